Context: an optimization exercise on an open-source flow, tuned for small area. The choices shown serve that exercise and are no tape-out recipe. At most, simulation tests tie the RTL to the original design; equivalence was not proved. Order is by start time. A run may have started before the one above it ended, and the first run may already hold edits. Not every run is shown, and edits may drop behaviour that the tests do not exercise. For runs 1 and 3, only the layout was checked, not whether the RTL still works. Power is estimated from default activity; no workload was simulated.

==> design/flow/config.mk <==
export PLATFORM = sky130hd
export DESIGN_NAME = mw_writeback
export DESIGN_NICKNAME = mw_writeback
export VERILOG_FILES = /design/flow/design.v
export SDC_FILE = /design/flow/constraint.sdc
export NUM_CORES = 4
export LEC_CHECK = 0
export CAP_MARGIN = 20
export CORE_MARGIN = 2
export CORE_UTILIZATION = 40
export PLACE_DENSITY = 0.6
export SLEW_MARGIN = 20
==> design/flow/constraint.sdc <==
create_clock -name core_clock -period 6.5 [get_ports {clk}]
set_input_delay 1.3000 -clock core_clock [delete_from_list [all_inputs] [get_ports {clk}]]
set_output_delay 1.3000 -clock core_clock [all_outputs]
set_load 0.01 [all_outputs]
==> design/flow/design.v <==
package mw_writeback_pkg;
    localparam logic [1:0]  M2SEL_ALU    = 2'b00;
    localparam logic [1:0]  M2SEL_DM     = 2'b01;
    localparam logic [1:0]  M2SEL_PC8    = 2'b10;
    localparam logic [31:0] PC_RESET_VAL = 32'h0000_3000;
    localparam logic [31:0] NOP          = 32'h0;
endpackage
module grf (
    input  logic        i_clk,
    input  logic        i_reset,
    input  logic        i_we,
    input  logic [4:0]  i_waddr,
    input  logic [31:0] i_wdata,
    input  logic [31:0] i_pc,
    input  logic [4:0]  i_ra1,
    input  logic [4:0]  i_ra2,
    output logic [31:0] o_rd1,
    output logic [31:0] o_rd2
);
    logic [31:0] r_regs [32];
    logic        w_wr;
    assign w_wr = i_we && (i_waddr != 5'd0);
    always_ff @(posedge i_clk) begin
        if (i_reset) begin
            for (int i = 0; i < 32; i++) begin
                r_regs[i] <= '0;
            end
        end else if (w_wr) begin
            r_regs[i_waddr] <= i_wdata;
        end
    end
    always_comb begin
        o_rd1 = r_regs[i_ra1];
        if (i_ra1 == 5'd0) begin
            o_rd1 = '0;
        end else if (w_wr && (i_ra1 == i_waddr)) begin
            o_rd1 = i_wdata;
        end
    end
    always_comb begin
        o_rd2 = r_regs[i_ra2];
        if (i_ra2 == 5'd0) begin
            o_rd2 = '0;
        end else if (w_wr && (i_ra2 == i_waddr)) begin
            o_rd2 = i_wdata;
        end
    end
    logic w_unused_pc;
    assign w_unused_pc = ^i_pc;
endmodule
module mw_writeback #(
    parameter logic [31:0] PC_RESET = mw_writeback_pkg::PC_RESET_VAL
) (
    input  logic        clk,
    input  logic        reset,
    input  logic [31:0] instr_m,
    input  logic [31:0] pc_m,
    input  logic [31:0] alu_m,
    input  logic [31:0] dmrd_m,
    output logic [31:0] instr_w,
    output logic [31:0] pc_w,
    input  logic [4:0]  w_rfdst,
    input  logic        rfwr,
    input  logic [1:0]  m2sel,
    output logic [31:0] wd_w,
    input  logic [4:0]  ra1,
    input  logic [4:0]  ra2,
    output logic [31:0] rd1,
    output logic [31:0] rd2
);
    logic [31:0] r_instr;
    logic [31:0] r_pc;
    logic [31:0] r_alu;
    logic [31:0] r_dmrd;
    logic [31:0] w_wd;
    always_ff @(posedge clk) begin
        if (reset) begin
            r_instr <= mw_writeback_pkg::NOP;
            r_pc    <= PC_RESET;
            r_alu   <= '0;
            r_dmrd  <= '0;
        end else begin
            r_instr <= instr_m;
            r_pc    <= pc_m;
            r_alu   <= alu_m;
            r_dmrd  <= dmrd_m;
        end
    end
    always_comb begin
        w_wd = '0;
        case (m2sel)
            mw_writeback_pkg::M2SEL_ALU: w_wd = r_alu;
            mw_writeback_pkg::M2SEL_DM:  w_wd = r_dmrd;
            mw_writeback_pkg::M2SEL_PC8: w_wd = r_pc + 32'd8;
            default:   w_wd = '0;
        endcase
    end
    assign instr_w = r_instr;
    assign pc_w    = r_pc;
    assign wd_w    = w_wd;
    grf u_grf (
        .i_clk   (clk),
        .i_reset (reset),
        .i_we    (rfwr),
        .i_waddr (w_rfdst),
        .i_wdata (w_wd),
        .i_pc    (r_pc),
        .i_ra1   (ra1),
        .i_ra2   (ra2),
        .o_rd1   (rd1),
        .o_rd2   (rd2)
    );
endmodule
==> design/flow/run.sh <==
#!/bin/bash
# synth_recipe.tcl (not shown) runs the flow's synth.tcl, then flattens the netlist and writes it again
# the make line also repeats each setting of config.mk as NAME=value (left out here)
make -C /OpenROAD-flow-scripts/flow DESIGN_CONFIG=/design/flow/config.mk WORK_HOME=/design/flow/orfs CLKGATE_MAP_FILE= SYNTH_SCRIPT=/design/flow/synth_recipe.tcl finish
==> results of run 1 <==
through the flow:
step | cell area, um2 | hold WS [ns] | power (mW)
final | 68220 | 0.6824 | 18.11
after CTS | 68210 | 0.6984 | 18.15
after detailed placement | 63980 | 0.7044 | 10.78
after global placement | 63980 | 0.6977 | 10.76
after floorplan | 57690 | 0.6013 | 9.697
after global routing | 68220 | 0.7106 | 18.56
registers in the layout, indices dropped and copies added, names as in the netlist:
name and cells:
r_alu 32, r_dmrd 32, r_instr 32, r_pc 32, u_grf.r_regs 1024
path summary, 6_finish.rpt:
check | start | to | slack [ns]
setup / recovery | w_rfdst[4] | rd1[12] | 0.17
hold / removal | r_dmrd[5] | u_grf.r_regs[9][5] | 0.68
hold reg to reg | r_dmrd[5] | u_grf.r_regs[9][5] | 0.68
setup reg to reg | r_pc[3] | u_grf.r_regs[24][27] | 3.18
power groups by stage:
stage               combinational, mW  clock (mW)  sequential [mW]
floorplan                        1.18           0             8.52
global placement                 2.23           0             8.53
detailed placement               2.23           0             8.55
CTS                              2.24        7.52             8.39
global route                     2.34        7.80             8.42
finish                           2.27        7.45             8.40
routing by layer:
| metal | part of all wire, % | vias up | wire length (um) | GRT usage, % |
|---|---|---|---|---|
| li1 | - | 16400 | - | - |
| met1 | 36 | 21080 | 78770 | 38.56 |
| met2 | 46 | 2910 | 99260 | 45.05 |
| met3 | 12 | 566 | 26650 | 8.138 |
| met4 | 5.8 | 2 | 12570 | 15.24 |
| met5 | 0.0032 | - | 7 | 0 |
layout by cell type (no fill, tap or decap), types with 47 or more instances in the layout:
| cell type | instances |
|---|---|
| nor2b_1 | 157 |
| a211oi_1 | 75 |
| buf_4 | 256 |
| dfxtp_1 | 128 |
| nand2_1 | 70 |
| mux4_2 | 498 |
| a21oi_1 | 47 |
| a22oi_1 | 68 |
| nor2_1 | 1078 |
| mux2i_1 | 113 |
| clkdlybuf4s50_1 | 295 |
| clkbuf_16 | 137 |
| edfxtp_1 | 1024 |
critical path: cells and delay by family:
family | cells | cell delay (ns)
buffers and inverters | 4 | 1.99
AO/OA/AOI/OAI | 1 | 0.95
XOR/XNOR | 1 | 0.17
AND/OR/NAND/NOR | 3 | 0.59
area by class of cell:
cell class | instances | area share (%)
sequential | 1152 | 48.83
antenna | 3 | 0.01100
clock inverter | 64 | 0.9739
clock buffer | 166 | 5.220
timing repair buffer | 580 | 7.866
tap | 1903 | 3.490
multi-input combinational | 2585 | 33.38
inverter | 42 | 0.2311
kinds of logic after synthesis:
| family | Yosys count |
|---|---|
| and+or+nand+nor | 1500 |
| DFF | 1152 |
| muxes | 639 |
| buffers and inverters | 462 |
| AOI/OAI and AO/OA | 379 |
| xor gates and xnor gates | 34 |
| adders and majority gates | 1 |
| other | 1 |
==> metrics.csv, run 1 <==
stage,metric,value,unit
outcome,status,"complete, no violations",
timing,Fin Setup TNS,0,ns
final_layout,Final Util,47.61,%
power,Combinational Power Share,12.5,%
global_route,largest net degree at the start of global routing,137,
power,clock share of power,41.1,%
global_route,initial antenna violation count,4,
power,PwrDens,265.5,nW/um2
synth,post-synthesis compound-gate area fraction,4.742,%
timing,Max Clock Skew,0.03058,ns
global_route,first-pass GRT wire length,303800,um
power,sw frac,25.26,%
final_layout,area growth from synthesis to layout,18.49,%
clocking,clock sinks,1152,
synth,Synth area leaders,"edfxtp_1 53%, mux4_2 19%, nor2_1 7.0%",
synth,Main synth FF type,edfxtp_1,
min_path,Hold Path Depth,2,
detailed_routing,DRC,0,
global_route,vias in the first global route,41200,
synth,register area share after synthesis,57.86,%
final_layout,Multi-input gate area,22770,um2
place,port buffer count,307,
timing,Setup WS post-layout,0.1708,ns
place,placed cell count,6262,
setup_path,Required @ worst endpoint,5.20,ns
flow_run,max cap viols,0,
synth,xor and xnor area share after synthesis,0.5172,%
synth,asr flop ratio synth,0,%
detailed_routing,final wirelength,217300,um
final_layout,sequential standard cell area,33310,um2
timing,final setup fails,0,
detailed_routing,Vias/cell,6.306,
final_layout,# nets final,4642,
setup_path,Worst setup SP type,input pin,
place,DP Wirelength,140800,um
clocking,Post-CTS Setup Inserts,0,
setup_path,Slowest cell on crit path,a21boi_0,
clocking,cts hold-fix bufs,0,
clocking,post_cts resized,0,
synth,Yosys top cell by area,edfxtp_1,
synth,Netlist cell types,69,
place,Setup WS pre-CTS,0.5306,ns
synth,Synthesis Warnings,2,
synth,main combinational cell family by area after synthesis,multiplexers,
power,switching power,4.576,mW
final_layout,Fill cells,12630,
setup_path,CP Max Fanout,40,
synth,"top cells by count, synth","1080 x nor2_1, 1024 x edfxtp_1, 498 x mux4_2",
timing,Slew @ Worst Pin,1.208,ns
clocking,CTS root buffer,clkbuf_16,
clocking,Max clock buf depth,3,
final_layout,share of layout cells above drive strength 1,24.19,%
place,routability cong.,0.9407,
power,Reg power frac,46.4,%
synth,number of enable-type register cells in the synthesized netlist,1024,
detailed_routing,drt pass-1 iters,8,
setup_path,Worst setup EP type,output port,
die,die footprint,147000,um2
clocking,clock transition at the registers of the reported paths,0.06,ns
timing,RSZ-0062 raised after global routing,false,
timing,Rel. slew slack,18.76,%
die,core footprint,143300,um2
clocking,worst-skew pair later-pin latency,0.79,ns
synth,Cells after Synth,4168,
setup_path,FF-to-FF path depth,8,
clocking,Num CTS Buffers,132,
synth,average size of a mapped cell,13.81,um2
timing,minimum clock period,6.329,ns
setup_path,Crit path largest cell delay,0.95,ns
timing,share of the clock period used by the worst path,97.37,%
final_layout,fin cells,6495,
die,Initial Util,40.18,%
detailed_routing,routed length per instance,33.45,um
power,leak pwr,24.06,nW
die,Die H,383.4,um
global_route,Total Routing Usage GR,29.48,%
clocking,H-Tree Depth,4,
synth,Adder-Cell Fraction of Synth Area,0.02173,%
setup_path,Critical Path Most Common Cell,clkdlybuf4s50_1,
min_path,Hold Crit Class,reg2reg,
setup_path,CP arrival,5.03,ns
synth,"count leader, synth",nor2_1,
detailed_routing,post-route ant nets,0,
clocking,TritonCTS clock tree,built,
detailed_routing,drt first-iter violations,6266,
power,Peak supply drop,0.0002506,V
die,die width,383.4,um
synth,post-synth top area share,53.41,%
synth,mux contribution to synthesized area,21.99,%
die,num rows,139,
synth,mapped cell area,57580,um2
timing,Max Slew Vio Count,0,
detailed_routing,Vias,40960,
power,Int Pwr,13.54,mW
global_route,grt total ovfl,0,
timing,Fmax achieved,0.1580,GHz
synth,simple-gate share of the synthesized area,11.22,%
setup_path,CP Cell Sequence,clkdlybuf4s50_1 > xnor2_1 > nand3_1 > nor4_4 > buf_12 > inv_2 > nand4_1 > a21boi_0 > clkdlybuf4s50_1,
setup_path,critical path class,in2out,
die,Ports,308,
synth,register bit count reported by yosys,1152,
timing,Final Hold Viols,0,
==> inputs of run 2 (changes only) <==
--- a/design/flow/design.v
+++ b/design/flow/design.v
@@ -13,3 +13,2 @@
     input  logic [31:0] i_wdata,
-    input  logic [31:0] i_pc,
     input  logic [4:0]  i_ra1,
@@ -19,12 +18,23 @@
 );
-    logic [31:0] r_regs [32];
-    logic        w_wr;
-    assign w_wr = i_we && (i_waddr != 5'd0);
+    logic [31:0] r_regs [1:31];
+    logic [31:1] w_wen;      
+    logic [31:1] w_sel1;     
+    logic [31:1] w_sel2;
+    logic        w_byp1, w_byp2;
+    logic [31:0] w_wdata_r;  
+    assign w_wdata_r = i_wdata & {32{!i_reset}};
+    always_comb begin
+        w_byp1 = 1'b0;
+        w_byp2 = 1'b0;
+        for (int k = 1; k < 32; k++) begin
+            w_wen[k]  = i_we && (i_waddr == 5'(k));
+            w_sel1[k] = (i_ra1 == 5'(k)) && !w_wen[k];
+            w_sel2[k] = (i_ra2 == 5'(k)) && !w_wen[k];
+            w_byp1    = w_byp1 | ((i_ra1 == 5'(k)) && w_wen[k]);
+            w_byp2    = w_byp2 | ((i_ra2 == 5'(k)) && w_wen[k]);
+        end
+    end
     always_ff @(posedge i_clk) begin
-        if (i_reset) begin
-            for (int i = 0; i < 32; i++) begin
-                r_regs[i] <= '0;
-            end
-        end else if (w_wr) begin
-            r_regs[i_waddr] <= i_wdata;
+        for (int k = 1; k < 32; k++) begin
+            if (i_reset || w_wen[k]) r_regs[k] <= w_wdata_r;
         end
@@ -32,19 +42,9 @@
     always_comb begin
-        o_rd1 = r_regs[i_ra1];
-        if (i_ra1 == 5'd0) begin
-            o_rd1 = '0;
-        end else if (w_wr && (i_ra1 == i_waddr)) begin
-            o_rd1 = i_wdata;
+        o_rd1 = {32{w_byp1}} & i_wdata;
+        o_rd2 = {32{w_byp2}} & i_wdata;
+        for (int k = 1; k < 32; k++) begin
+            o_rd1 = o_rd1 | ({32{w_sel1[k]}} & r_regs[k]);
+            o_rd2 = o_rd2 | ({32{w_sel2[k]}} & r_regs[k]);
         end
     end
-    always_comb begin
-        o_rd2 = r_regs[i_ra2];
-        if (i_ra2 == 5'd0) begin
-            o_rd2 = '0;
-        end else if (w_wr && (i_ra2 == i_waddr)) begin
-            o_rd2 = i_wdata;
-        end
-    end
-    logic w_unused_pc;
-    assign w_unused_pc = ^i_pc;
 endmodule
@@ -74,4 +74,10 @@
     logic [31:0] r_dmrd;
+    logic        r_rst;
     logic [31:0] w_wd;
+    logic [31:0] w_pc8;
+    logic        w_sel_alu, w_sel_dm, w_sel_pc8;
     always_ff @(posedge clk) begin
+        r_rst  <= reset;
+        r_alu  <= alu_m;
+        r_dmrd <= dmrd_m;
         if (reset) begin
@@ -79,4 +85,2 @@
             r_pc    <= PC_RESET;
-            r_alu   <= '0;
-            r_dmrd  <= '0;
         end else begin
@@ -84,15 +88,11 @@
             r_pc    <= pc_m;
-            r_alu   <= alu_m;
-            r_dmrd  <= dmrd_m;
         end
     end
-    always_comb begin
-        w_wd = '0;
-        case (m2sel)
-            mw_writeback_pkg::M2SEL_ALU: w_wd = r_alu;
-            mw_writeback_pkg::M2SEL_DM:  w_wd = r_dmrd;
-            mw_writeback_pkg::M2SEL_PC8: w_wd = r_pc + 32'd8;
-            default:   w_wd = '0;
-        endcase
-    end
+    assign w_pc8     = r_pc + 32'd8;
+    assign w_sel_alu = (m2sel == mw_writeback_pkg::M2SEL_ALU) && !r_rst;
+    assign w_sel_dm  = (m2sel == mw_writeback_pkg::M2SEL_DM)  && !r_rst;
+    assign w_sel_pc8 = (m2sel == mw_writeback_pkg::M2SEL_PC8);
+    assign w_wd = ({32{w_sel_alu}} & r_alu)
+                | ({32{w_sel_dm}}  & r_dmrd)
+                | ({32{w_sel_pc8}} & w_pc8);
     assign instr_w = r_instr;
@@ -106,3 +106,2 @@
         .i_wdata (w_wd),
-        .i_pc    (r_pc),
         .i_ra1   (ra1),
==> metrics.csv, run 2 <==
stage,metric,value,unit
final_layout,sequential standard cell area,32370,um2
final_layout,area growth from synthesis to layout,25.89,%
place,routability cong.,0.9783,
synth,register area share after synthesis,68.97,%
setup_path,r2r setup slk,2.38,ns
min_path,Hold Crit Start,r_pc[0],
clocking,H-Tree Depth,3,
final_layout,share of layout cells above drive strength 1,16.79,%
timing,Final Hold Viols,0,
final_layout,most frequent cells in the layout,"992 x edfxtp_1, 770 x a22oi_1, 301 x clkdlybuf4s50_1, 275 x buf_4, 158 x nand4_1",
die,Initial Util,40.33,%
detailed_routing,routed length per instance,44.12,um
global_route,largest net degree at the start of global routing,61,
global_route,GRT Max-Usage Layer,met2,
synth,Synth area leaders,"edfxtp_1 63%, a22oi_1 12%, dfxtp_1 5.5%",
synth,mapped cell area,46930,um2
detailed_routing,final wirelength,239800,um
power,clock share of power,40.4,%
timing,Fin Setup TNS,-0.01676,ns
global_route,grt total ovfl,0,
die,core footprint,116400,um2
synth,asr flop ratio synth,0,%
timing,final setup fails,2,
place,DP Wirelength,141100,um
final_layout,Top reg by flops,u_grf.r_regs,
power,PwrDens,289.0,nW/um2
global_route,M3 GR Usage,18.40,%
setup_path,Bufs and invs on worst path,5,
synth,Synthesis Warnings,3,
min_path,Hold Path Depth,3,
synth,Netlist cell types,62,
power,leak pwr,20.61,nW
clocking,TritonCTS clock tree,built,
synth,Main synth FF type,edfxtp_1,
timing,Max Slew Vio Count,0,
synth,register bit count reported by yosys,1121,
power,sw frac,25.41,%
synth,average size of a mapped cell,14.22,um2
power,switching power,4.340,mW
clocking,cts hold-fix bufs,0,
timing,share of the clock period used by the worst path,100.3,%
die,die width,346.5,um
min_path,Hold EP,u_grf.r_regs[1][0],
outcome,status,finished with violations,
setup_path,Crit path max-delay family,buffers and inverters,
detailed_routing,drt first-iter violations,10360,
timing,Slew @ Worst Pin,1.306,ns
timing,Fmax achieved,0.1535,GHz
setup_path,Crit path largest cell delay,0.88,ns
clocking,clock sinks,1121,
setup_path,Critical Path Most Common Cell,buf_4,
setup_path,Worst setup EP type,output port,
synth,"top cells by count, synth","992 x edfxtp_1, 770 x a22oi_1, 158 x nand4_1",
setup_path,Worst setup SP type,input pin,
final_layout,Multi-input gate area,14210,um2
global_route,M1 GR Usage,48.05,%
timing,minimum clock period,6.516,ns
timing,Max Clock Skew,0.04102,ns
setup_path,FF-to-FF path depth,9,
flow_run,max cap viols,0,
timing,Setup WS post-layout,-0.01640,ns
clocking,Num CTS Buffers,114,
synth,number of enable-type register cells in the synthesized netlist,992,
global_route,initial antenna violation count,12,
die,Die H,346.5,um
final_layout,max FFs per register,992,
power,Peak supply drop,0.0002217,V
power,Reg power frac,50.0,%
setup_path,Required @ worst endpoint,5.20,ns
detailed_routing,drt pass-1 iters,20,
setup_path,critical path class,in2out,
final_layout,# nets final,3950,
timing,RSZ-0062 raised after global routing,false,
global_route,vias in the first global route,38340,
setup_path,CP Cell Sequence,clkdlybuf4s50_1 > nand2b_1 > a211oi_4 > buf_4 > a22oi_1 > nand3_1 > nor4_1 > buf_4 > o21ai_0 > buf_4 > clkdlybuf4s50_1,
power,Combinational Power Share,9.6,%
min_path,Hold Crit Class,reg2reg,
detailed_routing,Vias,40840,
detailed_routing,Vias/cell,7.515,
die,Ports,308,
synth,Cells after Synth,3301,
die,die footprint,120100,um2
global_route,Total Routing Usage GR,38.79,%
setup_path,Reg-to-Reg Start,r_pc[14],
final_layout,"commonest non-fill, non-tap cell in the layout",edfxtp_1,
final_layout,Fill cells,9873,
clocking,CTS root buffer,clkbuf_16,
clocking,worst-skew pair later-pin latency,0.76,ns
setup_path,CP arrival,5.22,ns
synth,"count leader, synth",edfxtp_1,
setup_path,CP Max Fanout,13,
clocking,Max clock buf depth,3,
power,Int Pwr,12.74,mW
synth,Yosys top cell by area,edfxtp_1,
detailed_routing,DRC,0,
setup_path,Reg-to-Reg End,u_grf.r_regs[1][26],
place,port buffer count,307,
outcome,SO Viols,setup timing,
timing,Rel. slew slack,12.67,%
setup_path,Slowest cell on crit path,a211oi_4,
synth,post-synth top area share,63.47,%
clocking,clock transition at the registers of the reported paths,0.07,ns
die,num rows,125,
timing,Hold Worst Slack,0.8836,ns
global_route,GR Util met2,55.39,%
detailed_routing,post-route ant nets,0,
global_route,first-pass GRT wire length,320900,um
[run 2: cell types whose count changed in the layout (fill, tap and decap cells not counted), moves of 53 or more]
cell | previous run | this run
a22o_1 | 4 | 65
nand4_1 | 10 | 158
nor2_1 | 1078 | 92
nor2b_1 | 157 | 64
a221oi_1 | 12 | 65
mux4_2 | 498 | 0
a222oi_1 | 0 | 64
a211oi_1 | 75 | 1
mux2i_1 | 113 | 29
nand3_1 | 19 | 85
a22oi_1 | 68 | 770
[run 2: how the worst max path moves through the flow]
stage / from / cells past startpoint / to / slack [ns]
6_report: ra2[2] / 11 / rd2[9] / -0.02
5_1_grt: ra1[2] / 14 / rd1[24] / 0.01
4_1_cts: w_rfdst[2] / 13 / rd1[24] / 0.005
3_5_place_dp: w_rfdst[2] / 12 / rd1[24] / -0.22
3_3_place_gp: w_rfdst[2] / 12 / rd1[24] / -0.31
2_1_floorplan: ra1[0] / 10 / rd1[0] / 1.94
[run 2: kinds of logic (layout without fill, tap and decap cells)]
logic type,after synthesis,after routing,share of synthesized area (%)
multiplexers,29,29,0.6185
AND/OR/NAND/NOR,638,638,7.648
flip-flops,1121,1121,68.97
adder cells (fa/ha/maj),1,1,0.02665
XOR/XNOR,36,36,0.6718
other,0,8,0
AO/OA/AOI/OAI,1171,1171,19.16
buffers and inverters,305,906,2.900
[run 2: cell type report]
class	instances	share of cell area, %
Tap cell	1524	3.227
Multi-Input combinational cell	1875	24.04
Sequential cell	1121	54.79
Clock buffer	149	5.377
Inverter	39	0.2478
Timing Repair Buffer	650	11.01
Antenna cell	8	0.03388
Clock inverter	68	1.275
[run 2: metal layers]
layer | part of all wire [%] | up-vias | routed length [um]
li1 | - | 14840 | -
met1 | 33 | 19610 | 79060
met2 | 40 | 5071 | 97080
met3 | 19 | 1300 | 45010
met4 | 7.7 | 18 | 18440
met5 | 0.070 | - | 167
[run 2: tightest hold or removal path, cell delays in order (launching register included)]
cell	delay (ns)
dfxtp_1	0.37
a21oi_1	0.08
buf_4	0.19
nor2_1	0.13
[run 2: through the flow]
step,cells,power (mW),area (um2),setup slack (ns),util [%]
finish,5434,17.08,59090,-0.01640,50.78
global route,5426,17.38,59070,0.01215,50.76
floorplan,3301,9.113,46930,1.936,-
CTS,5423,16.97,59010,0.005280,50.71
detailed placement,5204,10.22,55050,-0.2186,47.31
global placement,5204,10.22,55040,-0.3115,47.30
[run 2: power groups by stage]
stage,sequential [mW],clock (mW),combinational [mW]
2_1_floorplan,8.57,0,0.543
3_3_place_gp,8.66,0,1.56
3_5_place_dp,8.66,0,1.56
4_1_cts,8.51,6.89,1.56
5_1_grt,8.55,7.18,1.65
6_report,8.53,6.90,1.64
[run 2: repair_timing]
action,CTS,global route
pin swaps,1,1
setup buffers,2,3
cloned,0,0
gates resized for setup,2,8
endpoints found under the setup margin,3,6
==> inputs of run 3 (changes only) <==
==> design/flow/design.v (replaced) <==
package mw_writeback_pkg;
    localparam logic [1:0]  M2SEL_ALU    = 2'b00;
    localparam logic [1:0]  M2SEL_DM     = 2'b01;
    localparam logic [1:0]  M2SEL_PC8    = 2'b10;
    localparam logic [31:0] PC_RESET_VAL = 32'h0000_3000;
    localparam logic [31:0] NOP          = 32'h0;
endpackage
module wb_inc8 (
    input  logic [31:0] i_a,
    output logic [31:0] o_y
);
    logic [32:3] w_c;
    always_comb begin
        w_c[3] = 1'b1;
        for (int i = 3; i < 32; i++) begin
            o_y[i]   = i_a[i] ^ w_c[i];
            w_c[i+1] = i_a[i] & w_c[i];
        end
        o_y[2:0] = i_a[2:0];
    end
endmodule
module grf_aoi222 (
    input  logic i_a0, i_b0, i_a1, i_b1, i_a2, i_b2,
    output logic o_y
);
    assign o_y = !((i_a0 & i_b0) | (i_a1 & i_b1) | (i_a2 & i_b2));
endmodule
module grf_aoi22 (
    input  logic i_a0, i_b0, i_a1, i_b1,
    output logic o_y
);
    assign o_y = !((i_a0 & i_b0) | (i_a1 & i_b1));
endmodule
module grf_nand11 (
    input  logic [10:0] i_x,
    output logic        o_y
);
    assign o_y = !(&i_x);
endmodule
module grf_rdport (
    input  logic [1023:0] i_data,    
    input  logic [31:0]   i_sel,     
    output logic [31:0]   o_rd
);
    for (genvar b = 0; b < 32; b++) begin : g_bit
        logic [10:0] w_t;
        for (genvar g = 0; g < 10; g++) begin : g_grp
            grf_aoi222 u_aoi (
                .i_a0(i_data[32*(3*g)   + b]), .i_b0(i_sel[3*g]),
                .i_a1(i_data[32*(3*g+1) + b]), .i_b1(i_sel[3*g+1]),
                .i_a2(i_data[32*(3*g+2) + b]), .i_b2(i_sel[3*g+2]),
                .o_y(w_t[g])
            );
        end
        grf_aoi22 u_aoi (
            .i_a0(i_data[32*30 + b]), .i_b0(i_sel[30]),
            .i_a1(i_data[32*31 + b]), .i_b1(i_sel[31]),
            .o_y(w_t[10])
        );
        grf_nand11 u_or (.i_x(w_t), .o_y(o_rd[b]));
    end
endmodule
module mw_writeback #(
    parameter logic [31:0] PC_RESET = mw_writeback_pkg::PC_RESET_VAL
) (
    input  logic        clk,
    input  logic        reset,
    input  logic [31:0] instr_m,
    input  logic [31:0] pc_m,
    input  logic [31:0] alu_m,
    input  logic [31:0] dmrd_m,
    output logic [31:0] instr_w,
    output logic [31:0] pc_w,
    input  logic [4:0]  w_rfdst,
    input  logic        rfwr,
    input  logic [1:0]  m2sel,
    output logic [31:0] wd_w,
    input  logic [4:0]  ra1,
    input  logic [4:0]  ra2,
    output logic [31:0] rd1,
    output logic [31:0] rd2
);
    logic [31:0] r_instr;
    logic [31:0] r_pc;
    logic [31:0] r_alu;
    logic [31:0] r_dmrd;
    logic        r_rst;
    logic [31:0] r_regs [1:31];    
    logic [31:0] w_wd;
    logic [31:0] w_pc8;
    logic        w_sel_alu, w_sel_dm, w_sel_pc8;
    always_ff @(posedge clk) begin
        r_rst  <= reset;
        r_alu  <= alu_m;
        r_dmrd <= dmrd_m;
        if (reset) begin
            r_instr <= mw_writeback_pkg::NOP;
            r_pc    <= PC_RESET;
        end else begin
            r_instr <= instr_m;
            r_pc    <= pc_m;
        end
    end
    wb_inc8 u_inc8 (.i_a(r_pc), .o_y(w_pc8));
    assign w_sel_alu = (m2sel == mw_writeback_pkg::M2SEL_ALU) && !r_rst;
    assign w_sel_dm  = (m2sel == mw_writeback_pkg::M2SEL_DM)  && !r_rst;
    assign w_sel_pc8 = (m2sel == mw_writeback_pkg::M2SEL_PC8);
    assign w_wd = ({32{w_sel_alu}} & r_alu)
                | ({32{w_sel_dm}}  & r_dmrd)
                | ({32{w_sel_pc8}} & w_pc8);
    assign instr_w = r_instr;
    assign pc_w    = r_pc;
    assign wd_w    = w_wd;
    logic [31:1] w_wen;       
    logic [31:0] w_sel1;      
    logic [31:0] w_sel2;
    logic [31:0] w_wdata_r;   
    logic [1023:0] w_rdata;   
    assign w_wdata_r = w_wd & {32{!reset}};
    always_comb begin
        w_sel1[0] = 1'b0;
        w_sel2[0] = 1'b0;
        for (int k = 1; k < 32; k++) begin
            w_wen[k]  = rfwr && (w_rfdst == 5'(k));
            w_sel1[k] = (ra1 == 5'(k)) && !w_wen[k];
            w_sel2[k] = (ra2 == 5'(k)) && !w_wen[k];
            w_sel1[0] = w_sel1[0] | ((ra1 == 5'(k)) && w_wen[k]);
            w_sel2[0] = w_sel2[0] | ((ra2 == 5'(k)) && w_wen[k]);
        end
    end
    always_ff @(posedge clk) begin
        for (int k = 1; k < 32; k++) begin
            if (reset || w_wen[k]) r_regs[k] <= w_wdata_r;
        end
    end
    always_comb begin
        w_rdata[31:0] = w_wd;
        for (int k = 1; k < 32; k++) w_rdata[32*k +: 32] = r_regs[k];
    end
    grf_rdport u_rd1 (.i_data(w_rdata), .i_sel(w_sel1), .o_rd(rd1));
    grf_rdport u_rd2 (.i_data(w_rdata), .i_sel(w_sel2), .o_rd(rd2));
endmodule
--- a/design/flow/config.mk
+++ b/design/flow/config.mk
@@ -10,3 +10,5 @@
 export CORE_UTILIZATION = 40
+export CTS_BUF_LIST = sky130_fd_sc_hd__clkbuf_8
 export PLACE_DENSITY = 0.6
 export SLEW_MARGIN = 20
+export SYNTH_HIERARCHICAL = 1
==> metrics.csv, run 3 <==
stage,metric,value,unit
synth,Synthesis Warnings,9,
final_layout,# nets final,3492,
die,Initial Util,40.32,%
final_layout,sequential standard cell area,32370,um2
min_path,Hold Crit Class,in2reg,
power,leak pwr,19.77,nW
timing,share of the clock period used by the worst path,128.0,%
timing,Max Clock Skew,0.03588,ns
setup_path,Slowest cell on crit path,or3_4,
clocking,cts hold-fix bufs,0,
detailed_routing,Vias/cell,7.049,
setup_path,CP arrival,7.02,ns
synth,number of enable-type register cells in the synthesized netlist,992,
timing,Max Slew Vio Count,0,
timing,final setup fails,35,
outcome,SO Viols,setup timing,
die,num rows,122,
detailed_routing,Vias,34850,
synth,register area share after synthesis,72.64,%
outcome,status,finished with violations,
timing,minimum clock period,8.321,ns
detailed_routing,routed length per instance,35.84,um
setup_path,Required @ worst endpoint,5.20,ns
setup_path,Worst setup EP type,output port,
detailed_routing,drt first-iter violations,8272,
synth,"count leader, synth",edfxtp_1,
place,port buffer count,307,
synth,register bit count reported by yosys,1121,
synth,"top cells by count, synth","992 x edfxtp_1, 640 x a222oi_1, 133 x nand4_1",
clocking,H-Tree Depth,4,
clocking,clock transition at the registers of the reported paths,0.06,ns
clocking,clock sinks,1121,
die,Die H,337.8,um
timing,Setup WS post-layout,-1.821,ns
setup_path,CP Max Fanout,3,
flow_run,max cap viols,0,
setup_path,critical path class,reg2out,
timing,Rel. slew slack,14.56,%
clocking,worst-skew pair later-pin latency,0.87,ns
power,PwrDens,276.9,nW/um2
detailed_routing,post-route ant nets,0,
power,Peak supply drop,0.0001920,V
clocking,Num CTS Buffers,177,
synth,post-synth top area share,66.84,%
final_layout,"commonest non-fill, non-tap cell in the layout",edfxtp_1,
detailed_routing,DRC,0,
die,core footprint,110500,um2
timing,Slew @ Worst Pin,1.275,ns
final_layout,Multi-input gate area,12980,um2
detailed_routing,drt pass-1 iters,13,
final_layout,Final Util,50.82,%
final_layout,share of layout cells above drive strength 1,22.73,%
synth,Yosys top cell by area,edfxtp_1,
clocking,TritonCTS clock tree,built,
synth,asr flop ratio synth,0,%
final_layout,Top reg by flops,r_regs,
setup_path,Crit path largest cell delay,0.39,ns
global_route,first-pass GRT wire length,244800,um
global_route,grt total ovfl,0,
global_route,largest net degree at the start of global routing,88,
synth,Cells after Synth,2620,
timing,Fin Setup TNS,-31.61,ns
synth,average size of a mapped cell,17.01,um2
final_layout,area growth from synthesis to layout,26.04,%
synth,mapped cell area,44560,um2
die,die width,337.8,um
clocking,Max clock buf depth,3,
die,Ports,308,
final_layout,most frequent cells in the layout,"992 x edfxtp_1, 640 x a222oi_1, 266 x clkdlybuf4s50_1, 210 x buf_4, 190 x clkbuf_8",
global_route,vias in the first global route,34860,
synth,Netlist cell types,62,
place,DP Wirelength,106700,um
die,die footprint,114100,um2
setup_path,Worst setup SP type,flip-flop,
final_layout,max FFs per register,992,
clocking,CTS root buffer,clkbuf_8,
final_layout,Fill cells,9165,
synth,Synth area leaders,"edfxtp_1 67%, a222oi_1 14%, dfxtp_1 5.8%",
global_route,initial antenna violation count,10,
timing,Fmax achieved,0.1202,GHz
timing,Final Hold Viols,0,
global_route,Total Routing Usage GR,30.01,%
place,routability cong.,0.9138,
synth,Main synth FF type,edfxtp_1,
detailed_routing,final wirelength,177200,um
timing,RSZ-0062 raised after global routing,true,
setup_path,Critical Path Most Common Cell,ha_4,
-- run 3: worst max-delay path: cells and delay by family (launching register included) --
kind	cells	cell delay, ns
compound gates	2	0.45
xor+xnor	1	0.15
buf+inv	2	0.33
flops	1	0.34
fa+ha+maj	27	4.18
simple gates	3	0.65
-- run 3: what timing repair did --
action / in CTS / in global routing
endpoints found under the setup margin: 50 / 68
resized for setup: 106 / 36
setup buffers: 2 / 3
pin swaps: 72 / 50
-- run 3: cells by family (layout without fill, tap and decap cells) --
logic type	count (synthesis)	in the layout	share of synthesized area, %
compound gates	773	773	17.17
xor+xnor	6	6	0.1179
fa+ha+maj	27	27	0.7581
buf+inv	59	893	0.6738
flops	1121	1121	72.64
mux	33	33	0.7440
other cells	0	2	0
simple gates	601	601	7.901
-- run 3: stage by stage --
stage	instances	hold WS (ns)	instance area, um2	total power, mW	setup slack, ns
global placement	4616	1.131	52510	10.01	-1.254
floorplan	2620	1.076	44960	9.118	-0.3069
global route	4943	0.8470	56170	15.98	-1.998
detailed placement	4619	1.188	52590	10.06	-1.268
CTS	4936	0.8170	55920	15.53	-1.911
finish	4944	0.8813	56170	15.55	-1.821
-- run 3: cell type report --
cell class | instances | share of cell area, %
Sequential cell | 1121 | 57.64
Tap cell | 1488 | 3.315
Inverter | 3 | 0.02005
Timing Repair Buffer | 574 | 10.17
Clock inverter | 126 | 1.092
Antenna cell | 2 | 0.008910
Clock buffer | 190 | 4.656
Multi-Input combinational cell | 1440 | 23.10
-- run 3: per-module statistics from Yosys (local to each module, per instance), excerpt --
module | flip-flops and latches | times used | cell area [um2]
grf_nand11 | 0 | 64 | 23.77
wb_inc8 | 0 | 1 | 372.9
grf_aoi222 | 0 | 640 | 10.01
grf_aoi22 | 0 | 64 | 12.51
mw_writeback | 1121 | 1 | 35460
-- run 3: power breakdown --
group	switching, mW	internal [mW]	leakage (nW)
Clock	2.82	2.74	1.88
Combinational	0.945	0.557	6.29
Sequential	0.207	8.28	11.6
Total	3.97	11.6	19.8
-- run 3: final timing paths --
| kind | startpoint | slack [ns] | end | cells after the start |
|---|---|---|---|---|
| worst min-delay path | alu_m[9] | 0.88 | r_alu[9] | 1 |
| worst min register to register | r_dmrd[18] | 1.04 | r_regs[22][18] | 3 |
| worst max register to register | r_pc[3] | 0.72 | r_regs[8][31] | 33 |
| worst max-delay path | r_pc[3] | -1.82 | rd1[31] | 35 |
-- run 3: layer usage --
metal | global-route usage (%) | part of all wire [%] | up-vias
li1 | - | - | 13770
met1 | 37.16 | 34 | 17150
met2 | 47.47 | 46 | 3318
met3 | 9.136 | 15 | 606
met4 | 15.57 | 4.9 | 4
met5 | 0 | 0.022 | -
==> inputs of run 4 (changes only) <==
--- a/design/flow/design.v
+++ b/design/flow/design.v
@@ -11,10 +11,64 @@
 );
-    logic [32:3] w_c;
+    logic [28:0] w_t;        
+    logic [7:0]  w_g;        
+    logic [7:0]  w_gc;       
+    logic [28:0] w_c;        
+    assign w_t = i_a[31:3];
     always_comb begin
-        w_c[3] = 1'b1;
-        for (int i = 3; i < 32; i++) begin
-            o_y[i]   = i_a[i] ^ w_c[i];
-            w_c[i+1] = i_a[i] & w_c[i];
+        for (int j = 0; j < 8; j++) begin
+            w_g[j] = (j == 7) ? w_t[28] : &w_t[4*j +: 4];
         end
-        o_y[2:0] = i_a[2:0];
+        w_gc[0] = 1'b1;
+        w_gc[1] = w_g[0];
+        w_gc[2] = &w_g[1:0];
+        w_gc[3] = &w_g[2:0];
+        w_gc[4] = &w_g[3:0];
+        w_gc[5] = (&w_g[3:0]) & w_g[4];
+        w_gc[6] = (&w_g[3:0]) & (&w_g[5:4]);
+        w_gc[7] = (&w_g[3:0]) & (&w_g[6:4]);
+        for (int i = 0; i < 29; i++) begin
+            case (i % 4)
+                0: w_c[i] = w_gc[i/4];
+                1: w_c[i] = w_gc[i/4] & w_t[i-1];
+                2: w_c[i] = w_gc[i/4] & (&w_t[i-2 +: 2]);
+                default: w_c[i] = w_gc[i/4] & (&w_t[i-3 +: 3]);
+            endcase
+        end
+        o_y[31:3] = w_t ^ w_c;
+        o_y[2:0]  = i_a[2:0];
+    end
+endmodule
+module grf_dec (
+    input  logic        i_reset,
+    input  logic        i_we,
+    input  logic [4:0]  i_waddr,
+    input  logic [4:0]  i_ra1,
+    input  logic [4:0]  i_ra2,
+    output logic [31:1] o_wen,
+    output logic [31:0] o_sel1,
+    output logic [31:0] o_sel2
+);
+    logic [3:0] w_wlo, w_r1lo, w_r2lo;
+    logic [7:0] w_whi, w_r1hi, w_r2hi;
+    logic       w_byp1, w_byp2;
+    assign w_byp1 = i_we && (i_ra1 == i_waddr) && (i_ra1 != 5'd0);
+    assign w_byp2 = i_we && (i_ra2 == i_waddr) && (i_ra2 != 5'd0);
+    always_comb begin
+        for (int j = 0; j < 4; j++) begin
+            w_wlo[j]  = i_we && (i_waddr[1:0] == 2'(j));
+            w_r1lo[j] = !w_byp1 && (i_ra1[1:0] == 2'(j));
+            w_r2lo[j] = !w_byp2 && (i_ra2[1:0] == 2'(j));
+        end
+        for (int i = 0; i < 8; i++) begin
+            w_whi[i]  = (i_waddr[4:2] == 3'(i));
+            w_r1hi[i] = (i_ra1[4:2] == 3'(i));
+            w_r2hi[i] = (i_ra2[4:2] == 3'(i));
+        end
+        o_sel1[0] = w_byp1;
+        o_sel2[0] = w_byp2;
+        for (int k = 1; k < 32; k++) begin
+            o_wen[k]  = i_reset || (w_wlo[k % 4] && w_whi[k / 4]);
+            o_sel1[k] = w_r1lo[k % 4] && w_r1hi[k / 4];
+            o_sel2[k] = w_r2lo[k % 4] && w_r2hi[k / 4];
+        end
     end
@@ -27,13 +81,8 @@
 endmodule
-module grf_aoi22 (
-    input  logic i_a0, i_b0, i_a1, i_b1,
-    output logic o_y
+module grf_tail (
+    input  logic [9:0] i_x,
+    input  logic       i_a0, i_b0, i_a1, i_b1,
+    output logic       o_y
 );
-    assign o_y = !((i_a0 & i_b0) | (i_a1 & i_b1));
-endmodule
-module grf_nand11 (
-    input  logic [10:0] i_x,
-    output logic        o_y
-);
-    assign o_y = !(&i_x);
+    assign o_y = !(&i_x) | (i_a0 & i_b0) | (i_a1 & i_b1);
 endmodule
@@ -45,3 +94,3 @@
     for (genvar b = 0; b < 32; b++) begin : g_bit
-        logic [10:0] w_t;
+        logic [9:0] w_t;
         for (genvar g = 0; g < 10; g++) begin : g_grp
@@ -54,8 +103,8 @@
         end
-        grf_aoi22 u_aoi (
+        grf_tail u_tail (
+            .i_x(w_t),
             .i_a0(i_data[32*30 + b]), .i_b0(i_sel[30]),
             .i_a1(i_data[32*31 + b]), .i_b1(i_sel[31]),
-            .o_y(w_t[10])
+            .o_y(o_rd[b])
         );
-        grf_nand11 u_or (.i_x(w_t), .o_y(o_rd[b]));
     end
@@ -119,16 +168,15 @@
     assign w_wdata_r = w_wd & {32{!reset}};
-    always_comb begin
-        w_sel1[0] = 1'b0;
-        w_sel2[0] = 1'b0;
-        for (int k = 1; k < 32; k++) begin
-            w_wen[k]  = rfwr && (w_rfdst == 5'(k));
-            w_sel1[k] = (ra1 == 5'(k)) && !w_wen[k];
-            w_sel2[k] = (ra2 == 5'(k)) && !w_wen[k];
-            w_sel1[0] = w_sel1[0] | ((ra1 == 5'(k)) && w_wen[k]);
-            w_sel2[0] = w_sel2[0] | ((ra2 == 5'(k)) && w_wen[k]);
-        end
-    end
+    grf_dec u_dec (
+        .i_reset (reset),
+        .i_we    (rfwr),
+        .i_waddr (w_rfdst),
+        .i_ra1   (ra1),
+        .i_ra2   (ra2),
+        .o_wen   (w_wen),
+        .o_sel1  (w_sel1),
+        .o_sel2  (w_sel2)
+    );
     always_ff @(posedge clk) begin
         for (int k = 1; k < 32; k++) begin
-            if (reset || w_wen[k]) r_regs[k] <= w_wdata_r;
+            if (w_wen[k]) r_regs[k] <= w_wdata_r;
         end
==> design/flow/flow/run.sh (new file) <==
#!/bin/bash
set -euo pipefail
cp config.mk config.base.mk
cat >> config.mk <<'EOT'
export BUFFER_PORTS_ARGS = -buffer_cell sky130_fd_sc_hd__buf_1
export CTS_ARGS = -sink_clustering_enable -repair_clock_nets -dont_use_dummy_load -buf_list sky130_fd_sc_hd__clkbuf_8
export RECOVER_POWER = 100
EOT
bash standard.sh > standard.log 2>&1
==> design/flow/standard.sh (new file) <==
#!/bin/bash
# synth_recipe.tcl (not shown) runs the flow's synth.tcl, then flattens the netlist and writes it again
# the make line also repeats each setting of config.mk as NAME=value (left out here)
make -C /OpenROAD-flow-scripts/flow DESIGN_CONFIG=/design/flow/config.mk WORK_HOME=/design/flow/orfs CLKGATE_MAP_FILE= SYNTH_SCRIPT=/design/flow/synth_recipe.tcl "${@:-finish}"
--- a/design/flow/config.mk
+++ b/design/flow/config.mk
@@ -10,5 +10,8 @@
 export CORE_UTILIZATION = 40
-export CTS_BUF_LIST = sky130_fd_sc_hd__clkbuf_8
 export PLACE_DENSITY = 0.6
+export SETUP_SLACK_MARGIN = 0.2
 export SLEW_MARGIN = 20
 export SYNTH_HIERARCHICAL = 1
+export BUFFER_PORTS_ARGS = -buffer_cell sky130_fd_sc_hd__buf_1
+export CTS_ARGS = -sink_clustering_enable -repair_clock_nets -dont_use_dummy_load -buf_list sky130_fd_sc_hd__clkbuf_8
+export RECOVER_POWER = 100
removed: design/flow/run.sh
==> metrics.csv, run 4 <==
stage,metric,value,unit
synth,Cells after Synth,2546,
power,PwrDens,283.2,nW/um2
final_layout,# nets final,3279,
timing,Setup WS post-layout,0.09726,ns
setup_path,CP arrival,5.10,ns
global_route,first-pass GRT wire length,243900,um
place,DP Wirelength,112000,um
clocking,worst-skew pair later-pin latency,0.85,ns
synth,Synthesis Warnings,10,
timing,minimum clock period,6.403,ns
outcome,status,finished with violations,
synth,Netlist cell types,47,
setup_path,critical path class,in2out,
detailed_routing,Vias/cell,7.376,
final_layout,max FFs per register,992,
die,core footprint,110500,um2
outcome,SO Viols,"capacitance limit, slew limit",
power,"Power, Total",14.59,mW
synth,register area share after synthesis,72.79,%
synth,post-synth top area share,66.98,%
clocking,Max clock buf depth,3,
clocking,cts hold-fix bufs,0,
clocking,post_cts resized,0,
place,placed cell count,4425,
final_layout,most frequent cells in the layout,"992 x edfxtp_1, 640 x a222oi_1, 300 x buf_1, 180 x clkbuf_8, 134 x nand4_1",
synth,Main synth FF type,edfxtp_1,
global_route,initial antenna violation count,25,
setup_path,Worst setup SP type,input pin,
timing,RSZ-0062 raised after global routing,false,
clocking,Post-CTS Setup Inserts,0,
final_layout,share of layout cells above drive strength 1,13.59,%
clocking,clock transition at the registers of the reported paths,0.05,ns
timing,Slew @ Worst Pin,3.378,ns
timing,final setup fails,0,
global_route,grt total ovfl,0,
setup_path,Required @ worst endpoint,5.20,ns
synth,mapped cell area,44470,um2
detailed_routing,DRC,0,
detailed_routing,drt pass-1 iters,22,
synth,average size of a mapped cell,17.47,um2
synth,Synth area leaders,"edfxtp_1 67%, a222oi_1 14%, dfxtp_1 5.8%",
die,Die H,337.4,um
min_path,Hold Crit Class,in2reg,
synth,asr flop ratio synth,0,%
final_layout,fin cells,4617,
place,routability cong.,0.9366,
timing,Fmax achieved,0.1562,GHz
timing,Fin Setup TNS,0,ns
synth,register bit count reported by yosys,1121,
synth,"count leader, synth",edfxtp_1,
final_layout,Fill cells,9593,
timing,Rel. slew slack,-125.2,%
power,leak pwr,17.49,nW
setup_path,Slowest cell on crit path,and2_4,
clocking,Num CTS Buffers,180,
final_layout,area growth from synthesis to layout,15.81,%
global_route,largest net degree at the start of global routing,65,
detailed_routing,drt first-iter violations,8656,
power,Peak supply drop,0.0001485,V
timing,share of the clock period used by the worst path,98.50,%
clocking,H-Tree Depth,4,
final_layout,"commonest non-fill, non-tap cell in the layout",edfxtp_1,
detailed_routing,Vias,34050,
place,port buffer count,307,
die,Ports,308,
detailed_routing,post-route ant nets,0,
clocking,clock sinks,1121,
synth,number of enable-type register cells in the synthesized netlist,992,
synth,"top cells by count, synth","992 x edfxtp_1, 640 x a222oi_1, 134 x nand4_1",
global_route,vias in the first global route,33740,
setup_path,Crit path largest cell delay,0.78,ns
setup_path,CP Cell Sequence,clkbuf_1 > xnor2_1 > and2_4 > a211oi_2 > buf_4 > a222oi_1 > nand4_1 > or4_1 > buf_1,
clocking,CTS root buffer,clkbuf_8,
timing,Max Slew Vio Count,1823,
detailed_routing,final wirelength,177400,um
timing,Final Hold Viols,0,
detailed_routing,routed length per instance,38.42,um
die,Initial Util,40.24,%
clocking,TritonCTS clock tree,built,
flow_run,max cap viols,66,
final_layout,Top reg by flops,r_regs,
timing,Max Clock Skew,0.07139,ns
synth,Yosys top cell by area,edfxtp_1,
die,num rows,122,
setup_path,CP Max Fanout,32,
die,die width,337.4,um
timing,Hold Worst Slack,0.5578,ns
die,die footprint,113900,um2
place,Setup WS pre-CTS,0.3334,ns
setup_path,Worst setup EP type,output port,
global_route,Total Routing Usage GR,30.33,%
run 4: cells by family (layout without fill, tap and decap cells):
kind of cell | after synthesis | after routing | share of synthesized area (%)
AO/OA/AOI/OAI | 863 | 863 | 18.51
adder cells (fa/ha/maj) | 8 | 8 | 0.2251
flip-flops | 1121 | 1121 | 72.79
buffers and inverters | 67 | 641 | 0.8384
multiplexers | 32 | 32 | 0.7202
other | 0 | 8 | 0
AND/OR/NAND/NOR | 425 | 426 | 6.327
XOR/XNOR | 30 | 30 | 0.5908
run 4: worst max-delay path: cells and delay by family:
family	cells	cell delay (ns)
and+or+nand+nor	3	1.82
buffers and inverters	3	0.86
xor gates and xnor gates	1	0.17
AOI/OAI and AO/OA	2	0.94
run 4: final cells by class:
type,count,area (um2),area share [%]
sequential,1121,32370,62.85
multi-input combinational,1359,12490,24.25
clock buffer,180,2477,4.810
timing repair buffer,458,2271,4.409
tap,1488,1862,3.615
antenna,8,20.02,0.03887
inverter,3,11.26,0.02186
run 4: power by group:
part	switching, mW	internal [mW]
combinational	0.900	0.272
clock	2.46	2.43
sequential	0.210	8.32
run 4: modules after synthesis (local to each module, per instance), excerpt:
module / times used / cell area (um2) / flops+latches / cells inside
mw_writeback: 1 / 33850 / 1121 / 1311
grf_dec: 1 / 1371 / 0 / 203
wb_inc8: 1 / 524.3 / 0 / 72
grf_tail: 64 / 36.28 / 0 / 5
grf_aoi222: 640 / 10.01 / 0 / 1
run 4: worst paths after layout:
check / slack, ns / cells after the start / startpoint / end
worst max-delay path: 0.1 / 9 / w_rfdst[0] / rd2[3]
worst min-delay path: 0.56 / 1 / alu_m[7] / r_alu[7]
worst max register to register: 2.54 / 8 / r_pc[3] / r_regs[6][27]
worst min register to register: 1.06 / 2 / r_alu[25] / r_regs[22][25]
run 4: per-stage QoR:
| stage | utilization, % | instance area (um2) |
|---|---|---|
| floorplan | - | 44480 |
| global placement | 44.81 | 49520 |
| detailed placement | 44.98 | 49720 |
| CTS | 47.23 | 52190 |
| global route | 46.59 | 51490 |
| finish | 46.60 | 51500 |
run 4: metal layers:
| metal | up-vias | wire length [um] | share of wire [%] | track usage [%] |
|---|---|---|---|---|
| li1 | 13200 | - | - | - |
| met1 | 16840 | 59890 | 34 | 37.47 |
| met2 | 3280 | 78040 | 44 | 45.93 |
| met3 | 706 | 26240 | 15 | 10.01 |
| met4 | 22 | 13070 | 7.4 | 19.16 |
| met5 | - | 144 | 0.081 | 0 |
==> inputs of run 5 (changes only) <==
==> design/flow/run.sh (new file) <==
#!/bin/bash
# synth_recipe.tcl (not shown) runs the flow's synth.tcl, then flattens the netlist and writes it again
# the make line also repeats each setting of config.mk as NAME=value (left out here)
make -C /OpenROAD-flow-scripts/flow DESIGN_CONFIG=/design/flow/config.mk WORK_HOME=/design/flow/orfs CLKGATE_MAP_FILE= SYNTH_SCRIPT=/design/flow/synth_recipe.tcl finish
--- a/design/flow/config.mk
+++ b/design/flow/config.mk
@@ -10,2 +10,3 @@
 export CORE_UTILIZATION = 40
+export CTS_BUF_LIST = sky130_fd_sc_hd__clkbuf_8
 export PLACE_DENSITY = 0.6
@@ -14,4 +15 @@
 export SYNTH_HIERARCHICAL = 1
-export BUFFER_PORTS_ARGS = -buffer_cell sky130_fd_sc_hd__buf_1
-export CTS_ARGS = -sink_clustering_enable -repair_clock_nets -dont_use_dummy_load -buf_list sky130_fd_sc_hd__clkbuf_8
-export RECOVER_POWER = 100
removed: design/flow/flow/run.sh
removed: design/flow/standard.sh
==> metrics.csv, run 5 <==
stage,metric,value,unit
synth,Yosys top cell by area,edfxtp_1,
synth,asr flop ratio synth,0,%
synth,number of enable-type register cells in the synthesized netlist,992,
detailed_routing,post-route ant nets,0,
timing,Setup WS post-layout,0.1555,ns
global_route,vias in the first global route,34780,
min_path,Hold EP,r_alu[19],
synth,register bit count reported by yosys,1121,
timing,Fin Setup TNS,0,ns
die,num rows,122,
detailed_routing,routed length per instance,39.57,um
clocking,TritonCTS clock tree,built,
place,post-placement cell area,52420,um2
place,routability cong.,0.9193,
clocking,clock sinks,1121,
setup_path,Crit path largest cell delay,1.10,ns
setup_path,Slowest cell on crit path,a211oi_4,
setup_path,CP Cell Sequence,clkdlybuf4s50_1 > buf_4 > or2_2 > buf_4 > a211oi_4 > a222oi_1 > nand4_1 > buf_4 > or4_4 > clkdlybuf4s50_1,
synth,average size of a mapped cell,17.47,um2
final_layout,Fill cells,9030,
setup_path,CP arrival,5.04,ns
final_layout,most frequent cells in the layout,"992 x edfxtp_1, 640 x a222oi_1, 288 x clkdlybuf4s50_1, 212 x buf_4, 183 x clkbuf_8",
synth,Cells after Synth,2546,
synth,Synth area leaders,"edfxtp_1 67%, a222oi_1 14%, dfxtp_1 5.8%",
final_layout,Multi-input gate area,13140,um2
synth,post-synth top area share,66.98,%
die,die footprint,113900,um2
timing,Slew @ Worst Pin,1.383,ns
final_layout,sequential standard cell area,32370,um2
synth,register area share after synthesis,72.79,%
timing,Fmax achieved,0.1576,GHz
synth,mapped cell area,44470,um2
global_route,first-pass GRT wire length,259800,um
clocking,H-Tree Depth,4,
power,Peak supply drop,0.0001416,V
setup_path,critical path class,in2out,
min_path,Hold Crit Start,alu_m[19],
timing,minimum clock period,6.345,ns
final_layout,# nets final,3411,
clocking,cts hold-fix bufs,0,
timing,Max Clock Skew,0.04114,ns
detailed_routing,drt pass-1 iters,15,
timing,Rel. slew slack,7.503,%
synth,Netlist cell types,47,
synth,"top cells by count, synth","992 x edfxtp_1, 640 x a222oi_1, 134 x nand4_1",
clocking,Num CTS Buffers,175,
timing,Max Slew Vio Count,0,
final_layout,area growth from synthesis to layout,27.23,%
die,Die H,337.4,um
timing,RSZ-0062 raised after global routing,true,
power,"Power, Total",15.63,mW
global_route,grt total ovfl,0,
outcome,status,"complete, no violations",
setup_path,Reg-to-Reg Start,r_pc[3],
die,Ports,308,
setup_path,r2r setup slk,3.44,ns
clocking,clock transition at the registers of the reported paths,0.06,ns
synth,Synthesis Warnings,10,
timing,Final Hold Viols,0,
timing,share of the clock period used by the worst path,97.61,%
setup_path,FF-to-FF path depth,8,
place,DP Wirelength,113600,um
power,leak pwr,20.18,nW
global_route,initial antenna violation count,7,
detailed_routing,drt first-iter violations,9839,
place,port buffer count,307,
setup_path,Crit path max-delay family,buffers and inverters,
setup_path,Worst setup EP type,output port,
final_layout,share of layout cells above drive strength 1,20.70,%
synth,"count leader, synth",edfxtp_1,
clocking,Max clock buf depth,3,
final_layout,Final Util,51.20,%
synth,Main synth FF type,edfxtp_1,
min_path,Hold Path Depth,1,
place,Setup WS pre-CTS,-0.04172,ns
detailed_routing,Vias/cell,7.304,
setup_path,Bufs and invs on worst path,5,
global_route,Total Routing Usage GR,32.72,%
final_layout,design area,56580,um2
min_path,Hold Crit Class,in2reg,
setup_path,Required @ worst endpoint,5.20,ns
setup_path,Worst setup SP type,input pin,
global_route,largest net degree at the start of global routing,67,
die,Initial Util,40.24,%
final_layout,max FFs per register,992,
setup_path,Reg-to-Reg End,r_regs[14][28],
die,die width,337.4,um
setup_path,Critical Path Most Common Cell,buf_4,
setup_path,CP Max Fanout,14,
clocking,worst-skew pair later-pin latency,0.88,ns
clocking,CTS root buffer,clkbuf_8,
final_layout,Top reg by flops,r_regs,
die,core footprint,110500,um2
flow_run,max cap viols,0,
detailed_routing,DRC,0,
detailed_routing,final wirelength,193100,um
detailed_routing,Vias,35650,
final_layout,"commonest non-fill, non-tap cell in the layout",edfxtp_1,
timing,final setup fails,0,
power,PwrDens,276.1,nW/um2
-- run 5: cell types whose count changed in the layout (fill, tap and decap cells not counted), sizes merged --
cell / change
clkdlybuf4s50: +288
buf: -123
inv: +77
clkbuf: -49
clkinv: +41
dlymetal6s2s: +15
a21oi: +7
clkinvlp: +7
diode: -6
bufinv: +5
dlygate4sd2: +2
a211oi: +1
and2: -1
-- run 5: kinds of logic after synthesis --
logic type / Yosys count / synth area share (%)
flops: 1121 / 72.79
compound gates: 863 / 18.51
simple gates: 425 / 6.327
buf+inv: 67 / 0.8384
mux: 32 / 0.7202
xor+xnor: 30 / 0.5908
fa+ha+maj: 8 / 0.2251
-- run 5: stage by stage --
stage | hold WS, ns | cells
after detailed placement | 0.9389 | 4497
after floorplan | 0.9347 | 2546
final | 0.8827 | 4881
after global placement | 0.9334 | 4489
after CTS | 0.8319 | 4840
after global routing | 0.8464 | 4880
-- run 5: cell type report --
| type | instances | area share (%) |
|---|---|---|
| Sequential cell | 1121 | 57.21 |
| Timing Repair Buffer | 588 | 10.57 |
| Clock inverter | 130 | 1.227 |
| Multi-Input combinational cell | 1366 | 23.22 |
| Tap cell | 1488 | 3.290 |
| Inverter | 3 | 0.01990 |
| Clock buffer | 183 | 4.451 |
| Antenna cell | 2 | 0.008845 |
-- run 5: what timing repair did --
action	4_1_cts	5_1_grt
hold endpoints to repair	0	0
setup buffers	26	34
gates cloned	4	4
gates resized for setup	10	35
pin swaps	18	45
endpoints found under the setup margin	51	60
-- run 5: worst max-delay path by stage --
stage                           from       to  slack, ns  depth (start not counted)
after detailed placement  w_rfdst[3]  rd2[14]      -0.04                         10
final                         ra2[1]  rd2[16]       0.16                         10
after global placement    w_rfdst[3]  rd2[14]      -0.04                         10
after floorplan           w_rfdst[1]   rd1[0]       0.82                          9
after global routing      w_rfdst[3]   rd1[8]       0.18                         13
after CTS                 w_rfdst[0]  rd2[14]       0.14                         10
-- run 5: power breakdown --
| part | switching (mW) | internal (mW) |
|---|---|---|
| clock network | 2.80 | 2.80 |
| logic | 0.973 | 0.554 |
| registers | 0.209 | 8.29 |
-- run 5: layer usage --
| layer | part of all wire (%) | vias to the layer above | track usage (%) |
|---|---|---|---|
| met2 | 44 | 3628 | 49.20 |
| met4 | 6.8 | 4 | 20.08 |
| met1 | 33 | 17690 | 39.73 |
| met5 | 0.030 | - | 0 |
| li1 | - | 13620 | - |
| met3 | 16 | 712 | 12.65 |
-- run 5: per-module statistics from Yosys (local to each module, per instance), excerpt --
module | times used | cell area [um2] | cells inside
mw_writeback | 1 | 33850 | 1311
grf_dec | 1 | 1371 | 203
wb_inc8 | 1 | 524.3 | 72
grf_tail | 64 | 36.28 | 5
grf_aoi222 | 640 | 10.01 | 1
==> inputs of run 6 (changes only) <==
--- a/design/flow/design.v
+++ b/design/flow/design.v
@@ -50,7 +50,5 @@
 );
-    logic [3:0] w_wlo, w_r1lo, w_r2lo;
-    logic [7:0] w_whi, w_r1hi, w_r2hi;
-    logic       w_byp1, w_byp2;
-    assign w_byp1 = i_we && (i_ra1 == i_waddr) && (i_ra1 != 5'd0);
-    assign w_byp2 = i_we && (i_ra2 == i_waddr) && (i_ra2 != 5'd0);
+    logic [3:0]  w_wlo, w_r1lo, w_r2lo;
+    logic [7:0]  w_whi, w_r1hi, w_r2hi;
+    logic [31:1] w_wr;       
     always_comb begin
@@ -58,4 +56,4 @@
             w_wlo[j]  = i_we && (i_waddr[1:0] == 2'(j));
-            w_r1lo[j] = !w_byp1 && (i_ra1[1:0] == 2'(j));
-            w_r2lo[j] = !w_byp2 && (i_ra2[1:0] == 2'(j));
+            w_r1lo[j] = (i_ra1[1:0] == 2'(j));
+            w_r2lo[j] = (i_ra2[1:0] == 2'(j));
         end
@@ -66,9 +64,10 @@
         end
-        o_sel1[0] = w_byp1;
-        o_sel2[0] = w_byp2;
         for (int k = 1; k < 32; k++) begin
-            o_wen[k]  = i_reset || (w_wlo[k % 4] && w_whi[k / 4]);
-            o_sel1[k] = w_r1lo[k % 4] && w_r1hi[k / 4];
-            o_sel2[k] = w_r2lo[k % 4] && w_r2hi[k / 4];
+            w_wr[k]   = w_wlo[k % 4] && w_whi[k / 4];
+            o_wen[k]  = i_reset || w_wr[k];
+            o_sel1[k] = w_r1lo[k % 4] && w_r1hi[k / 4] && !w_wr[k];
+            o_sel2[k] = w_r2lo[k % 4] && w_r2hi[k / 4] && !w_wr[k];
         end
+        o_sel1[0] = i_we && (i_ra1 == i_waddr) && (i_ra1 != 5'd0);
+        o_sel2[0] = i_we && (i_ra2 == i_waddr) && (i_ra2 != 5'd0);
     end
@@ -81,8 +80,13 @@
 endmodule
-module grf_tail (
-    input  logic [9:0] i_x,
-    input  logic       i_a0, i_b0, i_a1, i_b1,
-    output logic       o_y
+module grf_aoi22 (
+    input  logic i_a0, i_b0, i_a1, i_b1,
+    output logic o_y
 );
-    assign o_y = !(&i_x) | (i_a0 & i_b0) | (i_a1 & i_b1);
+    assign o_y = !((i_a0 & i_b0) | (i_a1 & i_b1));
+endmodule
+module grf_nand11 (
+    input  logic [10:0] i_x,
+    output logic        o_y
+);
+    assign o_y = !(&i_x);
 endmodule
@@ -94,3 +98,3 @@
     for (genvar b = 0; b < 32; b++) begin : g_bit
-        logic [9:0] w_t;
+        logic [10:0] w_t;
         for (genvar g = 0; g < 10; g++) begin : g_grp
@@ -103,8 +107,8 @@
         end
-        grf_tail u_tail (
-            .i_x(w_t),
+        grf_aoi22 u_aoi (
             .i_a0(i_data[32*30 + b]), .i_b0(i_sel[30]),
             .i_a1(i_data[32*31 + b]), .i_b1(i_sel[31]),
-            .o_y(o_rd[b])
+            .o_y(w_t[10])
         );
+        grf_nand11 u_or (.i_x(w_t), .o_y(o_rd[b]));
     end
==> design/flow/flow/run.sh (new file) <==
#!/bin/bash
set -euo pipefail
HERE=$(pwd)
cp config.mk config.base.mk
cat >> config.mk <<EOT
export BUFFER_PORTS_ARGS = -buffer_cell sky130_fd_sc_hd__buf_1
export CTS_ARGS = -sink_clustering_enable -repair_clock_nets -dont_use_dummy_load -buf_list sky130_fd_sc_hd__clkbuf_8 -sink_clustering_size 16 -sink_clustering_max_diameter 60
export FASTROUTE_TCL = $HERE/flow/fastroute.tcl
EOT
bash standard.sh > standard.log 2>&1
==> design/flow/flow/fastroute.tcl (new file) <==
# Global routing layers: as the platform's fastroute.tcl, but with less of met1
# and met2 offered to the global router, so fewer wires crowd the pin layers.
set_global_routing_layer_adjustment met1 0.45
set_global_routing_layer_adjustment met2 0.3
set_global_routing_layer_adjustment met3 0.2
set_global_routing_layer_adjustment met4 0.2
set_global_routing_layer_adjustment met5 0.2

set_routing_layers -clock $::env(MIN_CLK_ROUTING_LAYER)-$::env(MAX_ROUTING_LAYER)
set_routing_layers -signal $::env(MIN_ROUTING_LAYER)-$::env(MAX_ROUTING_LAYER)
==> design/flow/standard.sh (new file) <==
#!/bin/bash
# synth_recipe.tcl (not shown) runs the flow's synth.tcl, then flattens the netlist and writes it again
# the make line also repeats each setting of config.mk as NAME=value (left out here)
make -C /OpenROAD-flow-scripts/flow DESIGN_CONFIG=/design/flow/config.mk WORK_HOME=/design/flow/orfs CLKGATE_MAP_FILE= SYNTH_SCRIPT=/design/flow/synth_recipe.tcl "${@:-finish}"
--- a/design/flow/config.mk
+++ b/design/flow/config.mk
@@ -8,5 +8,6 @@
 export CAP_MARGIN = 20
+export CELL_PAD_IN_SITES_DETAIL_PLACEMENT = 1
+export CELL_PAD_IN_SITES_GLOBAL_PLACEMENT = 1
 export CORE_MARGIN = 2
 export CORE_UTILIZATION = 40
-export CTS_BUF_LIST = sky130_fd_sc_hd__clkbuf_8
 export PLACE_DENSITY = 0.6
@@ -15 +16,4 @@
 export SYNTH_HIERARCHICAL = 1
+export BUFFER_PORTS_ARGS = -buffer_cell sky130_fd_sc_hd__buf_1
+export CTS_ARGS = -sink_clustering_enable -repair_clock_nets -dont_use_dummy_load -buf_list sky130_fd_sc_hd__clkbuf_8 -sink_clustering_size 16 -sink_clustering_max_diameter 60
+export FASTROUTE_TCL = /design/flow/flow/fastroute.tcl
removed: design/flow/run.sh
==> metrics.csv, run 6 <==
stage,metric,value,unit
outcome,status,"complete, no violations",
setup_path,Reg-to-Reg End,r_regs[20][28],
place,port buffer count,307,
detailed_routing,Vias,32220,
synth,simple-gate share of the synthesized area,6.973,%
setup_path,r2r setup slk,3.63,ns
power,PwrDens,264.0,nW/um2
global_route,GRT Max-Usage Layer,met2,
synth,Main synth FF type,edfxtp_1,
synth,average size of a mapped cell,17.39,um2
synth,"count leader, synth",edfxtp_1,
global_route,M1 GR Usage,52.21,%
clocking,Post-CTS Setup Inserts,0,
clocking,CTS root buffer,clkbuf_8,
synth,mux contribution to synthesized area,0.7245,%
die,core footprint,109300,um2
final_layout,most frequent cells in the layout,"992 x edfxtp_1, 640 x a222oi_1, 305 x buf_1, 136 x nand4_1, 129 x dfxtp_1",
flow_run,max cap viols,0,
timing,Max Clock Skew,0.07368,ns
global_route,initial antenna violation count,6,
clocking,H-Tree Depth,3,
die,Initial Util,40.45,%
timing,Final Hold Viols,0,
setup_path,critical path class,reg2out,
timing,share of the clock period used by the worst path,88.98,%
detailed_routing,drt first-iter violations,5618,
timing,final setup fails,0,
global_route,M3 GR Usage,14.52,%
synth,Cells after Synth,2543,
global_route,GR Util met2,52.74,%
clocking,post_cts resized,0,
clocking,Num CTS Buffers,98,
synth,register area share after synthesis,73.22,%
die,die width,336.5,um
setup_path,Reg-to-Reg Start,r_pc[3],
die,die footprint,113200,um2
die,num rows,121,
setup_path,crit path to,rd2[27],
clocking,worst-skew pair later-pin latency,0.76,ns
timing,Fmax achieved,0.1729,GHz
final_layout,max FFs per register,992,
timing,Max Slew Vio Count,0,
timing,RSZ-0062 raised after global routing,false,
setup_path,Worst setup EP type,output port,
die,Die H,336.5,um
detailed_routing,drt pass-1 iters,10,
setup_path,FF-to-FF path depth,9,
timing,Hold Worst Slack,0.5941,ns
clocking,cts hold-fix bufs,0,
place,routability cong.,0.9940,
setup_path,CP Max Fanout,7,
synth,register bit count reported by yosys,1121,
final_layout,share of layout cells above drive strength 1,14.16,%
final_layout,Top reg by flops,r_regs,
global_route,vias in the first global route,34780,
min_path,Hold Crit Start,dmrd_m[18],
synth,"top cells by count, synth","992 x edfxtp_1, 640 x a222oi_1, 136 x nand4_1",
clocking,TritonCTS clock tree,built,
timing,Rel. slew slack,22.41,%
die,Ports,308,
detailed_routing,Vias/cell,7.169,
final_layout,design area,49900,um2
synth,main combinational cell family by area after synthesis,compound AO/OA/AOI/OAI gates,
timing,Slew @ Worst Pin,1.164,ns
detailed_routing,post-route ant nets,0,
synth,post-synth top area share,67.37,%
synth,Synthesis Warnings,10,
setup_path,CP arrival,4.48,ns
synth,xor and xnor area share after synthesis,0.5943,%
final_layout,"commonest non-fill, non-tap cell in the layout",edfxtp_1,
synth,number of enable-type register cells in the synthesized netlist,992,
place,post-placement cell area,48470,um2
clocking,clock transition at the registers of the reported paths,0.10,ns
global_route,grt total ovfl,0,
global_route,Total Routing Usage GR,35.57,%
detailed_routing,final wirelength,174200,um
timing,minimum clock period,5.784,ns
min_path,Hold Crit Class,in2reg,
synth,post-synthesis compound-gate area fraction,17.62,%
synth,Yosys top cell by area,edfxtp_1,
detailed_routing,routed length per instance,38.77,um
place,DP Wirelength,103000,um
synth,mapped cell area,44210,um2
power,"Power, Total",13.17,mW
place,Setup WS pre-CTS,0.8429,ns
setup_path,Worst setup SP type,flip-flop,
setup_path,Required @ worst endpoint,5.20,ns
final_layout,# nets final,3174,
synth,Synth area leaders,"edfxtp_1 67%, a222oi_1 14%, dfxtp_1 5.8%",
global_route,first-pass GRT wire length,246100,um
timing,Setup WS post-layout,0.7164,ns
timing,Fin Setup TNS,0,ns
power,leak pwr,16.62,nW
global_route,largest net degree at the start of global routing,61,
power,Peak supply drop,0.0001744,V
synth,Netlist cell types,40,
setup_path,CP Launch Point,r_pc[3],
clocking,clock sinks,1121,
detailed_routing,DRC,0,
clocking,Max clock buf depth,3,
synth,Adder-Cell Fraction of Synth Area,0.2264,%
synth,asr flop ratio synth,0,%
final_layout,area growth from synthesis to layout,12.85,%
run 6: cell types whose count changed after synthesis, moves of 57 or more:
cell / delta
or3_1: +64
nand3_1: +57
nor3_1: +61
nand2_1: -72
a22oi_2: +64
or4_4: -64
a22o_1: -64
run 6: kinds of logic after synthesis:
kind of cell | after synthesis
buffers and inverters | 54
muxes | 32
and+or+nand+nor | 528
xor gates and xnor gates | 30
DFF | 1121
AOI/OAI and AO/OA | 770
adders and majority gates | 8
run 6: final cells by class:
type,count,area (um2)
repair buffers,426,2073
well taps,1476,1847
fillers,10750,59410
inverters,3,11.26
clock buffers,98,1349
diodes,2,5.005
multi-input cells,1368,12240
flip-flops and latches,1121,32370
run 6: layer usage:
layer | routed length [um] | share of wire (%) | up-vias
met4 | 10940 | 6.3 | 0
met2 | 77620 | 45 | 2341
met3 | 22380 | 13 | 522
met5 | 0 | 0 | -
li1 | - | - | 12910
met1 | 63290 | 36 | 16440
run 6: worst min path at each step:
stage               endpoint  slack, ns  depth (start not counted)
2_1_floorplan  r_regs[10][0]       0.93                          2
3_3_place_gp    r_regs[1][2]       0.90                          2
3_5_place_dp    r_regs[1][0]       0.92                          2
4_1_cts           r_dmrd[18]       0.53                          1
5_1_grt           r_dmrd[13]       0.56                          1
6_report          r_dmrd[18]       0.59                          1
run 6: Yosys stat by module (local to each module, per instance), excerpt:
module        times used  cells inside
wb_inc8                1            72
mw_writeback           1          1311
grf_aoi222           640             1
grf_aoi22             64             1
grf_dec                1           200
grf_nand11            64             4
run 6: critical path, cell delays in order, from the launching register on:
cell	delay, ns
dfxtp_1	0.39
ha_1	0.20
nand3_2	0.20
nor2_2	0.39
nand3_2	0.18
nor4_1	0.33
ha_1	0.31
o2bb2ai_1	0.26
a222oi_1	0.48
nand4_1	0.23
or3_1	0.56
buf_1	0.18
run 6: power breakdown:
part / total, mW / internal, mW / switching, mW / leakage (nW)
clock network: 3.59 / 1.34 / 2.25 / 0.705
registers: 8.48 / 8.27 / 0.210 / 11.6
logic: 1.10 / 0.255 / 0.848 / 4.32
run 6: metrics by stage:
stage	cells	util, %
final	4494	45.65
after global routing	4494	45.65
after CTS	4491	45.58
after detailed placement	4393	44.34
after global placement	4392	44.26
after floorplan	2543	-
==> inputs of run 7 (changes only) <==
--- a/design/flow/design.v
+++ b/design/flow/design.v
@@ -160,5 +160,12 @@
     assign w_sel_pc8 = (m2sel == mw_writeback_pkg::M2SEL_PC8);
-    assign w_wd = ({32{w_sel_alu}} & r_alu)
-                | ({32{w_sel_dm}}  & r_dmrd)
-                | ({32{w_sel_pc8}} & w_pc8);
+    logic [31:0] w_wd_n;
+    for (genvar b = 0; b < 32; b++) begin : g_wd
+        grf_aoi222 u_wd (
+            .i_a0(r_alu[b]),  .i_b0(w_sel_alu),
+            .i_a1(r_dmrd[b]), .i_b1(w_sel_dm),
+            .i_a2(w_pc8[b]),  .i_b2(w_sel_pc8),
+            .o_y(w_wd_n[b])
+        );
+    end
+    assign w_wd = ~w_wd_n;
     assign instr_w = r_instr;
==> metrics.csv, run 7 <==
stage,metric,value,unit
timing,Slew @ Worst Pin,1.188,ns
die,die footprint,112100,um2
synth,mapped cell area,43780,um2
final_layout,# nets final,3175,
global_route,largest net degree at the start of global routing,71,
power,Peak supply drop,0.0001655,V
final_layout,max FFs per register,992,
synth,Synthesis Warnings,10,
die,num rows,121,
final_layout,share of layout cells above drive strength 1,14.25,%
power,Combinational Power Share,8.2,%
timing,Final Hold Viols,0,
synth,post-synth top area share,68.04,%
place,placed cell count,4323,
setup_path,Slowest cell on crit path,a222oi_1,
power,switching power,3.290,mW
min_path,Hold Crit Class,in2reg,
synth,"count leader, synth",edfxtp_1,
setup_path,Bufs and invs on worst path,2,
synth,register area share after synthesis,73.94,%
timing,Max Clock Skew,0.08517,ns
outcome,status,"complete, no violations",
setup_path,Crit path max-delay family,simple AND/OR/NAND/NOR gates,
clocking,Max clock buf depth,3,
setup_path,CP arrival,4.80,ns
setup_path,FF-to-FF path depth,11,
setup_path,Worst setup SP type,flip-flop,
setup_path,CP Cell Sequence,ha_1 > nand3_2 > nor4_4 > nand2_1 > xnor2_1 > a222oi_1 > inv_1 > a222oi_1 > nand4_1 > or3_1 > buf_1,
power,sw frac,25.00,%
die,die width,334.8,um
power,Reg power frac,64.5,%
synth,Yosys top cell by area,edfxtp_1,
global_route,initial antenna violation count,7,
setup_path,Levels on crit path,11,
detailed_routing,final wirelength,174800,um
setup_path,Required @ worst endpoint,5.20,ns
timing,Hold Worst Slack,0.5762,ns
clocking,worst-skew pair later-pin latency,0.81,ns
die,Initial Util,40.27,%
synth,"top cells by count, synth","992 x edfxtp_1, 672 x a222oi_1, 136 x nand4_1",
detailed_routing,DRC,0,
place,routability cong.,0.9558,
timing,Fmax achieved,0.1641,GHz
die,Die H,334.8,um
setup_path,critical path class,reg2out,
detailed_routing,post-route ant nets,0,
timing,RSZ-0062 raised after global routing,false,
setup_path,Crit path largest cell delay,0.74,ns
clocking,clock transition at the registers of the reported paths,0.10,ns
power,PwrDens,266.6,nW/um2
final_layout,most frequent cells in the layout,"992 x edfxtp_1, 672 x a222oi_1, 306 x buf_1, 136 x nand4_1, 129 x dfxtp_1",
clocking,TritonCTS clock tree,built,
synth,number of enable-type register cells in the synthesized netlist,992,
clocking,Num CTS Buffers,99,
final_layout,"commonest non-fill, non-tap cell in the layout",edfxtp_1,
final_layout,area growth from synthesis to layout,12.75,%
final_layout,Top reg by flops,r_regs,
setup_path,Critical Path Most Common Cell,a222oi_1,
timing,Rel. slew slack,20.79,%
final_layout,fin cells,4435,
setup_path,Worst setup EP type,output port,
global_route,M1 GR Usage,54.01,%
global_route,vias in the first global route,34720,
synth,Synth area leaders,"edfxtp_1 68%, a222oi_1 15%, dfxtp_1 5.9%",
global_route,Total Routing Usage GR,36.02,%
setup_path,CP Max Fanout,6,
synth,Cells after Synth,2526,
global_route,grt total ovfl,0,
final_layout,Fill cells,10560,
detailed_routing,Vias/cell,7.245,
global_route,GR Util met2,53.22,%
timing,Fin Setup TNS,0,ns
timing,final setup fails,0,
clocking,CTS root buffer,clkbuf_8,
timing,share of the clock period used by the worst path,93.78,%
die,core footprint,108700,um2
timing,Max Slew Vio Count,0,
place,DP Wirelength,102400,um
synth,register bit count reported by yosys,1121,
global_route,GRT Max-Usage Layer,met1,
detailed_routing,routed length per instance,39.41,um
flow_run,max cap viols,0,
min_path,Hold Path Depth,1,
die,Ports,308,
synth,Main synth FF type,edfxtp_1,
detailed_routing,Vias,32130,
clocking,H-Tree Depth,3,
power,leak pwr,16.63,nW
synth,Netlist cell types,36,
synth,average size of a mapped cell,17.33,um2
place,port buffer count,307,
global_route,first-pass GRT wire length,246400,um
power,Int Pwr,9.868,mW
timing,minimum clock period,6.095,ns
power,clock share of power,27.3,%
clocking,clock sinks,1121,
global_route,M3 GR Usage,14.09,%
detailed_routing,drt pass-1 iters,12,
synth,asr flop ratio synth,0,%
detailed_routing,drt first-iter violations,5228,
[run 7: cell types whose count changed after synthesis, moves of 2 or more]
cell	delta
a222oi_1	+32
buf_2	-4
clkbuf_1	-10
nor2_1	+32
inv_1	+32
buf_4	+2
buf_6	-4
mux2i_1	-32
o2bb2ai_1	-63
[run 7: final timing paths]
kind | from | to | slack (ns)
min reg2reg | r_dmrd[7] | r_regs[18][7] | 0.98
max | r_pc[3] | rd1[21] | 0.40
max reg2reg | r_pc[3] | r_regs[23][28] | 3.40
min | alu_m[21] | r_alu[21] | 0.58
[run 7: final cells by class]
class,instances,area [um2],area share (%)
Sequential cell,1121,32370,65.58
Multi-Input combinational cell,1335,11620,23.54
Timing Repair Buffer,427,2095,4.243
Tap cell,1414,1769,3.584
Clock buffer,99,1363,2.760
Inverter,35,131.4,0.2662
Antenna cell,4,10.01,0.02028
[run 7: per-module statistics from Yosys (local to each module, per instance), a selection]
module        cells inside  flops+latches  cell area [um2]
mw_writeback          1262           1121            33090
grf_dec                200              0             1112
wb_inc8                 72              0            524.3
grf_nand11               4              0            23.77
grf_aoi22                1              0            12.51
grf_aoi222               1              0            10.01
[run 7: cells by family after synthesis]
logic type / Yosys count / synth area share [%]
compound gates: 738 / 17.23
xor+xnor: 30 / 0.6002
fa+ha+maj: 8 / 0.2287
buf+inv: 70 / 0.7316
flops: 1121 / 73.94
simple gates: 559 / 7.268
[run 7: per-stage QoR]
stage / setup slack, ns / power (mW) / cell area, um2 / util (%)
floorplan: 0.2342 / 9.043 / 43790 / -
global placement: 0.4294 / 9.636 / 47790 / 43.97
detailed placement: 0.4460 / 9.692 / 47800 / 43.97
CTS: 0.3055 / 13.20 / 49180 / 45.25
global route: 0.2226 / 13.56 / 49350 / 45.40
finish: 0.4045 / 13.16 / 49360 / 45.41
[run 7: power by group through the flow]
stage / registers [mW] / logic (mW) / clock network [mW]
after floorplan: 8.58 / 0.462 / 0
after global placement: 8.60 / 1.04 / 0
after detailed placement: 8.64 / 1.05 / 0
after CTS: 8.48 / 1.06 / 3.67
after global routing: 8.52 / 1.13 / 3.90
final: 8.48 / 1.08 / 3.60
[run 7: routing by layer]
metal	share of wire (%)	wire, um
met5	0.024	42
met4	6.0	10570
met2	44	77620
met3	13	23050
met1	36	63510
[run 7: timing repair]
| item | CTS | global route |
|---|---|---|
| hold buffers | 0 | 0 |
| endpoints found under the setup margin | 4 | 5 |
| pin swaps | 1 | 3 |
| resized for setup | 1 | 1 |
| gates cloned | 0 | 0 |
| setup buffers | 2 | 4 |
==> inputs of run 8 (changes only) <==
--- a/design/flow/config.mk
+++ b/design/flow/config.mk
@@ -7,3 +7,3 @@
 export LEC_CHECK = 0
-export CAP_MARGIN = 20
+export CAP_MARGIN = 10
 export CELL_PAD_IN_SITES_DETAIL_PLACEMENT = 1
@@ -13,4 +13,4 @@
 export PLACE_DENSITY = 0.6
-export SETUP_SLACK_MARGIN = 0.2
-export SLEW_MARGIN = 20
+export SETUP_SLACK_MARGIN = 0.1
+export SLEW_MARGIN = 10
 export SYNTH_HIERARCHICAL = 1
==> metrics.csv, run 8 <==
stage,metric,value,unit
outcome,status,"complete, no violations",
place,DP Wirelength,101300,um
setup_path,Slowest cell on crit path,or3_1,
clocking,cts hold-fix bufs,0,
timing,Fin Setup TNS,0,ns
setup_path,CP Launch Point,r_pc[3],
die,die footprint,112100,um2
synth,xor and xnor area share after synthesis,0.6002,%
synth,Netlist cell types,36,
die,core footprint,108700,um2
detailed_routing,Vias/cell,7.212,
setup_path,CP Cell Sequence,ha_1 > nand3_2 > nor2_4 > nand3_2 > nor4_1 > ha_1 > xor2_1 > a222oi_1 > inv_1 > a222oi_1 > nand4_1 > or3_1 > buf_1,
synth,post-synthesis compound-gate area fraction,17.23,%
synth,Main synth FF type,edfxtp_1,
final_layout,"commonest non-fill, non-tap cell in the layout",edfxtp_1,
synth,register bit count reported by yosys,1121,
setup_path,Bufs and invs on worst path,2,
setup_path,Worst setup EP type,output port,
place,routability cong.,0.9491,
final_layout,fin cells,4422,
die,Ports,308,
final_layout,area growth from synthesis to layout,12.22,%
timing,Max Clock Skew,0.08437,ns
timing,Rel. slew slack,8.935,%
timing,Fmax achieved,0.1633,GHz
min_path,Hold Crit Start,alu_m[19],
detailed_routing,Vias,31890,
clocking,Num CTS Buffers,94,
synth,"top cells by count, synth","992 x edfxtp_1, 672 x a222oi_1, 136 x nand4_1",
power,PwrDens,265.7,nW/um2
global_route,grt total ovfl,0,
setup_path,Required @ worst endpoint,5.20,ns
synth,mux contribution to synthesized area,0,%
final_layout,# nets final,3160,
detailed_routing,drt first-iter violations,5646,
synth,Synth area leaders,"edfxtp_1 68%, a222oi_1 15%, dfxtp_1 5.9%",
detailed_routing,final wirelength,171800,um
power,Peak supply drop,0.0001741,V
timing,RSZ-0062 raised after global routing,false,
die,num rows,121,
clocking,clock transition at the registers of the reported paths,0.09,ns
setup_path,CP Max Fanout,7,
synth,post-synth top area share,68.04,%
global_route,vias in the first global route,33980,
detailed_routing,drt pass-1 iters,13,
flow_run,max cap viols,0,
min_path,Hold Crit Class,in2reg,
timing,Max Slew Vio Count,0,
synth,Yosys top cell by area,edfxtp_1,
die,die width,334.8,um
die,Initial Util,40.27,%
clocking,worst-skew pair later-pin latency,0.80,ns
setup_path,Crit path max-delay family,simple AND/OR/NAND/NOR gates,
power,leak pwr,16.54,nW
timing,share of the clock period used by the worst path,94.22,%
synth,Cells after Synth,2526,
setup_path,CP arrival,4.82,ns
synth,asr flop ratio synth,0,%
final_layout,most frequent cells in the layout,"992 x edfxtp_1, 672 x a222oi_1, 306 x buf_1, 136 x nand4_1, 129 x dfxtp_1",
timing,Slew @ Worst Pin,1.366,ns
final_layout,share of layout cells above drive strength 1,13.79,%
synth,register area share after synthesis,73.94,%
synth,simple-gate share of the synthesized area,7.268,%
setup_path,Reg-to-Reg End,r_regs[24][28],
place,port buffer count,307,
synth,Synthesis Warnings,10,
synth,mapped cell area,43780,um2
synth,main combinational cell family by area after synthesis,compound AO/OA/AOI/OAI gates,
place,placed cell count,4318,
synth,average size of a mapped cell,17.33,um2
detailed_routing,routed length per instance,38.85,um
global_route,largest net degree at the start of global routing,63,
clocking,H-Tree Depth,3,
clocking,Max clock buf depth,3,
setup_path,FF-to-FF path depth,9,
final_layout,Top reg by flops,r_regs,
clocking,clock sinks,1121,
timing,final setup fails,0,
synth,number of enable-type register cells in the synthesized netlist,992,
setup_path,critical path class,reg2out,
clocking,TritonCTS clock tree,built,
setup_path,Crit path largest cell delay,0.57,ns
setup_path,Worst setup SP type,flip-flop,
clocking,CTS root buffer,clkbuf_8,
setup_path,crit path to,rd2[28],
die,Die H,334.8,um
final_layout,max FFs per register,992,
global_route,Total Routing Usage GR,35.07,%
detailed_routing,post-route ant nets,0,
final_layout,Final Util,45.20,%
setup_path,r2r setup slk,2.92,ns
setup_path,Reg-to-Reg Start,r_pc[3],
timing,Final Hold Viols,0,
synth,Adder-Cell Fraction of Synth Area,0.2286,%
setup_path,Levels on crit path,13,
timing,Hold Worst Slack,0.5890,ns
global_route,first-pass GRT wire length,240200,um
synth,"count leader, synth",edfxtp_1,
global_route,initial antenna violation count,11,
timing,minimum clock period,6.124,ns
detailed_routing,DRC,0,
run 8: per-layer routing:
metal,GRT usage (%),up-vias,share of wire (%)
li1,-,12830,-
met1,52.41,16290,36
met2,52.24,2315,44
met3,14.13,455,14
met4,16.62,6,5.8
met5,0.5211,-,0.018
run 8: timing repair:
action / in CTS / in global routing
setup endpoints to repair: 2 / 4
setup buffers: 2 / 0
pin swaps: 1 / 2
gates resized for setup: 0 / 1
run 8: where the power goes:
group / internal (mW) / switching [mW]
Clock: 1.29 / 2.22
Combinational: 0.238 / 0.827
Sequential: 8.27 / 0.206
Total: 9.80 / 3.25
run 8: logic make-up (layout without fill, tap and decap cells):
logic type / after synthesis / in the layout
compound gates: 738 / 738
xor+xnor: 30 / 30
other cells: 0 / 6
simple gates: 559 / 559
fa+ha+maj: 8 / 8
buf+inv: 70 / 546
flops: 1121 / 1121
run 8: metrics by stage:
step / power [mW] / setup slack [ns] / cell area, um2
2_1_floorplan: 9.043 / 0.1764 / 43790
3_3_place_gp: 9.626 / 0.8413 / 47740
3_5_place_dp: 9.682 / 0.8613 / 47740
4_1_cts: 13.10 / 0.2192 / 49050
5_1_grt: 13.45 / 0.09877 / 49120
6_report: 13.05 / 0.3759 / 49130
run 8: Yosys stat by module (local to each module, per instance), a selection:
module / flip-flops and latches / cells inside
grf_aoi22: 0 / 1
grf_aoi222: 0 / 1
grf_dec: 0 / 200
grf_nand11: 0 / 4
mw_writeback: 1121 / 1262
wb_inc8: 0 / 72
run 8: worst register-to-register path, stage by stage, from the launching register on:
cell	delay, ns
dfxtp_1	0.38
ha_1	0.21
nand3_2	0.21
nor2_4	0.29
nand3_2	0.14
nor4_1	0.32
ha_1	0.22
xor2_1	0.24
a222oi_1	0.19
nor2_2	0.97
run 8: worst min-delay path by stage:
stage	to	depth (start not counted)	slack, ns
final	r_alu[19]	1	0.59
after CTS	r_alu[7]	1	0.54
after detailed placement	r_regs[5][16]	3	1.04
after global placement	r_regs[2][20]	3	1.01
after global routing	r_alu[7]	1	0.55
after floorplan	r_regs[10][30]	2	1.10
run 8: cell type report:
cell class / count / area, um2
fill: 10590 / 59570
sequential: 1121 / 32370
multi-input combinational: 1335 / 11550
timing repair buffer: 417 / 1997
tap: 1414 / 1769
clock buffer: 94 / 1294
inverter: 35 / 131.4
antenna: 6 / 15.01
==> inputs of run 9 (changes only) <==
--- a/design/flow/design.v
+++ b/design/flow/design.v
@@ -80,10 +80,10 @@
 endmodule
-module grf_aoi22 (
-    input  logic i_a0, i_b0, i_a1, i_b1,
+module grf_nand2 (
+    input  logic i_a, i_b,
     output logic o_y
 );
-    assign o_y = !((i_a0 & i_b0) | (i_a1 & i_b1));
+    assign o_y = !(i_a & i_b);
 endmodule
-module grf_nand11 (
-    input  logic [10:0] i_x,
+module grf_nand12 (
+    input  logic [11:0] i_x,
     output logic        o_y
@@ -98,3 +98,3 @@
     for (genvar b = 0; b < 32; b++) begin : g_bit
-        logic [10:0] w_t;
+        logic [11:0] w_t;
         for (genvar g = 0; g < 10; g++) begin : g_grp
@@ -107,8 +107,5 @@
         end
-        grf_aoi22 u_aoi (
-            .i_a0(i_data[32*30 + b]), .i_b0(i_sel[30]),
-            .i_a1(i_data[32*31 + b]), .i_b1(i_sel[31]),
-            .o_y(w_t[10])
-        );
-        grf_nand11 u_or (.i_x(w_t), .o_y(o_rd[b]));
+        grf_nand2 u_n30 (.i_a(i_data[32*30 + b]), .i_b(i_sel[30]), .o_y(w_t[10]));
+        grf_nand2 u_n31 (.i_a(i_data[32*31 + b]), .i_b(i_sel[31]), .o_y(w_t[11]));
+        grf_nand12 u_or (.i_x(w_t), .o_y(o_rd[b]));
     end
==> metrics.csv, run 9 <==
stage,metric,value,unit
outcome,status,"complete, no violations",
final_layout,most frequent cells in the layout,"992 x edfxtp_1, 672 x a222oi_1, 306 x buf_1, 200 x nand4_1, 142 x nand2_1",
power,clock share of power,27.2,%
setup_path,Crit path max-delay family,simple AND/OR/NAND/NOR gates,
detailed_routing,drt first-iter violations,5337,
clocking,Max clock buf depth,3,
clocking,Num CTS Buffers,98,
synth,Cells after Synth,2590,
place,routability cong.,0.9811,
synth,register bit count reported by yosys,1121,
setup_path,critical path class,reg2out,
synth,asr flop ratio synth,0,%
setup_path,Reg-to-Reg End,r_regs[12][28],
flow_run,max cap viols,0,
detailed_routing,Vias/cell,7.154,
clocking,H-Tree Depth,3,
setup_path,Crit path largest cell delay,0.79,ns
global_route,first-pass GRT wire length,241500,um
clocking,post_cts resized,0,
final_layout,Final Util,45.18,%
power,Combinational Power Share,8.1,%
synth,Synth area leaders,"edfxtp_1 68%, a222oi_1 15%, dfxtp_1 5.9%",
final_layout,share of layout cells above drive strength 1,11.70,%
power,switching power,3.239,mW
setup_path,Worst setup SP type,flip-flop,
die,die width,333.9,um
setup_path,FF-to-FF path depth,9,
clocking,clock transition at the registers of the reported paths,0.10,ns
timing,Max Clock Skew,0.07318,ns
detailed_routing,post-route ant nets,0,
global_route,vias in the first global route,34220,
detailed_routing,final wirelength,172100,um
final_layout,Fill cells,10650,
place,port buffer count,307,
die,Die H,333.9,um
power,Peak supply drop,0.0001913,V
setup_path,Bufs and invs on worst path,2,
detailed_routing,routed length per instance,38.31,um
die,die footprint,111500,um2
detailed_routing,metal2 WL,75380,um
timing,Final Hold Viols,0,
final_layout,area growth from synthesis to layout,12.48,%
final_layout,# nets final,3234,
setup_path,CP Cell Sequence,ha_1 > nand3_2 > nor2_2 > nand4_1 > xnor2_1 > a222oi_1 > inv_1 > a222oi_1 > nand4_1 > or3_1 > buf_1,
synth,post-synth top area share,68.42,%
timing,minimum clock period,6.100,ns
global_route,largest net degree at the start of global routing,69,
timing,Max Slew Vio Count,0,
power,PwrDens,267.3,nW/um2
detailed_routing,drt pass-1 iters,13,
setup_path,CP Max Fanout,7,
die,num rows,121,
synth,number of enable-type register cells in the synthesized netlist,992,
power,Reg power frac,64.7,%
synth,register area share after synthesis,74.35,%
clocking,CTS root buffer,clkbuf_8,
clocking,cts hold-fix bufs,0,
timing,Slew @ Worst Pin,1.262,ns
global_route,initial antenna violation count,4,
final_layout,"commonest non-fill, non-tap cell in the layout",edfxtp_1,
final_layout,Top reg by flops,r_regs,
detailed_routing,DRC,0,
synth,mapped cell area,43540,um2
global_route,grt total ovfl,0,
detailed_routing,wire length on met3,23470,um
clocking,Post-CTS Setup Inserts,0,
clocking,TritonCTS clock tree,built,
setup_path,crit path to,rd2[26],
clocking,clock sinks,1121,
timing,RSZ-0062 raised after global routing,false,
min_path,Hold Crit Class,in2reg,
place,Setup WS pre-CTS,0.8269,ns
die,Initial Util,40.16,%
timing,Rel. slew slack,15.78,%
timing,share of the clock period used by the worst path,93.85,%
setup_path,Reg-to-Reg Start,r_pc[3],
timing,Fin Setup TNS,0,ns
setup_path,r2r setup slk,2.88,ns
clocking,worst-skew pair later-pin latency,0.78,ns
timing,final setup fails,0,
timing,Fmax achieved,0.1639,GHz
die,Ports,308,
synth,Yosys top cell by area,edfxtp_1,
setup_path,Slowest cell on crit path,a222oi_1,
die,core footprint,108400,um2
setup_path,Levels on crit path,11,
setup_path,Worst setup EP type,output port,
synth,"top cells by count, synth","992 x edfxtp_1, 672 x a222oi_1, 200 x nand4_1",
timing,Setup WS post-layout,0.3999,ns
power,leak pwr,16.54,nW
synth,Main synth FF type,edfxtp_1,
final_layout,max FFs per register,992,
setup_path,Required @ worst endpoint,5.20,ns
setup_path,CP Launch Point,r_pc[3],
power,sw frac,24.75,%
synth,Synthesis Warnings,10,
global_route,Total Routing Usage GR,35.32,%
power,Int Pwr,9.848,mW
synth,average size of a mapped cell,16.81,um2
setup_path,CP arrival,4.80,ns
detailed_routing,wl on met1,62570,um
synth,"count leader, synth",edfxtp_1,
synth,Netlist cell types,35,
place,DP Wirelength,100100,um
detailed_routing,top layer in use,met4,
detailed_routing,Vias,32140,
## run 9: cell types whose count changed after synthesis, sizes merged
cell and change:
a22oi -64, nand3 -64, nand4 +64, nand2 +128
## run 9: per-stage QoR
stage / total power [mW] / cell area (um2) / hold WS [ns] / std cells
finish: 13.09 / 48970 / 0.5968 / 4493
global route: 13.50 / 48970 / 0.5602 / 4492
CTS: 13.15 / 48880 / 0.5276 / 4487
detailed placement: 9.668 / 47540 / 1.034 / 4389
global placement: 9.612 / 47540 / 1.009 / 4389
floorplan: 9.030 / 43540 / 1.097 / 2590
## run 9: power groups by stage
stage	sequential [mW]	clock, mW	combinational [mW]
after floorplan	8.57	0	0.457
after global placement	8.59	0	1.02
after detailed placement	8.63	0	1.04
after CTS	8.46	3.65	1.04
after global routing	8.51	3.88	1.12
final	8.47	3.56	1.06
## run 9: cell type report
type,count,area (um2),area share [%]
inverter,35,131.4,0.2683
tap,1414,1769,3.613
multi-input combinational,1399,11300,23.07
sequential,1121,32370,66.10
timing repair buffer,423,2042,4.170
clock buffer,98,1349,2.754
antenna,3,7.507,0.01533
## run 9: routing by layer
layer	global-route usage, %	vias to the layer above
met4	18.26	0
li1	-	12980
met2	51.91	2418
met1	51.75	16280
met3	15.28	466
met5	0.1303	-
## run 9: worst min-delay path by stage
stage,start,endpoint,slack [ns],cells after the start
after global placement,r_dmrd[31],r_regs[4][31],1.01,3
final,dmrd_m[29],r_dmrd[29],0.60,1
after floorplan,r_dmrd[30],r_regs[10][30],1.10,2
after CTS,alu_m[24],r_alu[24],0.53,1
after global routing,alu_m[24],r_alu[24],0.56,1
after detailed placement,r_dmrd[31],r_regs[5][31],1.03,3
## run 9: per-module statistics from Yosys, one instance, submodules excluded, a selection
module | cells inside | cell area [um2] | copies in the design | flops+latches
grf_nand2 | 1 | 3.754 | 128 | 0
grf_aoi222 | 1 | 10.01 | 672 | 0
wb_inc8 | 72 | 524.3 | 1 | 0
mw_writeback | 1262 | 33090 | 1 | 1121
grf_nand12 | 4 | 25.02 | 64 | 0
grf_dec | 200 | 1112 | 1 | 0
## run 9: kinds of logic after synthesis
group,Yosys count,share of synthesized area [%]
flops,1121,74.35
simple gates,687,8.596
compound gates,674,15.48
buf+inv,70,0.7357
xor+xnor,30,0.6035
fa+ha+maj,8,0.2299
==> inputs of run 10 (changes only) <==
==> design/flow/flow/run.sh (replaced) <==
#!/bin/bash
set -euo pipefail
HERE=$(pwd)
cp config.mk config.base.mk
cat >> config.mk <<EOT
export BUFFER_PORTS_ARGS = -buffer_cell sky130_fd_sc_hd__buf_1
export CTS_ARGS = -sink_clustering_enable -repair_clock_nets -dont_use_dummy_load -buf_list sky130_fd_sc_hd__clkbuf_8 -sink_clustering_size 18 -sink_clustering_max_diameter 70
export FASTROUTE_TCL = $HERE/flow/fastroute.tcl
EOT
bash standard.sh > standard.log 2>&1
--- a/design/flow/config.mk
+++ b/design/flow/config.mk
@@ -17,3 +17,3 @@
 export BUFFER_PORTS_ARGS = -buffer_cell sky130_fd_sc_hd__buf_1
-export CTS_ARGS = -sink_clustering_enable -repair_clock_nets -dont_use_dummy_load -buf_list sky130_fd_sc_hd__clkbuf_8 -sink_clustering_size 16 -sink_clustering_max_diameter 60
+export CTS_ARGS = -sink_clustering_enable -repair_clock_nets -dont_use_dummy_load -buf_list sky130_fd_sc_hd__clkbuf_8 -sink_clustering_size 18 -sink_clustering_max_diameter 70
 export FASTROUTE_TCL = /design/flow/flow/fastroute.tcl
==> metrics.csv, run 10 <==
stage,metric,value,unit
final_layout,"commonest non-fill, non-tap cell in the layout",edfxtp_1,
detailed_routing,Vias/cell,7.192,
setup_path,Worst setup EP type,output port,
min_path,Hold Path Depth,1,
synth,Synth area leaders,"edfxtp_1 68%, a222oi_1 15%, dfxtp_1 5.9%",
timing,Max Clock Skew,0.07115,ns
die,Initial Util,40.16,%
power,Peak supply drop,0.0001895,V
global_route,Total Routing Usage GR,35.31,%
synth,asr flop ratio synth,0,%
final_layout,Top reg by flops,r_regs,
min_path,Hold EP,r_alu[9],
clocking,clock transition at the registers of the reported paths,0.12,ns
global_route,first-pass GRT wire length,241400,um
detailed_routing,final wirelength,172100,um
setup_path,CP arrival,4.84,ns
setup_path,Required @ worst endpoint,5.20,ns
synth,Netlist cell types,35,
place,routability cong.,0.9811,
clocking,Max clock buf depth,3,
synth,post-synth top area share,68.42,%
setup_path,r2r setup slk,2.98,ns
timing,final setup fails,0,
synth,register area share after synthesis,74.35,%
timing,Setup WS post-layout,0.3585,ns
power,Int Pwr,9.563,mW
synth,Yosys top cell by area,edfxtp_1,
die,die width,333.9,um
clocking,Post-CTS Setup Inserts,0,
setup_path,Reg-to-Reg End,r_regs[13][28],
power,clock share of power,25.3,%
clocking,clock sinks,1121,
global_route,largest net degree at the start of global routing,69,
detailed_routing,drt first-iter violations,5473,
final_layout,# nets final,3213,
setup_path,FF-to-FF path depth,9,
setup_path,CP Max Fanout,7,
final_layout,share of layout cells above drive strength 1,11.10,%
final_layout,max FFs per register,992,
global_route,grt total ovfl,0,
synth,"count leader, synth",edfxtp_1,
timing,Rel. slew slack,15.54,%
die,Ports,308,
clocking,CTS root buffer,clkbuf_8,
global_route,M1 GR Usage,52.42,%
place,Setup WS pre-CTS,0.8269,ns
synth,Cells after Synth,2590,
min_path,Hold Crit Start,alu_m[9],
setup_path,Slowest cell on crit path,a222oi_1,
timing,share of the clock period used by the worst path,94.48,%
power,Combinational Power Share,8.3,%
final_layout,Final Util,44.91,%
timing,Slew @ Worst Pin,1.266,ns
global_route,GR Util met2,52.17,%
synth,Main synth FF type,edfxtp_1,
die,core footprint,108400,um2
outcome,status,"complete, no violations",
timing,RSZ-0062 raised after global routing,false,
setup_path,Worst setup SP type,flip-flop,
timing,Fin Setup TNS,0,ns
synth,Synthesis Warnings,10,
die,die footprint,111500,um2
detailed_routing,DRC,0,
setup_path,critical path class,reg2out,
synth,register bit count reported by yosys,1121,
detailed_routing,drt pass-1 iters,12,
clocking,cts hold-fix bufs,0,
detailed_routing,post-route ant nets,0,
final_layout,area growth from synthesis to layout,11.81,%
clocking,TritonCTS clock tree,built,
clocking,Num CTS Buffers,76,
synth,average size of a mapped cell,16.81,um2
clocking,H-Tree Depth,3,
timing,Fmax achieved,0.1628,GHz
synth,"top cells by count, synth","992 x edfxtp_1, 672 x a222oi_1, 200 x nand4_1",
global_route,vias in the first global route,34070,
place,DP Wirelength,100100,um
die,Die H,333.9,um
clocking,worst-skew pair later-pin latency,0.77,ns
min_path,Hold Crit Class,in2reg,
setup_path,CP Cell Sequence,ha_1 > nand3_2 > nor2_2 > nand4_1 > xnor2_1 > a222oi_1 > inv_1 > a222oi_1 > nand4_1 > or3_1 > buf_1,
clocking,post_cts resized,0,
die,num rows,121,
timing,Max Slew Vio Count,0,
global_route,GRT Max-Usage Layer,met1,
global_route,M3 GR Usage,14.95,%
detailed_routing,Vias,32170,
place,port buffer count,307,
setup_path,Reg-to-Reg Start,r_pc[3],
flow_run,max cap viols,0,
synth,mapped cell area,43540,um2
timing,minimum clock period,6.142,ns
timing,Final Hold Viols,0,
global_route,initial antenna violation count,6,
synth,number of enable-type register cells in the synthesized netlist,992,
power,"Power, Total",12.76,mW
detailed_routing,routed length per instance,38.48,um
power,sw frac,25.04,%
power,switching power,3.195,mW
setup_path,Crit path largest cell delay,0.79,ns
power,leak pwr,16.39,nW
power,Reg power frac,66.4,%
power,PwrDens,262.1,nW/um2
final_layout,most frequent cells in the layout,"992 x edfxtp_1, 672 x a222oi_1, 306 x buf_1, 200 x nand4_1, 142 x nand2_1",
run 10: worst max-delay path by stage:
stage	start	endpoint	slack, ns	cells after the start
after detailed placement	rfwr	rd1[14]	0.83	9
final	r_pc[3]	rd2[26]	0.36	11
after global routing	r_pc[3]	rd2[28]	0.11	13
after global placement	m2sel[0]	rd2[6]	0.94	9
after floorplan	ra1[3]	rd1[0]	1.01	6
after CTS	r_pc[3]	rd2[27]	0.32	12
run 10: cell families (layout without fill, tap and decap cells):
kind of cell               Yosys count  in the layout  share of synthesized area, %
xor gates and xnor gates            30             30                        0.6035
DFF                               1121           1121                         74.35
AOI/OAI and AO/OA                  674            674                         15.48
other                                0              4                             0
buffers and inverters               70            535                        0.7357
and+or+nand+nor                    687            687                         8.596
adders and majority gates            8              8                        0.2299
run 10: final cells by class:
class / count / area [um2]
inverter: 35 / 131.4
clock buffer: 76 / 1046
fill: 10650 / 59720
antenna: 4 / 10.01
tap: 1414 / 1769
multi-input combinational: 1399 / 11290
sequential: 1121 / 32370
timing repair buffer: 424 / 2057
run 10: worst max-delay path: cells and delay by family, from the launching register on:
kind,cells,cell delay (ns)
flip-flops,1,0.39
AO/OA/AOI/OAI,2,1.27
AND/OR/NAND/NOR,5,1.54
buffers and inverters,2,0.43
XOR/XNOR,1,0.20
adder cells (fa/ha/maj),1,0.22
run 10: modules after synthesis (local to each module, per instance), a selection:
module,area (um2),cells
grf_nand2,3.754,1
grf_dec,1112,200
grf_aoi222,10.01,1
mw_writeback,33090,1262
grf_nand12,25.02,4
wb_inc8,524.3,72
run 10: layer usage:
metal,routed length [um],vias to the layer above
li1,-,12930
met1,63050,16500
met2,76160,2326
met3,23320,412
met4,9539,6
met5,58,-
run 10: stage by stage:
step / std cells / cell area [um2] / hold WS [ns]
detailed placement: 4389 / 47540 / 1.034
CTS: 4465 / 48580 / 0.5557
finish: 4473 / 48680 / 0.6042
global route: 4471 / 48670 / 0.5725
global placement: 4389 / 47540 / 1.009
floorplan: 2590 / 43540 / 1.097
run 10: power by group through the flow:
stage	logic (mW)	registers, mW	clock network (mW)
2_1_floorplan	0.457	8.57	0
6_report	1.06	8.47	3.23
3_5_place_dp	1.04	8.63	0
3_3_place_gp	1.02	8.59	0
5_1_grt	1.12	8.51	3.51
4_1_cts	1.04	8.46	3.30

-- re-timing with driven ports --
Ports are ideal in the flow. The routed layouts listed here were re-timed in OpenROAD.
Step 1 sets driving cells, clkbuf_16 on the clock port and buf_2 on the other inputs (assumed; they add their load-dependent delay and slew).
Step 2 moves the port delays by t, midway between the first and last clock arrival at a register: inputs arrive t later, outputs are due t later. That takes back most of the time a late clock gives input paths.
a / b / c = no drivers / after step 1 / after step 2; a / b = the first two.
| run | t, ns | setup WS [ns] | hold WS [ns] | slew at the worst register clock pin (ns) |
|---|---|---|---|---|
| run 1 | 0.848 | 0.171 / 0.148 / 0.148 | 0.682 / 0.682 / 0.682 | 0.06 / 0.06 |
| run 2 | 0.811 | -0.016 / -0.047 / -0.047 | 0.884 / 0.884 / 0.884 | 0.08 / 0.08 |
| run 3 | 0.914 | -1.821 / -1.888 / -0.973 | 0.881 / 0.845 / 1.043 | 0.07 / 0.07 |
| run 4 | 0.883 | 0.097 / 0.027 / 0.027 | 0.558 / 0.512 / 1.063 | 0.07 / 0.07 |
| run 5 | 0.925 | 0.155 / 0.135 / 0.135 | 0.883 / 0.845 / 0.920 | 0.07 / 0.07 |
| run 6 | 0.809 | 0.716 / 0.645 / 0.734 | 0.594 / 0.552 / 0.899 | 0.11 / 0.11 |
| run 7 | 0.826 | 0.405 / 0.336 / 0.757 | 0.576 / 0.553 / 0.977 | 0.11 / 0.11 |
| run 8 | 0.826 | 0.376 / 0.309 / 0.744 | 0.589 / 0.549 / 0.947 | 0.11 / 0.11 |
| run 9 | 0.819 | 0.400 / 0.333 / 0.580 | 0.597 / 0.569 / 0.930 | 0.10 / 0.10 |
| run 10 | 0.808 | 0.358 / 0.290 / 0.740 | 0.604 / 0.570 / 0.944 | 0.12 / 0.12 |
For run 4, which loses most, drivers alone change the setup slack by -0.070 ns; drivers and shift together by -0.070 ns.
